Context: an optimization exercise on an open-source flow, tuned for a short achievable clock period and few clock cycles. The choices shown serve that exercise and are no tape-out recipe.
At most, simulation tests tie the RTL to the original design; equivalence was not proved.
The runs stand in the order in which they began. Some may have run side by side, so a run need not build on the results above it, and the first need not be the original design.
Some runs may be left out. An edit can pass the tests and still lose a function that they never use.
Only the layout flow was run in run 2; the RTL was not checked for function there.
Power and IR drop assume default switching activity.

<file path="design/flow/config.mk">
export PLATFORM = sky130hd
export DESIGN_NAME = arm_core
export DESIGN_NICKNAME = arm_core
export VERILOG_FILES = /design/flow/design.v
export SDC_FILE = /design/flow/constraint.sdc
export NUM_CORES = 4
export LEC_CHECK = 0
export CAP_MARGIN = 20
export CORE_MARGIN = 2
export CORE_UTILIZATION = 40
export SLEW_MARGIN = 20
</file>
<file path="design/flow/constraint.sdc">
create_clock -name core_clock -period 12.0 [get_ports {clk}]
set_input_delay 2.4000 -clock core_clock [delete_from_list [all_inputs] [get_ports {clk}]]
set_output_delay 2.4000 -clock core_clock [all_outputs]
set_load 0.01 [all_outputs]
</file>
<file path="design/flow/design.v">
package arm_pkg;
	typedef logic [31:0] word_t;
	typedef logic [3:0] reg_idx_t;
	typedef logic [3:0] flags_t;
	typedef logic [3:0] cond_t;
	localparam int FLAG_N = 3;
	localparam int FLAG_Z = 2;
	localparam int FLAG_C = 1;
	localparam int FLAG_V = 0;
	typedef enum logic [3:0] {
		OP_AND = 4'h0,
		OP_EOR = 4'h1,
		OP_SUB = 4'h2,
		OP_RSB = 4'h3,
		OP_ADD = 4'h4,
		OP_ADC = 4'h5,
		OP_SBC = 4'h6,
		OP_RSC = 4'h7,
		OP_TST = 4'h8,
		OP_TEQ = 4'h9,
		OP_CMP = 4'ha,
		OP_CMN = 4'hb,
		OP_ORR = 4'hc,
		OP_MOV = 4'hd,
		OP_BIC = 4'he,
		OP_MVN = 4'hf
	} dp_op_e;
	typedef enum logic [1:0] {
		SH_LSL = 2'b00,
		SH_LSR = 2'b01,
		SH_ASR = 2'b10,
		SH_ROR = 2'b11
	} shift_e;
	typedef enum logic [1:0] {
		SEQ_INIT    = 2'd0,
		SEQ_FETCH   = 2'd1,
		SEQ_EXECUTE = 2'd2
	} seq_state_e;
	localparam word_t PC_READ_OFFSET = 32'd8;
	localparam word_t INSTR_STEP = 32'd4;
endpackage
`timescale 1ns/1ps
module arm_shifter_alu (
	input  arm_pkg::dp_op_e op,
	input  arm_pkg::word_t  rn_val,
	input  arm_pkg::word_t  rm_val,
	input  logic            imm_sel,
	input  logic [7:0]      imm8,
	input  logic [3:0]      rot,
	input  logic [4:0]      shift_amt,
	input  arm_pkg::shift_e shift_type,
	input  arm_pkg::flags_t flags,
	output arm_pkg::word_t  result,
	output arm_pkg::flags_t flags_out,
	output logic            writes_rd
);
	arm_pkg::word_t shop;  
	logic shc;    
	logic [63:0] rot_wide;
	logic [32:0] ext;
	arm_pkg::word_t add_a;
	arm_pkg::word_t add_b;
	logic add_cin;
	logic arith;
	logic [32:0] sum;
	arm_pkg::word_t logic_res;
	logic c_in;
	assign c_in = flags[arm_pkg::FLAG_C];
	always_comb begin
		rot_wide = '0;
		ext = '0;
		shop = rm_val;
		shc = c_in;
		if (imm_sel) begin
			rot_wide = {24'd0, imm8, 24'd0, imm8} >> {rot, 1'b0};
			shop = rot_wide[31:0];
			shc = (rot == 4'd0) ? c_in : shop[31];
		end else begin
			case (shift_type)
				arm_pkg::SH_LSL: if (shift_amt != 5'd0) begin
					ext = {1'b0, rm_val} << shift_amt;
					shop = ext[31:0];
					shc = ext[32];
				end
				arm_pkg::SH_LSR: if (shift_amt == 5'd0) begin  
					shop = '0;
					shc = rm_val[31];
				end else begin
					ext = {rm_val, 1'b0} >> shift_amt;
					shop = ext[32:1];
					shc = ext[0];
				end
				arm_pkg::SH_ASR: if (shift_amt == 5'd0) begin
					shop = {32{rm_val[31]}};
					shc = rm_val[31];
				end else begin
					ext = $signed({rm_val, 1'b0}) >>> shift_amt;
					shop = ext[32:1];
					shc = ext[0];
				end
				arm_pkg::SH_ROR: if (shift_amt == 5'd0) begin  
					shop = {c_in, rm_val[31:1]};
					shc = rm_val[0];
				end else begin
					rot_wide = {rm_val, rm_val} >> shift_amt;
					shop = rot_wide[31:0];
					shc = shop[31];
				end
			endcase
		end
	end
	always_comb begin
		add_a = rn_val;
		add_b = shop;
		add_cin = 1'b0;
		case (op)
			arm_pkg::OP_SUB, arm_pkg::OP_CMP: begin
				add_b = ~shop;
				add_cin = 1'b1;
			end
			arm_pkg::OP_RSB: begin
				add_a = shop;
				add_b = ~rn_val;
				add_cin = 1'b1;
			end
			arm_pkg::OP_ADC: add_cin = c_in;
			arm_pkg::OP_SBC: begin
				add_b = ~shop;
				add_cin = c_in;
			end
			arm_pkg::OP_RSC: begin
				add_a = shop;
				add_b = ~rn_val;
				add_cin = c_in;
			end
			default: begin
			end
		endcase
	end
	always_comb begin
		case (op)
			arm_pkg::OP_AND, arm_pkg::OP_TST: logic_res = rn_val & shop;
			arm_pkg::OP_EOR, arm_pkg::OP_TEQ: logic_res = rn_val ^ shop;
			arm_pkg::OP_ORR: logic_res = rn_val | shop;
			arm_pkg::OP_BIC: logic_res = rn_val & ~shop;
			arm_pkg::OP_MVN: logic_res = ~shop;
			default: logic_res = shop;  
		endcase
	end
	assign arith = (op == arm_pkg::OP_SUB || op == arm_pkg::OP_RSB || op == arm_pkg::OP_ADD || op == arm_pkg::OP_ADC || op == arm_pkg::OP_SBC || op == arm_pkg::OP_RSC || op == arm_pkg::OP_CMP || op == arm_pkg::OP_CMN);
	assign sum = {1'b0, add_a} + {1'b0, add_b} + {32'd0, add_cin};
	assign result = arith ? sum[31:0] : logic_res;
	assign flags_out[arm_pkg::FLAG_N] = result[31];
	assign flags_out[arm_pkg::FLAG_Z] = (result == '0);
	assign flags_out[arm_pkg::FLAG_C] = arith ? sum[32] : shc;
	assign flags_out[arm_pkg::FLAG_V] = arith ? (add_a[31] == add_b[31]) && (sum[31] != add_a[31])
		: flags[arm_pkg::FLAG_V];
	assign writes_rd = !((op == arm_pkg::OP_TST || op == arm_pkg::OP_TEQ || op == arm_pkg::OP_CMP || op == arm_pkg::OP_CMN));
endmodule
`timescale 1ns/1ps
module arm_execute (
	input  arm_pkg::word_t    instr,
	input  logic              commit,
	input  arm_pkg::word_t    pc,
	input  arm_pkg::flags_t   flags,
	output arm_pkg::reg_idx_t rd_a_idx,
	output arm_pkg::reg_idx_t rd_b_idx,
	output arm_pkg::reg_idx_t rd_c_idx,
	input  arm_pkg::word_t    rd_a_data,
	input  arm_pkg::word_t    rd_b_data,
	input  arm_pkg::word_t    rd_c_data,
	input  arm_pkg::word_t    mem_rdata,
	output logic              ex_mem_read,
	output logic              ex_mem_write,
	output arm_pkg::word_t    ex_addr,
	output arm_pkg::word_t    ex_wdata,
	output logic              wr0_en,
	output arm_pkg::reg_idx_t wr0_idx,
	output arm_pkg::word_t    wr0_data,
	output logic              wr1_en,
	output arm_pkg::reg_idx_t wr1_idx,
	output arm_pkg::word_t    wr1_data,
	output logic              pc_en,
	output arm_pkg::word_t    pc_next,
	output logic              flags_en,
	output arm_pkg::flags_t   flags_next
);
	arm_pkg::cond_t cond;
	logic pass;
	logic n, z, c, v;
	logic is_dp, is_br, is_ls;
	logic s_bit;
	logic ls_pre, ls_up, ls_wb, ls_load;
	arm_pkg::reg_idx_t rn, rd;
	arm_pkg::word_t offs_addr, seq_pc, br_target, alu_res;
	logic alu_wr;
	assign cond = instr[31:28];
	assign n = flags[arm_pkg::FLAG_N];
	assign z = flags[arm_pkg::FLAG_Z];
	assign c = flags[arm_pkg::FLAG_C];
	assign v = flags[arm_pkg::FLAG_V];
	always_comb begin
		case (cond)
			4'h0: pass = z;
			4'h1: pass = !z;
			4'h2: pass = c;
			4'h3: pass = !c;
			4'h4: pass = n;
			4'h5: pass = !n;
			4'h6: pass = v;
			4'h7: pass = !v;
			4'h8: pass = c && !z;
			4'h9: pass = !c || z;
			4'ha: pass = (n == v);
			4'hb: pass = (n != v);
			4'hc: pass = !z && (n == v);
			4'hd: pass = z || (n != v);
			4'he: pass = 1'b1;
			default: pass = 1'b0;  
		endcase
	end
	assign rn = instr[19:16];
	assign rd = instr[15:12];
	assign s_bit = instr[20];
	assign is_dp = (instr[27:26] == 2'b00) && (instr[25] || !instr[4])
		&& !(instr[24:23] == 2'b10 && !s_bit);
	assign is_br = (instr[27:25] == 3'b101);
	assign is_ls = (instr[27:25] == 3'b010) && !instr[22];  
	assign rd_a_idx = rn;
	assign rd_b_idx = instr[3:0];
	assign rd_c_idx = rd;  
	arm_shifter_alu u_alu (
		.op        (arm_pkg::dp_op_e'(instr[24:21])),
		.rn_val    (rd_a_data),
		.rm_val    (rd_b_data),
		.imm_sel   (instr[25]),
		.imm8      (instr[7:0]),
		.rot       (instr[11:8]),
		.shift_amt (instr[11:7]),
		.shift_type(arm_pkg::shift_e'(instr[6:5])),
		.flags     (flags),
		.result    (alu_res),
		.flags_out (flags_next),
		.writes_rd (alu_wr)
	);
	assign ls_pre = instr[24];
	assign ls_up = instr[23];
	assign ls_wb = !ls_pre || instr[21];  
	assign ls_load = instr[20];
	assign offs_addr = ls_up ? rd_a_data + {20'd0, instr[11:0]}
		: rd_a_data - {20'd0, instr[11:0]};
	assign ex_addr = ls_pre ? offs_addr : rd_a_data;
	assign ex_wdata = rd_c_data;
	assign ex_mem_read = is_ls && pass && ls_load;
	assign ex_mem_write = is_ls && pass && !ls_load;
	assign seq_pc = pc + arm_pkg::INSTR_STEP;
	assign br_target = pc + arm_pkg::PC_READ_OFFSET + {{6{instr[23]}}, instr[23:0], 2'b00};
	always_comb begin
		wr0_en = 1'b0;
		wr0_idx = rd;
		wr0_data = alu_res;
		wr1_en = 1'b0;
		wr1_idx = rn;
		wr1_data = offs_addr;
		pc_next = seq_pc;
		flags_en = 1'b0;
		if (commit && pass) begin
			if (is_dp) begin
				wr0_en = alu_wr;
				flags_en = s_bit && (rd != 4'd15);  
			end else if (is_br) begin
				pc_next = br_target;
				wr1_en = instr[24];  
				wr1_idx = 4'd14;
				wr1_data = seq_pc;
			end else if (is_ls) begin
				wr0_en = ls_load;
				wr0_data = mem_rdata;
				wr1_en = ls_wb && !(ls_load && rn == rd);
			end
		end
	end
	assign pc_en = commit;
endmodule
`timescale 1ns/1ps
module arm_regfile #(
	parameter arm_pkg::word_t RESET_PC = 32'h0800_0000
) (
	input  logic              clk,
	input  logic              rstn,
	input  arm_pkg::reg_idx_t rd_a_idx,
	input  arm_pkg::reg_idx_t rd_b_idx,
	input  arm_pkg::reg_idx_t rd_c_idx,
	output arm_pkg::word_t    rd_a_data,
	output arm_pkg::word_t    rd_b_data,
	output arm_pkg::word_t    rd_c_data,
	input  logic              wr0_en,
	input  logic              wr1_en,
	input  arm_pkg::reg_idx_t wr0_idx,
	input  arm_pkg::reg_idx_t wr1_idx,
	input  arm_pkg::word_t    wr0_data,
	input  arm_pkg::word_t    wr1_data,
	input  logic              pc_en,
	input  logic              init_pc,
	input  arm_pkg::word_t    pc_next,
	output arm_pkg::word_t    pc,
	input  logic              flags_en,
	input  arm_pkg::flags_t   flags_next,
	output arm_pkg::flags_t   flags
);
	arm_pkg::word_t gpr [0:14];  
	logic wr0_pc;
	logic wr1_pc;
	always_comb begin
		rd_a_data = (rd_a_idx == 4'd15) ? pc + arm_pkg::PC_READ_OFFSET : gpr[rd_a_idx];
		rd_b_data = (rd_b_idx == 4'd15) ? pc + arm_pkg::PC_READ_OFFSET : gpr[rd_b_idx];
		rd_c_data = (rd_c_idx == 4'd15) ? pc + arm_pkg::PC_READ_OFFSET : gpr[rd_c_idx];
	end
	assign wr0_pc = wr0_en && (wr0_idx == 4'd15);
	assign wr1_pc = wr1_en && (wr1_idx == 4'd15);
	always_ff @(posedge clk) begin
		if (wr0_en && !wr0_pc)
			gpr[wr0_idx] <= wr0_data;
		if (wr1_en && !wr1_pc)
			gpr[wr1_idx] <= wr1_data;
	end
	always_ff @(posedge clk) begin
		if (!rstn || init_pc)
			pc <= RESET_PC;
		else if (wr0_pc)
			pc <= wr0_data;
		else if (wr1_pc)
			pc <= wr1_data;
		else if (pc_en)
			pc <= pc_next;
	end
	always_ff @(posedge clk) begin
		if (!rstn)
			flags <= '0;
		else if (flags_en)
			flags <= flags_next;
	end
endmodule
`timescale 1ns/1ps
module arm_sequencer #(
	parameter arm_pkg::word_t RESET_PC = 32'h0800_0000
) (
	input  logic           clk,
	input  logic           rstn,
	input  arm_pkg::word_t pc,
	input  logic           ex_mem_read,
	input  logic           ex_mem_write,
	input  arm_pkg::word_t ex_addr,
	input  arm_pkg::word_t ex_wdata,
	output arm_pkg::word_t mem_addr,
	output arm_pkg::word_t mem_wdata,
	input  arm_pkg::word_t mem_rdata,
	output logic           mem_read,
	output logic           mem_write,
	input  logic           mem_ok,
	output arm_pkg::word_t instr,
	output logic           init_pc,
	output logic           commit
);
	arm_pkg::seq_state_e state;
	arm_pkg::seq_state_e state_next;
	logic data_req;  
	assign data_req = ex_mem_read | ex_mem_write;
	always_ff @(posedge clk) begin
		if (!rstn)
			state <= arm_pkg::SEQ_INIT;
		else
			state <= state_next;
	end
	always_comb begin
		state_next = state;
		case (state)
			arm_pkg::SEQ_INIT: state_next = arm_pkg::SEQ_FETCH;
			arm_pkg::SEQ_FETCH: if (mem_ok) state_next = arm_pkg::SEQ_EXECUTE;
			arm_pkg::SEQ_EXECUTE: if (commit) state_next = arm_pkg::SEQ_FETCH;
			default: state_next = arm_pkg::SEQ_INIT;
		endcase
	end
	always_ff @(posedge clk) begin
		if (state == arm_pkg::SEQ_FETCH && mem_ok)
			instr <= mem_rdata;
	end
	assign init_pc = (state == arm_pkg::SEQ_INIT);
	assign commit = (state == arm_pkg::SEQ_EXECUTE) && (!data_req || mem_ok);  
	assign mem_addr = (state == arm_pkg::SEQ_EXECUTE) ? ex_addr : pc;
	assign mem_wdata = ex_wdata;
	assign mem_read = (state == arm_pkg::SEQ_FETCH) || (state == arm_pkg::SEQ_EXECUTE && ex_mem_read);
	assign mem_write = (state == arm_pkg::SEQ_EXECUTE) && ex_mem_write;
endmodule
`timescale 1ns/1ps
module arm_core #(
	parameter arm_pkg::word_t RESET_PC = 32'h0800_0000
) (
	input  logic           clk,
	input  logic           rstn,
	output arm_pkg::word_t mem_addr,
	output arm_pkg::word_t mem_wdata,
	input  arm_pkg::word_t mem_rdata,
	output logic           mem_read,
	output logic           mem_write,
	input  logic           mem_ok
);
	arm_pkg::word_t pc, instr;
	arm_pkg::word_t ex_addr, ex_wdata;
	logic ex_mem_read, ex_mem_write;
	logic init_pc, commit;
	arm_pkg::reg_idx_t rd_a_idx, rd_b_idx, rd_c_idx;
	arm_pkg::word_t rd_a_data, rd_b_data, rd_c_data;
	logic wr0_en, wr1_en;
	arm_pkg::reg_idx_t wr0_idx, wr1_idx;
	arm_pkg::word_t wr0_data, wr1_data;
	logic pc_en, flags_en;
	arm_pkg::word_t pc_next;
	arm_pkg::flags_t flags, flags_next;
	arm_sequencer #(.RESET_PC(RESET_PC)) u_seq (
		.clk         (clk),
		.rstn        (rstn),
		.pc          (pc),
		.ex_mem_read (ex_mem_read),
		.ex_mem_write(ex_mem_write),
		.ex_addr     (ex_addr),
		.ex_wdata    (ex_wdata),
		.mem_addr    (mem_addr),
		.mem_wdata   (mem_wdata),
		.mem_rdata   (mem_rdata),
		.mem_read    (mem_read),
		.mem_write   (mem_write),
		.mem_ok      (mem_ok),
		.instr       (instr),
		.init_pc     (init_pc),
		.commit      (commit)
	);
	arm_regfile #(.RESET_PC(RESET_PC)) u_regs (
		.clk       (clk),
		.rstn      (rstn),
		.rd_a_idx  (rd_a_idx),
		.rd_b_idx  (rd_b_idx),
		.rd_c_idx  (rd_c_idx),
		.rd_a_data (rd_a_data),
		.rd_b_data (rd_b_data),
		.rd_c_data (rd_c_data),
		.wr0_en    (wr0_en),
		.wr1_en    (wr1_en),
		.wr0_idx   (wr0_idx),
		.wr1_idx   (wr1_idx),
		.wr0_data  (wr0_data),
		.wr1_data  (wr1_data),
		.pc_en     (pc_en),
		.init_pc   (init_pc),
		.pc_next   (pc_next),
		.pc        (pc),
		.flags_en  (flags_en),
		.flags_next(flags_next),
		.flags     (flags)
	);
	arm_execute u_exec (
		.instr       (instr),
		.commit      (commit),
		.pc          (pc),
		.flags       (flags),
		.rd_a_idx    (rd_a_idx),
		.rd_b_idx    (rd_b_idx),
		.rd_c_idx    (rd_c_idx),
		.rd_a_data   (rd_a_data),
		.rd_b_data   (rd_b_data),
		.rd_c_data   (rd_c_data),
		.mem_rdata   (mem_rdata),
		.ex_mem_read (ex_mem_read),
		.ex_mem_write(ex_mem_write),
		.ex_addr     (ex_addr),
		.ex_wdata    (ex_wdata),
		.wr0_en      (wr0_en),
		.wr0_idx     (wr0_idx),
		.wr0_data    (wr0_data),
		.wr1_en      (wr1_en),
		.wr1_idx     (wr1_idx),
		.wr1_data    (wr1_data),
		.pc_en       (pc_en),
		.pc_next     (pc_next),
		.flags_en    (flags_en),
		.flags_next  (flags_next)
	);
endmodule
</file>
<file path="design/flow/run.sh">
#!/bin/bash
# synth_recipe.tcl (not shown) runs the flow's synth.tcl, then flattens the netlist and writes it again
# the make line also repeats each setting of config.mk as NAME=value (left out here)
make -C /OpenROAD-flow-scripts/flow DESIGN_CONFIG=/design/flow/config.mk WORK_HOME=/design/flow/orfs CLKGATE_MAP_FILE= SYNTH_SCRIPT=/design/flow/synth_recipe.tcl finish
</file>
==> out/qor.yml, run 1 <==
synth_fa_ha_area_frac: 0.0308
startpoint_type: "flop"
status: "timing/DRC/antenna clean"
synth_simple_gate_area_frac: 0.156
drt-total-wl_mm: 304
max_freq_mhz: 92.0
cts_resized: 0
start_util: 0.403
fillers: 13188
hp-start: "u_regs.flags[2]$_SDFFE_PN0P_"
powerDensity_nw_per_um2: 135
synth_fp_nets: 6367
fin_crit_sh: 0.906
cts_tree: "built"
fin_area_sq_um: 60300
port_buffers: 100
max-cap-violations: 0
cellLeakagePower_uw: 0.0215
syn_area_sq_um: 54600
postCtsHoldBufs: 0
grt_start_max_net_pins: 110
hold_violations: 0
worstPathMaxFanout: 23
dpl.cell_count: 7786
min_period_ps: 10880
yosysWarnings: 4
vdd_ir_drop_max_uv: 121
post_cts_buffers: 0
area.sequential_sq_um: 16400
track_usage: 0.422
critPathSlowestCell: "mux2i_1"
worstReg2RegStart: "u_regs.pc[3]$_SDFFE_PP0N_"
drt_iter0_markers: 10579
coreArea_sq_um: 135000
synth_flop_cell: "edfxtp_1"
ant_nets: 0
critical_path_class: "reg -> out"
root_buffer: "clkbuf_16"
holdPathEnd: "u_regs.flags[2]$_SDFFE_PN0P_"
hold_ws_ps: 515
drive_gt1_frac: 0.159
hold_path_class: "reg -> reg"
fin_cells: 7917
synth-xor-area-share: 0.0216
r2r-end: "u_regs.gpr[14][30]$_DFFE_PP_"
whs_path_depth: 2
h-tree-depth: 3
syn_inst: 6200
power_uw: 8160
cts_buffers: 67
placed_cell_area_sq_um: 58000
report.final.slew_viol_count: 0
crit_chain: "buf_4 -> mux4_2 -> mux4_2 -> mux2i_1 -> inv_1 -> ha_1 -> a21o_1 -> a21oi_1 -> o21bai_1 -> o311ai_0 -> nand4b_1 -> a31oi_1 -> o21ai_0 -> o41ai_1 -> o21ai_0 -> o31a_1 -> a21oi_1 -> nor2_1 -> nor2_1 -> xnor2_1 -> mux2i_1 -> o21ai_0 -> clkdlybuf4s50_1"
die_w_microns: 374
gp_congestion: 1.07
setup_viol: 0
grt_pass1_wl_mm: 419
die_y_microns: 374
syn_area_per_cell_sq_um: 8.81
multiInputGateArea_sq_um: 35800
synthMuxAreaShare: 0.203
rows: 135
setup_tns_ps: 0
ys_seq_elements: 562
ys_async_sr_fraction: 0
crit_top_cell: "o21ai_0"
relSlewSlack: 0.0886
dieArea_sq_um: 140000
ys_seq_area_frac: 0.300
first_pass_iters: 7
clock_sinks: 562
grt_pass1_vias: 51875
drc: 0
rrSetupSlack_ps: 1310
synth_edf_count: 512
syn2layout_area_growth_pct: 10.4
r2r_cells: 33
synth_compound_area_frac: 0.234
insertion_delay_ps: 680
antenna_found_initial: 24
rsz0062_at_grt: "no"
yosysUniqueCellTypes: 119
num_io_pins: 101
crit_required_ps: 9600
end_kind: "output pin"
wl_per_cell_microns: 38.4
vias: 56985
grt.overflow.total: 0
via_per_inst: 7.20
slowest_delay_ps: 740
tightest_slew_ps: 1360
hpwlAfterDp_mm: 219
fin_skew_ps: 39.8
clk_path_buf_depth: 3
clk_pin_slew_ps: 60
fin_nets: 6242
cp.arrival_ps: 8480
synth_comb_area_leader: "compound AO/OA/AOI/OAI gates"
-- cell usage in the layout, fill, tap and decap left out, types with 108 or more instances in the layout --
| cell type | synthesis | layout |
|---|---|---|
| a21oi_1 | 763 | 756 |
| buf_4 | 16 | 281 |
| edfxtp_1 | 512 | 512 |
| ha_1 | 128 | 128 |
| inv_1 | 109 | 108 |
| mux2i_1 | 249 | 247 |
| mux4_2 | 343 | 343 |
| nand2_1 | 643 | 642 |
| nor2_1 | 781 | 756 |
| o21ai_0 | 473 | 451 |
-- state kept, by name, indices dropped and copies added, names as in the netlist, named ones only --
signal,count
u_regs.flags,4
u_regs.gpr,480
u_regs.pc,32
u_seq.instr,32
u_seq.state,2
-- per-layer routing --
metal | up-vias | routed length [microns] | track usage
li1 | 23353 | - | -
met1 | 27747 | 112000 | 0.551
met2 | 4829 | 124000 | 0.598
met3 | 1034 | 43500 | 0.137
met4 | 22 | 24200 | 0.268
met5 | - | 147 | 0.00652
-- how the worst max path moves through the flow --
stage / start / slack [ps] / to
after floorplan: flop / 2680 / mem_addr[30]
after global placement: u_regs.pc[3]$_SDFFE_PP0N_ / 1740 / u_regs.gpr[14][30]$_DFFE_PP_
after detailed placement: u_regs.pc[3]$_SDFFE_PP0N_ / 1900 / u_regs.gpr[14][30]$_DFFE_PP_
after CTS: flop / 1170 / mem_addr[30]
after global routing: flop / 540 / mem_addr[30]
final: flop / 1120 / mem_addr[30]
-- cell usage after synthesis, drive strengths merged, types with 54 or more instances --
master | number | area share
o221ai | 59 | 0.0095
a211oi | 74 | 0.011
ha | 128 | 0.029
edfxtp | 512 | 0.28
mux2 | 71 | 0.015
xnor2 | 81 | 0.013
o22ai | 81 | 0.0093
mux4 | 345 | 0.14
clkbuf | 423 | 0.029
buf | 159 | 0.017
a21oi | 765 | 0.070
o211ai | 67 | 0.0094
xor2 | 54 | 0.0087
inv | 112 | 0.0077
nor2 | 783 | 0.054
nor3 | 99 | 0.0093
mux2i | 249 | 0.046
nand2 | 644 | 0.044
o21ai | 522 | 0.048
nand3 | 103 | 0.0094
-- stage by stage --
step	setup slack, ps	util
after floorplan	2680	-
after global placement	1740	0.428
after detailed placement	1900	0.428
after CTS	1170	0.445
after global routing	540	0.445
final	1120	0.445
-- cells by family (layout without fill, tap and decap cells) --
family,Yosys count,after routing
DFF,562,562
AOI/OAI and AO/OA,2065,2065
other,0,8
muxes,665,665
buffers and inverters,698,626
and+or+nand+nor,1943,1943
adders and majority gates,132,132
xor gates and xnor gates,135,135
-- area by class of cell --
| cell class | count | area share |
|---|---|---|
| diodes | 8 | 0.000332 |
| clock buffers | 86 | 0.0297 |
| clock inverters | 36 | 0.00662 |
| inverters | 116 | 0.00722 |
| multi-input cells | 4940 | 0.593 |
| flip-flops and latches | 562 | 0.272 |
| well taps | 1781 | 0.0369 |
| repair buffers | 388 | 0.0537 |
-- worst max-delay path, delay by kind of cell (launching register included) --
kind / cells / cell delay (ps)
flip-flops: 1 / 670
AO/OA/AOI/OAI: 11 / 3020
buffers and inverters: 3 / 1130
XOR/XNOR: 1 / 220
AND/OR/NAND/NOR: 3 / 350
multiplexers: 4 / 2020
adder cells (fa/ha/maj): 1 / 360
-- where the power goes --
group,switching [uW],total (uW),internal [uW]
clock,917,2130,1220
sequential,57.5,2360,2300
combinational,2490,3670,1180
Testbench counts, summed over its fixed seeds: cycles 51,116.
==> run 2, diff against run 1 <==
==> design/flow/design.v (replaced) <==
package arm_pkg;
	typedef logic [31:0] word_t;
	typedef logic [3:0] reg_idx_t;
	typedef logic [3:0] flags_t;
	typedef logic [3:0] cond_t;
	localparam int FLAG_N = 3;
	localparam int FLAG_Z = 2;
	localparam int FLAG_C = 1;
	localparam int FLAG_V = 0;
	typedef enum logic [3:0] {
		OP_AND = 4'h0,
		OP_EOR = 4'h1,
		OP_SUB = 4'h2,
		OP_RSB = 4'h3,
		OP_ADD = 4'h4,
		OP_ADC = 4'h5,
		OP_SBC = 4'h6,
		OP_RSC = 4'h7,
		OP_TST = 4'h8,
		OP_TEQ = 4'h9,
		OP_CMP = 4'ha,
		OP_CMN = 4'hb,
		OP_ORR = 4'hc,
		OP_MOV = 4'hd,
		OP_BIC = 4'he,
		OP_MVN = 4'hf
	} dp_op_e;
	typedef enum logic [1:0] {
		SH_LSL = 2'b00,
		SH_LSR = 2'b01,
		SH_ASR = 2'b10,
		SH_ROR = 2'b11
	} shift_e;
	typedef enum logic [1:0] {
		SEQ_INIT    = 2'd0,
		SEQ_FETCH   = 2'd1,
		SEQ_EXECUTE = 2'd2
	} seq_state_e;
	localparam word_t PC_READ_OFFSET = 32'd8;
	localparam word_t INSTR_STEP = 32'd4;
endpackage
`timescale 1ns/1ps
module arm_core #(
	parameter arm_pkg::word_t RESET_PC = 32'h0800_0000
) (
	input  logic           clk,
	input  logic           rstn,
	output arm_pkg::word_t mem_addr,
	output arm_pkg::word_t mem_wdata,
	input  arm_pkg::word_t mem_rdata,
	output logic           mem_read,
	output logic           mem_write,
	input  logic           mem_ok
);
	arm_pkg::word_t bus_addr, bus_wdata;
	logic           bus_rd, bus_wr;
	logic           m_act;      
	logic           m_load;
	arm_pkg::reg_idx_t m_rd;
	arm_pkg::word_t res_addr;   
	assign mem_addr = bus_addr;
	assign mem_wdata = bus_wdata;
	assign mem_read = bus_rd;
	assign mem_write = bus_wr;
	logic           ir_valid;
	arm_pkg::word_t ir;         
	arm_pkg::word_t ir_pc4;     
	arm_pkg::word_t ir_pc8;     
	arm_pkg::word_t ir_tgt;     
	assign ir_tgt = ir_pc8 + {{6{ir[23]}}, ir[23:0], 2'b00};
	arm_pkg::word_t op_a, op_b, op_c;  
	logic           b_sign;     
	logic           rot_pend;   
	arm_pkg::flags_t flags;
	logic       e_dp, e_br, e_bl, e_ls, e_pred, e_mpfast, e_pcw, e_wrd, e_setf;
	logic       e_arith, e_inv_a, e_inv_b, e_cin_one, e_cin_c;
	logic [5:0] e_lop;         
	logic [1:0] e_crs;         
	logic [7:0] e_fine;        
	logic [31:0] e_mask;       
	logic       e_fill_sign, e_fill_c;
	logic [1:0] e_csel;        
	logic       e_ls_wb, e_ls_wbpc, e_ls_load, e_ls_pre, e_ls_up;
	arm_pkg::word_t gpr [0:14];
	function automatic logic cond_pass(input logic [3:0] cc, input arm_pkg::flags_t f);
		logic r;
		case (cc)
			4'h0: r = f[arm_pkg::FLAG_Z];
			4'h1: r = !f[arm_pkg::FLAG_Z];
			4'h2: r = f[arm_pkg::FLAG_C];
			4'h3: r = !f[arm_pkg::FLAG_C];
			4'h4: r = f[arm_pkg::FLAG_N];
			4'h5: r = !f[arm_pkg::FLAG_N];
			4'h6: r = f[arm_pkg::FLAG_V];
			4'h7: r = !f[arm_pkg::FLAG_V];
			4'h8: r = f[arm_pkg::FLAG_C] && !f[arm_pkg::FLAG_Z];
			4'h9: r = !f[arm_pkg::FLAG_C] || f[arm_pkg::FLAG_Z];
			4'ha: r = (f[arm_pkg::FLAG_N] == f[arm_pkg::FLAG_V]);
			4'hb: r = (f[arm_pkg::FLAG_N] != f[arm_pkg::FLAG_V]);
			4'hc: r = !f[arm_pkg::FLAG_Z] && (f[arm_pkg::FLAG_N] == f[arm_pkg::FLAG_V]);
			4'hd: r = f[arm_pkg::FLAG_Z] || (f[arm_pkg::FLAG_N] != f[arm_pkg::FLAG_V]);
			4'he: r = 1'b1;
			default: r = 1'b0;
		endcase
		cond_pass = r;
	endfunction
	logic pass;
	logic c, v;
	arm_pkg::reg_idx_t rn, rd;
	assign c = flags[arm_pkg::FLAG_C];
	assign v = flags[arm_pkg::FLAG_V];
	assign pass = cond_pass(ir[31:28], flags);
	assign rn = ir[19:16];
	assign rd = ir[15:12];
	logic ex;         
	assign ex = ir_valid && !m_act && !rot_pend && pass;
	function automatic arm_pkg::word_t crot(input arm_pkg::word_t x, input logic [1:0] a);
		case (a)
			2'd1: crot = {x[7:0], x[31:8]};
			2'd2: crot = {x[15:0], x[31:16]};
			2'd3: crot = {x[23:0], x[31:24]};
			default: crot = x;
		endcase
	endfunction
	arm_pkg::word_t rot4, shop;
	logic shc, fill;
	always_comb begin
		rot4 = '0;
		for (int k = 0; k < 8; k++)
			if (e_fine[k])
				rot4 = rot4 | ((op_b >> k) | (op_b << (32 - k)));
	end
	assign fill = (e_fill_sign && b_sign) || (e_fill_c && c);
	assign shop = (rot4 & e_mask) | ({32{fill}} & ~e_mask);
	always_comb begin
		case (e_csel)
			2'd1: shc = rot4[31];
			2'd2: shc = rot4[0];
			default: shc = c;
		endcase
	end
	arm_pkg::word_t add_x, add_y, logic_res, alu_res;
	logic [32:0] sum;
	logic add_cin;
	assign add_x = op_a ^ {32{e_inv_a}};
	assign add_y = shop ^ {32{e_inv_b}};
	assign add_cin = e_cin_one || (e_cin_c && c);
	assign sum = {1'b0, add_x} + {1'b0, add_y} + {32'd0, add_cin};
	assign logic_res = ({32{e_lop[0]}} & (op_a & shop))
		| ({32{e_lop[1]}} & (op_a ^ shop))
		| ({32{e_lop[2]}} & (op_a | shop))
		| ({32{e_lop[3]}} & (op_a & ~shop))
		| ({32{e_lop[4]}} & shop)
		| ({32{e_lop[5]}} & ~shop);
	assign alu_res = e_arith ? sum[31:0] : logic_res;
	arm_pkg::flags_t alu_flags;
	assign alu_flags[arm_pkg::FLAG_N] = alu_res[31];
	assign alu_flags[arm_pkg::FLAG_Z] = (alu_res == '0);
	assign alu_flags[arm_pkg::FLAG_C] = e_arith ? sum[32] : shc;
	assign alu_flags[arm_pkg::FLAG_V] = e_arith ? (add_x[31] == add_y[31]) && (sum[31] != add_x[31]) : v;
	arm_pkg::word_t offs_addr;
	assign offs_addr = e_ls_up ? op_a + {20'd0, ir[11:0]} : op_a - {20'd0, ir[11:0]};
	logic step;       
	logic m_done;     
	assign step = !m_act && bus_rd && mem_ok;
	assign m_done = m_act && mem_ok;
	logic e_mem;      
	logic e_redirect;
	arm_pkg::word_t e_redirect_pc;
	logic br_wrong;
	assign br_wrong = ir_valid && !m_act && !rot_pend && e_br && (pass != e_pred);
	assign e_mem = ex && e_ls;
	always_comb begin
		e_redirect = br_wrong || (ex && ((e_pcw && !e_mpfast) || (e_ls && e_ls_wbpc)));
		if (e_br)
			e_redirect_pc = pass ? ir_tgt : ir_pc4;
		else if (e_ls)
			e_redirect_pc = offs_addr;
		else
			e_redirect_pc = alu_res;
	end
	logic wr0_en, wr1_en;
	arm_pkg::reg_idx_t wr0_idx, wr1_idx;
	arm_pkg::word_t wr0_data, wr1_data;
	always_comb begin
		wr0_en = 1'b0;
		wr0_idx = rd;
		wr0_data = alu_res;
		wr1_en = 1'b0;
		wr1_idx = e_br ? 4'd14 : rn;
		wr1_data = e_br ? ir_pc4 : offs_addr;
		if (m_done) begin
			wr0_en = m_load && (m_rd != 4'd15);
			wr0_idx = m_rd;
			wr0_data = mem_rdata;
		end else if (step && ex) begin
			wr0_en = e_wrd;
			wr1_en = e_bl || (e_ls && e_ls_wb);
		end
	end
	always_ff @(posedge clk) begin
		for (int i = 0; i < 15; i++) begin
			if (wr0_en && wr0_idx == 4'(i))
				gpr[i] <= wr0_data;
			else if (wr1_en && wr1_idx == 4'(i))
				gpr[i] <= wr1_data;
		end
	end
	arm_pkg::word_t fpc8;     
	assign fpc8 = bus_addr + 32'd8;
	arm_pkg::reg_idx_t ia, ib, ic;
	assign ia = mem_rdata[19:16];
	assign ib = mem_rdata[3:0];
	assign ic = mem_rdata[15:12];
	logic fw0, fw1;   
	assign fw0 = ex && e_wrd;
	assign fw1 = ex && (e_bl || (e_ls && e_ls_wb));
	arm_pkg::word_t raw_b, ra, rb, rc, b_next;
	logic b_fwd;      
	logic b_shift;    
	logic b_haz;      
	assign raw_b = (ib == 4'd15) ? fpc8 : gpr[ib];
	assign b_fwd = (fw1 && wr1_idx == ib) || (fw0 && rd == ib);
	assign b_shift = !d_imm && d[11:4] != 8'd0;
	assign b_haz = b_shift && b_fwd;
	always_comb begin
		ra = (ia == 4'd15) ? fpc8 : gpr[ia];
		rb = raw_b;
		rc = (ic == 4'd15) ? fpc8 : gpr[ic];
		if (fw1 && wr1_idx == ia) ra = wr1_data;
		if (fw1 && wr1_idx == ib) rb = wr1_data;
		if (fw1 && wr1_idx == ic) rc = wr1_data;
		if (fw0 && rd == ia) ra = alu_res;
		if (fw0 && rd == ib) rb = alu_res;
		if (fw0 && rd == ic) rc = alu_res;
		if (d_imm)
			b_next = crot({24'd0, d[7:0]}, d[11:10]);
		else if (b_shift && !b_fwd)
			b_next = crot(raw_b, n_crs);
		else
			b_next = rb;
	end
	logic ld_a, ld_b, ld_c;
	assign ld_a = m_done && m_load && m_rd == ir[19:16];
	assign ld_b = m_done && m_load && m_rd == ir[3:0] && !ir[25];
	assign ld_c = m_done && m_load && m_rd == ir[15:12];
	always_ff @(posedge clk) begin
		if (step) begin
			op_a <= ra;
			op_b <= b_next;
			b_sign <= rb[31];
			op_c <= rc;
		end else begin
			if (ld_a)
				op_a <= mem_rdata;
			if (ld_b) begin
				op_b <= crot(mem_rdata, e_crs);
				b_sign <= mem_rdata[31];
			end else if (rot_pend) begin
				op_b <= crot(op_b, e_crs);
			end
			if (ld_c)
				op_c <= mem_rdata;
		end
	end
	arm_pkg::word_t d;
	assign d = mem_rdata;
	logic d_dp, d_br, d_ls, d_wrd_op, d_rd15, d_imm;
	logic [4:0] d_n;           
	logic [3:0] d_op;
	assign d_op = d[24:21];
	assign d_dp = (d[27:26] == 2'b00) && (d[25] || !d[4]) && !(d[24:23] == 2'b10 && !d[20]);
	assign d_br = (d[27:25] == 3'b101);
	assign d_ls = (d[27:25] == 3'b010) && !d[22];
	assign d_wrd_op = (d_op[3:2] != 2'b10);
	assign d_rd15 = (d[15:12] == 4'd15);
	assign d_imm = d[25];
	assign d_n = d[11:7];
	logic       n_arith, n_inv_a, n_inv_b, n_cin_one, n_cin_c;
	logic [5:0] n_lop;
	logic [4:0] n_amt;
	logic [1:0] n_crs;
	logic [7:0] n_fine;
	logic [31:0] n_mask;
	logic       n_fill_sign, n_fill_c;
	logic [1:0] n_csel;
	always_comb begin
		n_arith = 1'b0;
		n_inv_a = 1'b0;
		n_inv_b = 1'b0;
		n_cin_one = 1'b0;
		n_cin_c = 1'b0;
		n_lop = 6'd0;
		case (d_op)
			4'h0, 4'h8: n_lop[0] = 1'b1;
			4'h1, 4'h9: n_lop[1] = 1'b1;
			4'h2, 4'ha: begin n_arith = 1'b1; n_inv_b = 1'b1; n_cin_one = 1'b1; end
			4'h3: begin n_arith = 1'b1; n_inv_a = 1'b1; n_cin_one = 1'b1; end
			4'h4, 4'hb: n_arith = 1'b1;
			4'h5: begin n_arith = 1'b1; n_cin_c = 1'b1; end
			4'h6: begin n_arith = 1'b1; n_inv_b = 1'b1; n_cin_c = 1'b1; end
			4'h7: begin n_arith = 1'b1; n_inv_a = 1'b1; n_cin_c = 1'b1; end
			4'hc: n_lop[2] = 1'b1;
			4'hd: n_lop[4] = 1'b1;
			4'he: n_lop[3] = 1'b1;
			default: n_lop[5] = 1'b1;
		endcase
	end
	always_comb begin
		n_amt = 5'd0;
		n_mask = '1;
		n_fill_sign = 1'b0;
		n_fill_c = 1'b0;
		n_csel = 2'd0;
		if (d_imm) begin
			n_amt = {d[11:8], 1'b0};
			n_csel = (d[11:8] == 4'd0) ? 2'd0 : 2'd1;
		end else begin
			case (d[6:5])
				2'b00: if (d_n != 5'd0) begin
					n_amt = 5'd0 - d_n;
					n_csel = 2'd2;
					for (int i = 0; i < 32; i++)
						n_mask[i] = (5'(i) >= d_n);
				end
				2'b01, 2'b10: begin
					n_amt = d_n;
					n_csel = 2'd1;
					n_fill_sign = d[6];
					for (int i = 0; i < 32; i++)
						n_mask[i] = (d_n != 5'd0) && (5'(i) < 5'd0 - d_n);
				end
				default: if (d_n == 5'd0) begin
					n_amt = 5'd1;
					n_csel = 2'd1;
					n_mask[31] = 1'b0;
					n_fill_c = 1'b1;
				end else begin
					n_amt = d_n;
					n_csel = 2'd1;
				end
			endcase
		end
	end
	logic f_known, f_pass, f_take, f_mp, f_mpfast, mp_hazard;
	arm_pkg::word_t f_tgt, nfa;
	assign f_known = !(ex && e_setf);
	assign f_pass = cond_pass(d[31:28], flags);
	logic f_short;
	logic [11:0] tgt_lo;
	logic [18:0] hi0, hi_p, hi_m;
	assign f_short = (d[23:10] == 14'd0) || (d[23:10] == 14'h3fff);
	assign tgt_lo = {1'b0, fpc8[12:2]} + {1'b0, d[10:0]};
	assign hi0 = fpc8[31:13];
	assign hi_p = hi0 + 19'd1;
	assign hi_m = hi0 - 19'd1;
	always_comb begin
		f_tgt[1:0] = fpc8[1:0];
		f_tgt[12:2] = tgt_lo[10:0];
		case ({d[23], tgt_lo[11]})
			2'b01: f_tgt[31:13] = hi_p;
			2'b10: f_tgt[31:13] = hi_m;
			default: f_tgt[31:13] = hi0;
		endcase
	end
	assign f_take = f_short && (f_known ? f_pass : d[23]);
	assign f_mp = d_dp && d_op == 4'hd && !d_imm && d[11:4] == 8'd0 && d_rd15;
	assign mp_hazard = ir_valid && (
		(e_wrd && rd == ib)
		|| (e_bl && ib == 4'd14)
		|| (e_ls && e_ls_wb && rn == ib)
		|| (e_ls && e_ls_load && rd == ib));
	assign f_mpfast = f_mp && f_known && f_pass && !mp_hazard;
	always_comb begin
		if (d_br && f_take)
			nfa = f_tgt;
		else if (f_mpfast)
			nfa = raw_b;
		else
			nfa = bus_addr + 32'd4;
	end
	logic lsl_n;      
	assign lsl_n = !d_imm && d[6:5] == 2'b00 && d_n != 5'd0;
	always_comb begin
		if (d_imm)
			n_crs = d[11:10];
		else if (lsl_n)
			n_crs = (d_n[2:0] == 3'd0) ? 2'd0 - d_n[4:3] : ~d_n[4:3];
		else
			n_crs = n_amt[4:3];
		n_fine = 8'd0;
		for (int k = 0; k < 8; k++)
			n_fine[k] = (n_amt[2:0] == 3'(k));
	end
	always_ff @(posedge clk) begin
		if (!rstn) begin
			ir_valid <= 1'b0;
			rot_pend <= 1'b0;
			m_act <= 1'b0;
			bus_rd <= 1'b1;
			bus_wr <= 1'b0;
			bus_addr <= RESET_PC;
			flags <= '0;
		end else begin
			rot_pend <= 1'b0;
			if (!m_act && !bus_rd) begin
				bus_rd <= 1'b1;
			end else if (m_done) begin
				m_act <= 1'b0;
				bus_rd <= 1'b1;
				bus_wr <= 1'b0;
				if (m_load && m_rd == 4'd15) begin
					ir_valid <= 1'b0;
					bus_addr <= mem_rdata;
				end else begin
					bus_addr <= res_addr;
				end
			end else if (step) begin
				if (ex && e_setf)
					flags <= alu_flags;
				ir_valid <= !e_redirect;
				rot_pend <= b_haz && !e_redirect;
				bus_rd <= !(b_haz && !e_redirect);
				if (e_mem) begin
					m_act <= 1'b1;
					bus_rd <= e_ls_load;
					bus_wr <= !e_ls_load;
					bus_addr <= e_ls_pre ? offs_addr : op_a;
				end else if (e_redirect) begin
					bus_addr <= e_redirect_pc;
				end else begin
					bus_addr <= nfa;
				end
			end
		end
	end
	always_ff @(posedge clk) begin
		if (step) begin
			ir <= mem_rdata;
			ir_pc4 <= bus_addr + 32'd4;
			ir_pc8 <= fpc8;
			e_pred <= f_take;
			e_mpfast <= f_mpfast;
			e_dp <= d_dp;
			e_br <= d_br;
			e_bl <= d_br && d[24];
			e_ls <= d_ls;
			e_pcw <= d_dp && d_wrd_op && d_rd15;
			e_wrd <= d_dp && d_wrd_op && !d_rd15;
			e_setf <= d_dp && d[20] && !d_rd15;
			e_arith <= n_arith;
			e_inv_a <= n_inv_a;
			e_inv_b <= n_inv_b;
			e_cin_one <= n_cin_one;
			e_cin_c <= n_cin_c;
			e_lop <= n_lop;
			e_crs <= n_crs;
			e_fine <= n_fine;
			e_mask <= n_mask;
			e_fill_sign <= n_fill_sign;
			e_fill_c <= n_fill_c;
			e_csel <= n_csel;
			e_ls_wb <= (!d[24] || d[21]) && d[19:16] != 4'd15;
			e_ls_wbpc <= (!d[24] || d[21]) && d[19:16] == 4'd15;
			e_ls_load <= d[20];
			e_ls_pre <= d[24];
			e_ls_up <= d[23];
		end
		if (step && e_mem) begin
			m_load <= e_ls_load;
			m_rd <= rd;
			bus_wdata <= op_c;
			res_addr <= e_redirect ? offs_addr : nfa;
		end
	end
endmodule
==> design/flow/flow/run.sh (new file) <==
#!/bin/bash
# Standard synthesis, then the standard flow's own layout with timing repair that aims
# below the clock period (a setup margin) and stronger port buffers. Each
# step's full output is in synth.log and layout.log here, and ORFS's own
# logs are under orfs/logs.
set -euo pipefail
bash standard.sh synth > synth.log 2>&1
bash standard.sh SETUP_SLACK_MARGIN=7 TNS_END_PERCENT=20 MATCH_CELL_FOOTPRINT=0 \
	BUFFER_PORTS_ARGS="-buffer_cell sky130_fd_sc_hd__buf_4" finish > layout.log 2>&1
==> design/flow/standard.sh (new file) <==
#!/bin/bash
# synth_recipe.tcl (not shown) runs the flow's synth.tcl, then flattens the netlist and writes it again
# the make line also repeats each setting of config.mk as NAME=value (left out here)
make -C /OpenROAD-flow-scripts/flow DESIGN_CONFIG=/design/flow/config.mk WORK_HOME=/design/flow/orfs CLKGATE_MAP_FILE= SYNTH_SCRIPT=/design/flow/synth_recipe.tcl "${@:-finish}"
--- a/design/flow/config.mk
+++ b/design/flow/config.mk
@@ -9,3 +9,3 @@
 export CORE_MARGIN = 2
-export CORE_UTILIZATION = 40
+export CORE_UTILIZATION = 30
 export SLEW_MARGIN = 20
removed: design/flow/run.sh
==> out/qor.yml, run 2 <==
synth_fp_nets: 7533  # +18%
max_freq_mhz: 154  # +68%
root_buffer: "clkbuf_16"
crit_required_ps: 12470  # +2870 ps
hold_ws_ps: 413  # -103 ps
max-cap-violations: 0  # unchanged
startpoint_type: "flop"
final_common_cell: "edfxtp_1"
relSlewSlack: 0.135  # +0.0469
cellLeakagePower_uw: 0.0292  # +36%
seq_power_share: 0.317  # +0.028
via_per_inst: 6.96  # -3.3%
layout_common_cells: "edfxtp_1 (805), a21oi_1 (692), nor2_1 (663)"
critPathSlowestCell: "dfxtp_1"
syn_area_per_cell_sq_um: 9.00  # +2.1%
grt_pass1_vias: 64874  # +25%
vias: 71472  # +25%
status: "timing/DRC/antenna clean"
gp_congestion: 1.04  # -3.5%
p_int_uw: 6740  # +43%
synth-xor-area-share: 0.0335  # +0.0119
worstReg2RegStart: "bus_addr[4]$_SDFFE_PN0P_"
synth_compound_area_frac: 0.278  # +0.0431
clk_pin_slew_ps: 60  # about the same
yosysUniqueCellTypes: 110  # -7.6%
synth_top_area_frac: 0.370  # +0.0887
report.final.slew_viol_count: 0  # unchanged
power_uw: 11500  # +41%
powerDensity_nw_per_um2: 148  # +9.1%
synth.cells.most_frequent: "edfxtp_1 (805), a21oi_1 (753), nor2_1 (717), a22oi_1 (573), nand2_1 (507)"
die_y_microns: 471  # +26%
syn_inst: 7259  # +17%
rsz0062_at_grt: "yes"
track_usage: 0.338  # -0.0832
ys_async_sr_fraction: 0  # unchanged
wl_per_cell_microns: 38.7  # +0.72%
first_pass_iters: 14  # +7
setup_viol: 0  # unchanged
clock_power_share: 0.290  # +0.029
fin_skew_ps: 57.3  # +17.5 ps
power_switching_uw: 4760  # +37%
yosysTopAreaCell: "edfxtp_1"
fin_crit_sh: 0.541  # -0.365
synth_edf_count: 805  # +57%
cp.arrival_ps: 6960  # -1520 ps
synth_comb_area_leader: "compound AO/OA/AOI/OAI gates"
num_io_pins: 101  # unchanged
fin_nets: 7580  # +21%
coreArea_sq_um: 217000  # +60%
dieArea_sq_um: 221000  # +59%
grt_pass1_wl_mm: 532  # +27%
dpl.cell_count: 9815  # +26%
synth_fa_ha_area_frac: 0.0465  # +0.0157
yosysWarnings: 2  # -2
clk_path_buf_depth: 3  # unchanged
min_period_ps: 6490  # -4380 ps
slowest_delay_ps: 750  # about the same
tightest_slew_ps: 1300  # -58.7 ps
h-tree-depth: 3  # unchanged
ys_top_cells_by_area: "edfxtp_1 (37%), a22oi_1 (6.6%), mux2i_1 (6.1%)"
syn2layout_area_growth_pct: 19.3
fin_cells: 10271  # +30%
die_w_microns: 471  # +26%
combPwrFrac: 0.393  # -0.057
synthMuxAreaShare: 0.0709  # -0.132
clock_sinks: 846  # +51%
insertion_delay_ps: 810  # +130 ps
postLayoutCoreUtil: 0.360  # -0.0856
synth_flop_cell: "edfxtp_1"
crit_top_cell: "buf_4"
largest_register: "gpr"
ys_seq_elements: 846  # +51%
start_util: 0.301  # -0.102
synth_simple_gate_area_frac: 0.136  # -0.0200
ys_seq_area_frac: 0.383  # +0.0829
drc: 0  # unchanged
hold_path_class: "reg -> reg"
setup_tns_ps: 0  # unchanged
cts_buffers: 100  # +49%
hold_violations: 0  # unchanged
cp-startpoint: "bus_addr[4]$_SDFFE_PN0P_"
drt_iter0_markers: 14862  # +40%
syn_area_sq_um: 65300  # +20%
drt-total-wl_mm: 397  # +31%
largest_reg_flops: 480  # unchanged
cts_tree: "built"
rows: 171  # +27%
grt.overflow.total: 0  # unchanged
antenna_found_initial: 32  # +33%
ant_nets: 0  # unchanged
hp-start: "op_c[13]$_DFFE_PP_"
hpwlAfterDp_mm: 254  # +16%
p_sw_frac: 0.414  # -0.0104
port_buffers: 100  # unchanged
vdd_ir_drop_max_uv: 139  # +15%
critical_path_class: "reg -> reg"
drive_gt1_frac: 0.176  # +0.0177
synth_most_common_cell: "edfxtp_1"
end_kind: "flop"
worstPathMaxFanout: 9  # -61%
grt_start_max_net_pins: 73  # -34%
run 2: cell types whose count changed in the layout (fill, tap and decap cells not counted), sizes merged, moves of 105 or more:
cell / before / now
ha: 128 / 233
mux2i: 249 / 399
buf: 287 / 611
a22oi: 40 / 573
edfxtp: 512 / 805
nand2: 644 / 522
mux4: 345 / 14
run 2: final timing paths:
check / depth (start not counted) / slack (ps) / to
worst max-delay path: 32 / 5510 / res_addr[11]$_DFFE_PP_
worst min-delay path: 0 / 410 / bus_wdata[13]$_DFFE_PP_
worst max register to register: 32 / 5510 / res_addr[11]$_DFFE_PP_
worst min register to register: 0 / 410 / bus_wdata[13]$_DFFE_PP_
run 2: power by group through the flow:
stage | logic, uW | clock network, uW | registers, uW
final | 4520 | 3330 | 3650
after global routing | 4600 | 3420 | 3640
after CTS | 4030 | 3320 | 3640
after detailed placement | 3780 | 0 | 3710
after global placement | 3740 | 0 | 3710
after floorplan | 2180 | 0 | 3590
run 2: cell families after synthesis:
| logic type | Yosys count |
|---|---|
| and+or+nand+nor | 1912 |
| DFF | 846 |
| xor gates and xnor gates | 250 |
| muxes | 440 |
| adders and majority gates | 239 |
| AOI/OAI and AO/OA | 2728 |
| buffers and inverters | 844 |
run 2: final cells by class:
class / instances / area [sq um]
Inverter: 154 / 618
Multi-Input combinational cell: 5575 / 39500
Clock buffer: 113 / 2570
Antenna cell: 26 / 65.1
Tap cell: 2854 / 3570
Clock inverter: 74 / 875
Timing Repair Buffer: 629 / 5740
Sequential cell: 846 / 25000
Fill cell: 21751 / 139000
run 2: what timing repair did:
item                        CTS  global route
gates cloned                 13             7
setup buffers               131            90
setup endpoints to repair  1111           880
hold endpoints to repair      0             0
gates resized for setup     360           196
pin swaps                    85            89
hold buffers                  0             0
run 2: routing by layer:
layer  up-vias  routed length, microns  GRT usage  part of all wire
met5         -                     666     0.0119            0.0017
met4        30                   38900      0.268             0.098
met3      2101                   64300      0.152              0.16
met2      6962                  156000      0.465              0.39
met1     34252                  138000      0.405              0.35
li1      28127                       -          -                 -
run 2: worst max-delay path, delay by kind of cell, from the launching register on:
family,cells,cell delay [ps]
AOI/OAI and AO/OA,3,390
xor gates and xnor gates,1,690
adders and majority gates,1,420
buffers and inverters,23,3060
DFF,1,750
and+or+nand+nor,4,830
run 2: through the flow:
step / cell area [sq um] / setup slack, ps
after floorplan: 65400 / 5650
after global placement: 69800 / 4390
after detailed placement: 69800 / 4440
after CTS: 76100 / 5790
after global routing: 77900 / 5550
final: 77900 / 5510
==> run 3, diff against run 2 <==
--- a/design/flow/design.v
+++ b/design/flow/design.v
@@ -67,5 +67,3 @@
 	arm_pkg::word_t ir_pc4;     
-	arm_pkg::word_t ir_pc8;     
 	arm_pkg::word_t ir_tgt;     
-	assign ir_tgt = ir_pc8 + {{6{ir[23]}}, ir[23:0], 2'b00};
 	arm_pkg::word_t op_a, op_b, op_c;  
@@ -77,4 +75,3 @@
 	logic [5:0] e_lop;         
-	logic [1:0] e_crs;         
-	logic [7:0] e_fine;        
+	logic [4:0] e_amt;         
 	logic [31:0] e_mask;       
@@ -124,10 +121,7 @@
 	endfunction
-	arm_pkg::word_t rot4, shop;
+	arm_pkg::word_t rot1, rot2, rot4, shop;
 	logic shc, fill;
-	always_comb begin
-		rot4 = '0;
-		for (int k = 0; k < 8; k++)
-			if (e_fine[k])
-				rot4 = rot4 | ((op_b >> k) | (op_b << (32 - k)));
-	end
+	assign rot1  = e_amt[0] ? {op_b[0], op_b[31:1]} : op_b;
+	assign rot2  = e_amt[1] ? {rot1[1:0], rot1[31:2]} : rot1;
+	assign rot4  = e_amt[2] ? {rot2[3:0], rot2[31:4]} : rot2;
 	assign fill = (e_fill_sign && b_sign) || (e_fill_c && c);
@@ -238,3 +232,3 @@
 		else if (b_shift && !b_fwd)
-			b_next = crot(raw_b, n_crs);
+			b_next = crot(raw_b, n_amt[4:3]);
 		else
@@ -256,6 +250,6 @@
 			if (ld_b) begin
-				op_b <= crot(mem_rdata, e_crs);
+				op_b <= crot(mem_rdata, e_amt[4:3]);
 				b_sign <= mem_rdata[31];
 			end else if (rot_pend) begin
-				op_b <= crot(op_b, e_crs);
+				op_b <= crot(op_b, e_amt[4:3]);
 			end
@@ -281,4 +275,2 @@
 	logic [4:0] n_amt;
-	logic [1:0] n_crs;
-	logic [7:0] n_fine;
 	logic [31:0] n_mask;
@@ -348,20 +340,4 @@
 	assign f_pass = cond_pass(d[31:28], flags);
-	logic f_short;
-	logic [11:0] tgt_lo;
-	logic [18:0] hi0, hi_p, hi_m;
-	assign f_short = (d[23:10] == 14'd0) || (d[23:10] == 14'h3fff);
-	assign tgt_lo = {1'b0, fpc8[12:2]} + {1'b0, d[10:0]};
-	assign hi0 = fpc8[31:13];
-	assign hi_p = hi0 + 19'd1;
-	assign hi_m = hi0 - 19'd1;
-	always_comb begin
-		f_tgt[1:0] = fpc8[1:0];
-		f_tgt[12:2] = tgt_lo[10:0];
-		case ({d[23], tgt_lo[11]})
-			2'b01: f_tgt[31:13] = hi_p;
-			2'b10: f_tgt[31:13] = hi_m;
-			default: f_tgt[31:13] = hi0;
-		endcase
-	end
-	assign f_take = f_short && (f_known ? f_pass : d[23]);
+	assign f_tgt = fpc8 + {{6{d[23]}}, d[23:0], 2'b00};
+	assign f_take = f_known ? f_pass : d[23];
 	assign f_mp = d_dp && d_op == 4'hd && !d_imm && d[11:4] == 8'd0 && d_rd15;
@@ -381,15 +357,2 @@
 	end
-	logic lsl_n;      
-	assign lsl_n = !d_imm && d[6:5] == 2'b00 && d_n != 5'd0;
-	always_comb begin
-		if (d_imm)
-			n_crs = d[11:10];
-		else if (lsl_n)
-			n_crs = (d_n[2:0] == 3'd0) ? 2'd0 - d_n[4:3] : ~d_n[4:3];
-		else
-			n_crs = n_amt[4:3];
-		n_fine = 8'd0;
-		for (int k = 0; k < 8; k++)
-			n_fine[k] = (n_amt[2:0] == 3'(k));
-	end
 	always_ff @(posedge clk) begin
@@ -440,3 +403,3 @@
 			ir_pc4 <= bus_addr + 32'd4;
-			ir_pc8 <= fpc8;
+			ir_tgt <= f_tgt;
 			e_pred <= f_take;
@@ -456,4 +419,3 @@
 			e_lop <= n_lop;
-			e_crs <= n_crs;
-			e_fine <= n_fine;
+			e_amt <= n_amt;
 			e_mask <= n_mask;
--- a/design/flow/flow/run.sh
+++ b/design/flow/flow/run.sh
@@ -7,3 +7,3 @@
 bash standard.sh synth > synth.log 2>&1
-bash standard.sh SETUP_SLACK_MARGIN=7 TNS_END_PERCENT=20 MATCH_CELL_FOOTPRINT=0 \
+bash standard.sh SETUP_SLACK_MARGIN=8 TNS_END_PERCENT=5 MATCH_CELL_FOOTPRINT=0 \
 	BUFFER_PORTS_ARGS="-buffer_cell sky130_fd_sc_hd__buf_4" finish > layout.log 2>&1
--- a/design/flow/config.mk
+++ b/design/flow/config.mk
@@ -9,3 +9,3 @@
 export CORE_MARGIN = 2
-export CORE_UTILIZATION = 30
+export CORE_UTILIZATION = 40
 export SLEW_MARGIN = 20
==> out/qor.yml, run 3 <==
port_buffers: 100  # unchanged
setup_tns_ps: 0  # unchanged
ant_nets: 0  # unchanged
coreArea_sq_um: 158000  # -27%
first_pass_iters: 13  # -1
syn_area_per_cell_sq_um: 9.13  # +1.4%
slowest_delay_ps: 860  # +110 ps
num_io_pins: 101  # unchanged
drt-total-wl_mm: 387  # -2.7%
setup.worst_path.end: "op_c[7]$_DFFE_PP_"
yosysWarnings: 2  # unchanged
clk_path_buf_depth: 3  # unchanged
h-tree-depth: 3  # unchanged
synth.cells.most_frequent: "edfxtp_1 (798), a21oi_1 (712), nor2_1 (668), clkbuf_1 (527), nand2_1 (512)"
dieArea_sq_um: 162000  # -27%
cp_num_buf_inv: 3  # -87%
rows: 146  # -15%
yosysTopAreaCell: "edfxtp_1"
wl_per_cell_microns: 41.5  # +7.2%
fin_nets: 7383  # -2.6%
hold_path_class: "reg -> reg"
crit_top_cell: "o21ai_0"
cellLeakagePower_uw: 0.0292  # about the same
syn_area_sq_um: 63600  # -2.6%
grt_start_max_net_pins: 87  # +19%
grt_pass1_vias: 62702  # -3.3%
ys_seq_elements: 839  # -0.83%
critPathSlowestCell: "o21ai_0"
clk_pin_slew_ps: 70  # about the same
critical_path_class: "in -> reg"
ys_async_sr_fraction: 0  # unchanged
hold_ws_ps: 420  # +6.76 ps
synth_flop_cell: "edfxtp_1"
hp-start: "op_c[11]$_DFFE_PP_"
drive_gt1_frac: 0.226  # +0.0499
rrSetupSlack_ps: 6730  # +1220 ps
worstReg2RegStart: "ir[23]$_DFFE_PP_"
antenna_found_initial: 28  # -13%
die_w_microns: 403  # -14%
synth_edf_count: 798  # -0.87%
yosysUniqueCellTypes: 109  # -0.91%
max_freq_mhz: 187  # +21%
fin_skew_ps: 44.7  # -12.6 ps
r2r-end: "op_a[7]$_DFFE_PP_"
hold_violations: 0  # unchanged
grt_pass1_wl_mm: 509  # -4.3%
start_util: 0.402  # +0.101
largest_reg_flops: 480  # unchanged
grt.overflow.total: 0  # unchanged
rsz0062_at_grt: "yes"
fin_crit_sh: 0.445  # -0.0956
max-cap-violations: 0  # unchanged
postLayoutCoreUtil: 0.500  # +0.141
cts_buffers: 99  # -1.0%
die_y_microns: 403  # -14%
drc: 0  # unchanged
drt_iter0_markers: 15384  # +3.5%
powerDensity_nw_per_um2: 156  # +5.5%
vdd_ir_drop_max_uv: 118  # -15%
root_buffer: "clkbuf_16"
status: "timing/DRC/antenna clean"
fillers: 14461  # -34%
largest_register: "gpr"
hpwlAfterDp_mm: 246  # -3.4%
insertion_delay_ps: 760  # -50 ps
syn_inst: 6968  # -4.0%
min_period_ps: 5340  # -1150 ps
relSlewSlack: 0.116  # -0.0194
synth_top_area_frac: 0.377  # +0.00667
startpoint_type: "input port"
syn2layout_area_growth_pct: 24.5
r2r_cells: 11  # -66%
clock_sinks: 839  # -0.83%
via_per_inst: 7.52  # +8.1%
synth_most_common_cell: "edfxtp_1"
crit_chain: "clkbuf_8 -> nor4bb_4 -> buf_4 -> buf_4 -> a22oi_1 -> nand4_1 -> o22ai_1 -> o21ai_0 -> nor2_1 -> a21oi_1 -> o21ai_0 -> o21ai_0"
crit_required_ps: 12380  # -90 ps
cp.arrival_ps: 5720  # -1240 ps
gp_congestion: 1.08  # +4.4%
end_kind: "flop"
tightest_slew_ps: 1320  # +20.3 ps
worstPathMaxFanout: 26  # +17
cp-startpoint: "mem_rdata[15]"
report.final.slew_viol_count: 0  # unchanged
final_common_cell: "edfxtp_1"
layout_common_cells: "edfxtp_1 (798), a21oi_1 (658), nor2_1 (610)"
power_uw: 12300  # +7.1%
cts_tree: "built"
setup_viol: 0  # unchanged
synth_fp_nets: 7206  # -4.3%
ys_top_cells_by_area: "edfxtp_1 (38%), a22oi_1 (5.8%), a21oi_1 (5.6%)"
ys_seq_area_frac: 0.390  # +0.00701
track_usage: 0.445  # +0.106
cp_num_cells: 12  # -63%
path_delay_family: "compound AO/OA/AOI/OAI gates"
vias: 70128  # -1.9%
run 3: kinds of logic after synthesis:
| logic type | Yosys count | share of synthesized area |
|---|---|---|
| and+or+nand+nor | 1909 | 0.140 |
| xor gates and xnor gates | 231 | 0.0320 |
| muxes | 411 | 0.0806 |
| adders and majority gates | 203 | 0.0404 |
| buffers and inverters | 804 | 0.0498 |
| AOI/OAI and AO/OA | 2571 | 0.268 |
| DFF | 839 | 0.390 |
run 3: how the worst min path moves through the flow:
stage,to,slack (ps),cells past startpoint
6_report,bus_wdata[11]$_DFFE_PP_,420,0
3_3_place_gp,bus_wdata[24]$_DFFE_PP_,400,0
4_1_cts,bus_wdata[11]$_DFFE_PP_,420,0
2_1_floorplan,bus_wdata[0]$_DFFE_PP_,400,0
5_1_grt,bus_wdata[3]$_DFFE_PP_,420,0
3_5_place_dp,bus_wdata[11]$_DFFE_PP_,410,0
run 3: metrics by stage:
stage          instance area (sq um)  worst slack, ps  cells
6_report                       79100             6660   9323
4_1_cts                        74700             6870   9098
2_1_floorplan                  64000             6730   6968
5_1_grt                        79100             6760   9306
3_3_place_gp                   67500             4590   8762
3_5_place_dp                   67500             4950   8763
run 3: timing repair:
item,4_1_cts,5_1_grt
gates cloned,12,31
pin swaps,114,144
setup buffers,138,172
setup endpoints to repair,1446,1351
hold buffers,0,0
gates resized for setup,526,518
run 3: per-layer routing:
metal | track usage | up-vias | share of wire
met1 | 0.538 | 33547 | 0.34
li1 | - | 27348 | -
met4 | 0.358 | 24 | 0.11
met5 | 0 | - | 0.00058
met3 | 0.189 | 2209 | 0.16
met2 | 0.614 | 7000 | 0.39
run 3: final cells by class:
type                            instances  area (sq um)  area share
Multi-Input combinational cell       5332         40100       0.506
Antenna cell                           22          55.1    0.000696
Tap cell                             2072          2590      0.0328
Timing Repair Buffer                  731          7550      0.0955
Clock buffer                          121          2680      0.0339
Sequential cell                       839         24800       0.313
Clock inverter                         64           768     0.00971
Timing Repair inverter                  1          11.3    0.000142
Inverter                              141           596     0.00753
run 3: power breakdown:
group	switching [uW]	internal, uW
logic	3540	1780
clock network	1420	1900
registers	192	3480
Testbench counts for the RTL of run 3, summed over its fixed seeds: cycles 31,718.
==> run 4, diff against run 3 <==
--- a/design/flow/design.v
+++ b/design/flow/design.v
@@ -42,2 +42,36 @@
 `timescale 1ns/1ps
+module arm_ks_add #(
+	parameter int W = 32
+) (
+	input  logic [W-1:0] a,
+	input  logic [W-1:0] b,
+	input  logic         cin,
+	output logic [W-1:0] sum,
+	output logic         cout
+);
+	localparam int L = 5;   
+	logic [W-1:0] g [0:L];
+	logic [W-1:0] p [0:L];
+	logic [W:0] c;
+	assign g[0] = a & b;
+	assign p[0] = a ^ b;
+	for (genvar l = 0; l < L; l++) begin : g_lvl
+		for (genvar i = 0; i < W; i++) begin : g_bit
+			if (i >= (1 << l)) begin : g_comb
+				assign g[l+1][i] = g[l][i] | (p[l][i] & g[l][i - (1 << l)]);
+				assign p[l+1][i] = p[l][i] & p[l][i - (1 << l)];
+			end else begin : g_pass
+				assign g[l+1][i] = g[l][i];
+				assign p[l+1][i] = p[l][i];
+			end
+		end
+	end
+	assign c[0] = cin;
+	for (genvar i = 0; i < W; i++) begin : g_c
+		assign c[i+1] = g[L][i] | (p[L][i] & cin);
+	end
+	assign sum = p[0] ^ c[W-1:0];
+	assign cout = c[W];
+endmodule
+`timescale 1ns/1ps
 module arm_core #(
@@ -75,3 +109,4 @@
 	logic [5:0] e_lop;         
-	logic [4:0] e_amt;         
+	logic [1:0] e_crs;         
+	logic [7:0] e_fine;        
 	logic [31:0] e_mask;       
@@ -79,3 +114,4 @@
 	logic [1:0] e_csel;        
-	logic       e_ls_wb, e_ls_wbpc, e_ls_load, e_ls_pre, e_ls_up;
+	logic       e_ls_wb, e_ls_wbpc, e_ls_load, e_ls_pre;
+	arm_pkg::word_t e_off;     
 	arm_pkg::word_t gpr [0:14];
@@ -121,7 +157,10 @@
 	endfunction
-	arm_pkg::word_t rot1, rot2, rot4, shop;
+	arm_pkg::word_t rot4, shop;
 	logic shc, fill;
-	assign rot1  = e_amt[0] ? {op_b[0], op_b[31:1]} : op_b;
-	assign rot2  = e_amt[1] ? {rot1[1:0], rot1[31:2]} : rot1;
-	assign rot4  = e_amt[2] ? {rot2[3:0], rot2[31:4]} : rot2;
+	always_comb begin
+		rot4 = '0;
+		for (int k = 0; k < 8; k++)
+			if (e_fine[k])
+				rot4 = rot4 | ((op_b >> k) | (op_b << (32 - k)));
+	end
 	assign fill = (e_fill_sign && b_sign) || (e_fill_c && c);
@@ -141,3 +180,3 @@
 	assign add_cin = e_cin_one || (e_cin_c && c);
-	assign sum = {1'b0, add_x} + {1'b0, add_y} + {32'd0, add_cin};
+	arm_ks_add #(.W(32)) u_add (.a(add_x), .b(add_y), .cin(add_cin), .sum(sum[31:0]), .cout(sum[32]));
 	assign logic_res = ({32{e_lop[0]}} & (op_a & shop))
@@ -151,3 +190,8 @@
 	assign alu_flags[arm_pkg::FLAG_N] = alu_res[31];
-	assign alu_flags[arm_pkg::FLAG_Z] = (alu_res == '0);
+	logic [31:0] zp, zk;
+	logic z_arith;
+	assign zp = add_x ^ add_y;
+	assign zk = add_x | add_y;
+	assign z_arith = (zp[0] == add_cin) && ((zp[31:1] ^ zk[30:0]) == 31'd0);
+	assign alu_flags[arm_pkg::FLAG_Z] = e_arith ? z_arith : (logic_res == '0);
 	assign alu_flags[arm_pkg::FLAG_C] = e_arith ? sum[32] : shc;
@@ -155,3 +199,4 @@
 	arm_pkg::word_t offs_addr;
-	assign offs_addr = e_ls_up ? op_a + {20'd0, ir[11:0]} : op_a - {20'd0, ir[11:0]};
+	logic offs_co;
+	arm_ks_add #(.W(32)) u_offs (.a(op_a), .b(e_off), .cin(1'b0), .sum(offs_addr), .cout(offs_co));
 	logic step;       
@@ -232,3 +277,3 @@
 		else if (b_shift && !b_fwd)
-			b_next = crot(raw_b, n_amt[4:3]);
+			b_next = crot(raw_b, n_crs);
 		else
@@ -250,6 +295,6 @@
 			if (ld_b) begin
-				op_b <= crot(mem_rdata, e_amt[4:3]);
+				op_b <= crot(mem_rdata, e_crs);
 				b_sign <= mem_rdata[31];
 			end else if (rot_pend) begin
-				op_b <= crot(op_b, e_amt[4:3]);
+				op_b <= crot(op_b, e_crs);
 			end
@@ -275,2 +320,3 @@
 	logic [4:0] n_amt;
+	logic [1:0] n_crs;
 	logic [31:0] n_mask;
@@ -336,2 +382,10 @@
 	end
+	always_comb begin
+		if (d_imm)
+			n_crs = d[11:10];
+		else if (d[6:5] == 2'b00 && d_n != 5'd0)
+			n_crs = (d_n[2:0] == 3'd0) ? 2'd0 - d_n[4:3] : ~d_n[4:3];
+		else
+			n_crs = n_amt[4:3];
+	end
 	logic f_known, f_pass, f_take, f_mp, f_mpfast, mp_hazard;
@@ -340,3 +394,5 @@
 	assign f_pass = cond_pass(d[31:28], flags);
-	assign f_tgt = fpc8 + {{6{d[23]}}, d[23:0], 2'b00};
+	logic tgt_co;
+	assign f_tgt[1:0] = fpc8[1:0];
+	arm_ks_add #(.W(30)) u_tgt (.a(fpc8[31:2]), .b({{6{d[23]}}, d[23:0]}), .cin(1'b0), .sum(f_tgt[31:2]), .cout(tgt_co));
 	assign f_take = f_known ? f_pass : d[23];
@@ -419,3 +475,5 @@
 			e_lop <= n_lop;
-			e_amt <= n_amt;
+			e_crs <= n_crs;
+			for (int k = 0; k < 8; k++)
+				e_fine[k] <= (n_amt[2:0] == 3'(k));
 			e_mask <= n_mask;
@@ -428,3 +486,3 @@
 			e_ls_pre <= d[24];
-			e_ls_up <= d[23];
+			e_off <= d[23] ? {20'd0, d[11:0]} : 32'd0 - {20'd0, d[11:0]};
 		end
==> out/qor.yml, run 4 <==
vdd_ir_drop_max_uv: 127  # +8.1%
num_io_pins: 101  # unchanged
r2r_cells: 16  # +5
path_delay_family: "compound AO/OA/AOI/OAI gates"
yosysWarnings: 8  # +6
synth.cells.most_frequent: "edfxtp_1 (806), nor2_1 (791), a21oi_1 (781), nand2_1 (548), clkbuf_1 (489)"
holdPathEnd: "bus_wdata[31]$_DFFE_PP_"
die_y_microns: 410  # +1.8%
first_pass_iters: 17  # +4
ys_seq_area_frac: 0.379  # -0.0104
end_kind: "flop"
grt_start_max_net_pins: 109  # +25%
wl_per_cell_microns: 44.0  # +5.9%
max_freq_mhz: 202  # +8.2%
synth_fa_ha_area_frac: 0.0459  # +0.00545
syn2layout_area_growth_pct: 27.2
postCtsHoldBufs: 0  # unchanged
tightest_slew_ps: 1220  # -92.2 ps
setup_viol: 0  # unchanged
crit_chain: "clkbuf_8 -> nor4b_2 -> buf_6 -> buf_4 -> a22o_1 -> a221oi_1 -> and3_1 -> a31oi_1 -> a211oi_1 -> o21ai_0 -> o21ai_0 -> o21ai_0"
antenna_found_initial: 43  # +54%
crit_required_ps: 12620  # +240 ps
grt_pass1_wl_mm: 577  # +13%
synth_edf_count: 806  # +1.0%
fin_skew_ps: 55.8  # +11.2 ps
start_util: 0.401  # -0.000833
relSlewSlack: 0.176  # +0.0599
drt_iter0_markers: 15919  # +3.5%
synth_simple_gate_area_frac: 0.136  # -0.00341
slowest_delay_ps: 560  # -300 ps
clk_path_buf_depth: 3  # unchanged
h-tree-depth: 3  # unchanged
cp_num_buf_inv: 3  # unchanged
syn_area_sq_um: 66000  # +3.7%
cellLeakagePower_uw: 0.0311  # +6.6%
min_period_ps: 4940  # -405 ps
fin_ws_ps: 7060  # +405 ps
largest_reg_flops: 480  # unchanged
worstPathMaxFanout: 28  # +7.7%
synth_top_area_frac: 0.367  # -0.00989
yosysUniqueCellTypes: 113  # +3.7%
synth_fp_nets: 7679  # +6.6%
startpoint_type: "input port"
whs_path_depth: 0  # unchanged
crit_top_cell: "o21ai_0"
syn_inst: 7404  # +6.3%
status: "timing/DRC/antenna clean"
via_per_inst: 7.50  # -0.28%
die_w_microns: 410  # +1.8%
ys_top_cells_by_area: "edfxtp_1 (37%), a21oi_1 (5.9%), a22oi_1 (5.4%)"
track_usage: 0.497  # +0.0523
synth_comb_area_leader: "compound AO/OA/AOI/OAI gates"
dieArea_sq_um: 168000  # +3.7%
postLayoutCoreUtil: 0.510  # +0.0100
drc: 0  # unchanged
cp_num_cells: 12  # unchanged
fin_crit_sh: 0.412  # -0.0338
hp-start: "op_c[31]$_DFFE_PP_"
clk_pin_slew_ps: 60  # about the same
synth_compound_area_frac: 0.279  # +0.0109
synth_most_common_cell: "edfxtp_1"
setup_tns_ps: 0  # unchanged
max-cap-violations: 0  # unchanged
syn_area_per_cell_sq_um: 8.91  # -2.4%
synth_flop_cell: "edfxtp_1"
largest_register: "gpr"
ys_async_sr_fraction: 0  # unchanged
hold_path_class: "reg -> reg"
critPathSlowestCell: "a31oi_1"
ys_seq_elements: 847  # +0.95%
cts_tree: "built"
drive_gt1_frac: 0.240  # +0.0139
hold_violations: 0  # unchanged
gp_congestion: 1.06  # -2.1%
port_buffers: 100  # unchanged
fillers: 15080  # +4.3%
critical_path_class: "in -> reg"
grt_pass1_vias: 66649  # +6.3%
powerDensity_nw_per_um2: 148  # -4.9%
ant_nets: 0  # unchanged
synthMuxAreaShare: 0.0641  # -0.0164
r2r-end: "op_c[18]$_DFFE_PP_"
fin_nets: 7993  # +8.3%
drt-total-wl_mm: 441  # +14%
rrSetupSlack_ps: 7170  # +440 ps
worstReg2RegStart: "op_b[4]$_DFFE_PP_"
layout_common_cells: "edfxtp_1 (806), nor2_1 (745), a21oi_1 (739)"
rows: 149  # +2.1%
vias: 75163  # +7.2%
cp.arrival_ps: 5560  # -160 ps
synth-xor-area-share: 0.0366  # +0.00458
clock_sinks: 847  # +0.95%
root_buffer: "clkbuf_16"
coreArea_sq_um: 164000  # +3.9%
insertion_delay_ps: 820  # +60 ps
cts_buffers: 103  # +4.0%
power_uw: 12400  # +0.79%
grt.overflow.total: 0  # unchanged
rsz0062_at_grt: "yes"
hpwlAfterDp_mm: 273  # +11%
yosysTopAreaCell: "edfxtp_1"
final_common_cell: "edfxtp_1"
report.final.slew_viol_count: 0  # unchanged
dp_worst_setup_slack_ps: 4570  # -383 ps
==> run 4: cell type report <==
| cell class | count | area (sq um) | share of cell area |
|---|---|---|---|
| Multi-Input combinational cell | 5604 | 41500 | 0.494 |
| Sequential cell | 847 | 25100 | 0.299 |
| Timing Repair Buffer | 946 | 10200 | 0.122 |
| Clock inverter | 63 | 724 | 0.00863 |
| Tap cell | 2189 | 2740 | 0.0326 |
| Inverter | 216 | 886 | 0.0106 |
| Antenna cell | 28 | 70.1 | 0.000835 |
| Clock buffer | 127 | 2730 | 0.0325 |
==> run 4: worst max path at each step <==
stage / from / end / slack, ps
final: mem_rdata[17] / op_a[1]$_DFFE_PP_ / 7060
after detailed placement: mem_rdata[1] / op_b[3]$_DFFE_PP_ / 4570
after floorplan: mem_rdata[0] / op_b[4]$_DFFE_PP_ / 6920
after global routing: mem_rdata[17] / op_a[27]$_DFFE_PP_ / 7150
after global placement: mem_rdata[2] / op_b[2]$_DFFE_PP_ / 4450
after CTS: mem_rdata[12] / op_c[8]$_DFFE_PP_ / 7360
==> run 4: through the flow <==
step	cell area, sq um	std cells	hold WS [ps]
after floorplan	66200	7404	400
after global placement	69700	9271	403
after detailed placement	69700	9272	405
after CTS	80300	9822	418
after global routing	83900	9997	424
final	83900	10020	419
==> run 4: kinds of logic after synthesis <==
logic type	count (synthesis)
AO/OA/AOI/OAI	2736
AND/OR/NAND/NOR	1980
buffers and inverters	956
flip-flops	847
multiplexers	371
XOR/XNOR	274
adder cells (fa/ha/maj)	240
==> run 4: per-layer routing <==
layer,part of all wire,global-route usage
met1,0.33,0.579
met2,0.39,0.679
met3,0.15,0.223
met4,0.12,0.449
met5,0.00095,0.0161
==> run 4: where the power goes <==
| part | leakage [uW] | switching, uW | internal, uW |
|---|---|---|---|
| registers | 0.00780 | 140 | 3490 |
| logic | 0.0217 | 3540 | 1870 |
| clock network | 0.00166 | 1470 | 1900 |
| total | 0.0311 | 5160 | 7260 |
==> run 4: worst reg2reg max path, delay by kind of cell, from the launching register on <==
family	cells	cell delay (ps)
AO/OA/AOI/OAI	9	2700
XOR/XNOR	1	120
adder cells (fa/ha/maj)	1	350
buffers and inverters	3	490
flip-flops	1	500
AND/OR/NAND/NOR	2	360
==> run 4: repair_timing <==
item	4_1_cts	5_1_grt
endpoints found under the hold margin	0	0
endpoints found under the setup margin	1328	1292
cloned	40	17
resized for setup	817	385
pin swaps	170	120
setup buffers	320	152
Testbench counts for the RTL of run 4, summed over its fixed seeds: cycles 31,718.

## re-timing with driven ports
In the flow no input, the clock included, has a driving cell. The finished layouts below were timed again as built, in two steps. Step 1 sets driving cells, clkbuf_16 on the clock port and buf_2 on the other inputs (assumed; they add their load-dependent delay and slew). Step 2, shift: input delay + t, output delay - t, t = (earliest + latest rising clock arrival at the registers) / 2. This alone moves slack from input paths to output paths. a / b / c = no drivers / after step 1 / after step 2; a / b = the first two.
run | shift t [ns] | slack for setup (ns) | worst setup path at the end | latest minus earliest clock arrival (ns) | worst slew at a driven data input, ns
run 1 | 0.734 | 1.125 / 1.051 / 1.312 | register to register | 0.040 / 0.040 | 0.05
run 2 | 0.859 | 5.509 / 5.496 / 4.637 | input to register | 0.058 / 0.058 | 0.21
run 3 | 0.819 | 6.656 / 6.695 / 5.876 | input to register | 0.045 / 0.046 | 0.41
run 4 | 0.884 | 7.061 / 6.816 / 5.932 | input to register | 0.059 / 0.060 | 0.63
After both steps every run listed still meets setup and hold. The setup slack of run 4, which loses most, moves by -0.245 ns with the drivers and by -1.129 ns with both steps.
